Source: an optimization exercise on an open RTL-to-GDS flow (aim: a short achievable clock period and few clock cycles per item). Production flows keep margins and buffers that such runs may drop. Only simulation tests tie the RTL to the original design; equivalence was not proved. Order is by start time. A run may have started before the one above it ended, and the first run may already hold edits. Not every run is shown, and edits may drop behaviour that the tests do not exercise. Power figures rest on the tool's default switching activity, not on a simulated workload.

### flow/design.v
package scsr_pkg;
  typedef enum logic [1:0] {
    CMD_LOAD = 2'd0,
    CMD_REL  = 2'd1,
    CMD_ABS  = 2'd2,
    CMD_TICK = 2'd3
  } cmd_t;
  typedef enum logic [1:0] {
    PH_STOP  = 2'd0,
    PH_ACCEL = 2'd1,
    PH_RUN   = 2'd2,
    PH_DECEL = 2'd3
  } phase_t;
endpackage
module s_curve_stepper_ramp_core #(
  parameter int RAMP_STEPS = 64
) (
  input  logic                   clk,
  input  logic                   rst_n,
  input  logic                   in_valid,
  output logic                   in_ready,
  input  logic [1:0]             in_command,
  input  logic [7:0]             in_table_index,
  input  logic [15:0]            in_table_value,
  input  logic signed [31:0]     in_steps,
  input  logic [15:0]            in_single_step_reload,
  output logic                   out_valid,
  input  logic                   out_ready,
  output logic [15:0]            out_reload,
  output logic [14:0]            out_compare,
  output logic                   out_direction,
  output logic                   out_timer_on,
  output logic                   out_moving,
  output logic [1:0]             out_phase,
  output logic signed [31:0]     out_position
);
  localparam logic [1:0] C_LOAD = 2'd0, C_REL = 2'd1, C_ABS = 2'd2, C_TICK = 2'd3;
  localparam logic [1:0] P_STOP = 2'd0, P_ACCEL = 2'd1, P_RUN = 2'd2, P_DECEL = 2'd3;
  localparam int IF_D = 4;    
  localparam int OF_D = 8;    
  localparam int CAP  = OF_D + 1;
  localparam logic [3:0] IF_LIM = IF_D - 1;
  localparam logic [4:0] CR_LIM = CAP;
  logic        in_ready_r;
  logic        v0;
  logic [1:0]  c0;
  logic [7:0]  i0;
  logic [15:0] tv0;
  logic [31:0] s0;
  logic [15:0] ssr0;
  assign in_ready = in_ready_r;
  always_ff @(posedge clk) begin
    v0   <= rst_n & in_valid & in_ready_r;
    c0   <= in_command;
    i0   <= in_table_index;
    tv0  <= in_table_value;
    s0   <= in_steps;
    ssr0 <= in_single_step_reload;
  end
  logic [31:0] pa0;
  logic [15:0] pb0;
  assign pa0 = (c0 == C_LOAD) ? {25'd0, (i0[7:6] == 2'b00), i0[5:0]} : s0;
  assign pb0 = (c0 == C_LOAD) ? tv0 : ssr0;
  logic [1:0]  if_c [IF_D];
  logic [31:0] if_a [IF_D];
  logic [15:0] if_b [IF_D];
  logic [1:0]  if_wp, if_rp;
  logic [2:0]  if_cnt, if_cnt_nxt;
  logic        if_pop;
  logic        xv;
  logic [1:0]  xc;
  logic [31:0] xa;
  logic [15:0] xb;
  logic        x_move;
  logic        cons;
  logic        ok_r;
  logic        mv_a;    
  assign x_move = (xc == C_REL) || (xc == C_ABS);
  assign cons   = xv && ok_r && (!x_move || mv_a);
  assign if_pop = (if_cnt != 3'd0) && (!xv || cons);
  assign if_cnt_nxt = if_cnt + {2'd0, v0} - {2'd0, if_pop};
  always_ff @(posedge clk) begin
    if (v0) begin
      if_c[if_wp] <= c0;
      if_a[if_wp] <= pa0;
      if_b[if_wp] <= pb0;
    end
    if (if_pop) begin
      xc <= if_c[if_rp];
      xa <= if_a[if_rp];
      xb <= if_b[if_rp];
    end
  end
  always_ff @(posedge clk) begin
    if (!rst_n) begin
      if_wp      <= '0;
      if_rp      <= '0;
      if_cnt     <= '0;
      xv         <= 1'b0;
      in_ready_r <= 1'b1;
    end else begin
      if (v0) if_wp <= if_wp + 2'd1;
      if (if_pop) if_rp <= if_rp + 2'd1;
      if_cnt <= if_cnt_nxt;
      if (if_pop) xv <= 1'b1;
      else if (cons) xv <= 1'b0;
      in_ready_r <= (({1'b0, if_cnt_nxt} + {3'd0, in_ready_r}) <= IF_LIM);
    end
  end
  logic [1:0]  ph;
  logic        dir, mov, ton;
  logic [31:0] pos;
  logic [31:0] rem;
  logic [5:0]  n, np1, lm1;
  logic        sml;
  logic [31:0] trav_r, ntrav_r;
  logic [31:0] pbase;
  assign pbase = (xc == C_REL) ? 32'd0 : pos;
  always_ff @(posedge clk) begin
    trav_r  <= xa - pbase;
    ntrav_r <= pbase - xa;
  end
  always_ff @(posedge clk) begin
    if (!rst_n) mv_a <= 1'b0;
    else        mv_a <= xv && x_move && !cons;
  end
  logic        sgn;
  logic [31:0] mag;
  logic        m0, m1, msmall;
  logic [6:0]  mh;
  assign sgn    = trav_r[31];
  assign mag    = sgn ? ntrav_r : trav_r;
  assign m0     = (trav_r == 32'd0);
  assign m1     = (trav_r == 32'd1) || (ntrav_r == 32'd1);
  assign msmall = (mag[31:8] == 24'd0) && !(mag[7] && (mag[6:0] != 7'd0));
  assign mh     = mag[7:1] - 7'd1;
  logic        tk, stepping;
  logic        hit_acc, r_is65, r_is1, r_ge65;
  logic [5:0]  rm1;
  logic [31:0] pos_st;
  assign tk       = (xc == C_TICK);
  assign stepping = cons && tk && (ph != P_STOP);
  assign hit_acc  = (n == lm1);
  assign r_is65   = (rem == 32'd65);
  assign r_is1    = (rem == 32'd1);
  assign r_ge65   = (rem[31:7] != 25'd0) || (rem[6] && (rem[5:0] != 6'd0));
  assign rm1      = rem[5:0] - 6'd1;
  assign pos_st   = dir ? pos - 32'd1 : pos + 32'd1;
  logic       rd_c, single_c;
  logic [5:0] ridx_c;
  logic [1:0] ph_c;
  always_comb begin
    rd_c     = 1'b0;
    single_c = 1'b0;
    ridx_c   = 6'd0;
    ph_c     = ph;
    if (x_move) begin
      if (m0) begin
        ph_c = P_STOP;
      end else if (m1) begin
        ph_c     = P_DECEL;
        single_c = 1'b1;
      end else begin
        ph_c = P_ACCEL;
        rd_c = 1'b1;
      end
    end else if (tk) begin
      case (ph)
        P_ACCEL: begin
          rd_c = 1'b1;
          if (hit_acc) begin
            ridx_c = n;
            ph_c   = sml ? P_DECEL : P_RUN;
          end else begin
            ridx_c = np1;
          end
        end
        P_RUN: begin
          if (r_is65) begin
            rd_c   = 1'b1;
            ridx_c = 6'd63;
            ph_c   = P_DECEL;
          end
        end
        P_DECEL: begin
          if (!r_is1) begin
            rd_c   = 1'b1;
            ridx_c = r_ge65 ? 6'd63 : rm1;
          end else begin
            ph_c = P_STOP;
          end
        end
        default: ;
      endcase
    end
  end
  always_ff @(posedge clk) begin
    if (!rst_n) begin
      ph    <= P_STOP;
      dir   <= 1'b0;
      mov   <= 1'b0;
      ton   <= 1'b0;
      pos   <= 32'd0;
      rem   <= 32'd0;
      n     <= 6'd0;
      np1   <= 6'd1;
      lm1   <= 6'd0;
      sml <= 1'b0;
    end else begin
      if (cons) ph <= ph_c;
      if (stepping) begin
        pos <= pos_st;
        rem <= rem - 32'd1;
        n   <= np1;
        np1 <= np1 + 6'd1;
      end
      if (cons && tk && ph == P_STOP) begin
        ton <= 1'b0;
        mov <= 1'b0;
      end
      if (cons && x_move) begin
        dir   <= sgn;
        ton   <= 1'b1;
        if (!m0) mov <= 1'b1;
        rem   <= mag;
        n     <= 6'd0;
        np1   <= 6'd1;
        sml <= msmall;
        lm1   <= msmall ? mh[5:0] : 6'd63;
      end
    end
  end
  logic        dv, d_rd, d_single, d_wr;
  logic [5:0]  d_ridx, d_widx;
  logic [15:0] d_b;
  always_ff @(posedge clk) begin
    if (!rst_n) dv <= 1'b0;
    else        dv <= cons;
    d_rd     <= rd_c;
    d_single <= single_c;
    d_ridx   <= ridx_c;
    d_wr     <= (xc == C_LOAD) && xa[6];
    d_widx   <= xa[5:0];
    d_b      <= xb;
  end
  logic        t1v, t1_rd, t1_single;
  logic [63:0] t1_rsel, t1_wsel;
  logic [15:0] t1_b;
  logic [1:0]  t1_ph;
  logic        t1_dir, t1_mov, t1_ton;
  logic [31:0] t1_pos;
  always_ff @(posedge clk) begin
    if (!rst_n) t1v <= 1'b0;
    else        t1v <= dv;
    t1_rd     <= d_rd;
    t1_single <= d_single;
    t1_b      <= d_b;
    for (int i = 0; i < 64; i++) begin
      t1_rsel[i] <= (d_ridx == i[5:0]);
      t1_wsel[i] <= dv && d_wr && (d_widx == i[5:0]);
    end
    t1_ph  <= ph;
    t1_dir <= dir;
    t1_mov <= mov;
    t1_ton <= ton;
    t1_pos <= pos;
  end
  logic [63:0][15:0] tbl;
  logic [15:0]       rdq;
  always_ff @(posedge clk) begin
    for (int i = 0; i < 64; i++) begin
      if (t1_wsel[i]) tbl[i] <= t1_b;
    end
  end
  always_comb begin
    rdq = 16'd0;
    for (int i = 0; i < 64; i++) begin
      rdq = rdq | (tbl[i] & {16{t1_rsel[i]}});
    end
  end
  logic        t2v;
  logic [15:0] reload_r;
  logic [1:0]  t2_ph;
  logic        t2_dir, t2_mov, t2_ton;
  logic [31:0] t2_pos;
  always_ff @(posedge clk) begin
    if (!rst_n) begin
      t2v      <= 1'b0;
      reload_r <= 16'd0;
    end else begin
      t2v <= t1v;
      if (t1v && t1_rd) reload_r <= rdq;
      else if (t1v && t1_single) reload_r <= t1_b;
    end
    t2_ph  <= t1_ph;
    t2_dir <= t1_dir;
    t2_mov <= t1_mov;
    t2_ton <= t1_ton;
    t2_pos <= t1_pos;
  end
  localparam int RW = 53;
  logic [RW-1:0] of_d [OF_D];
  logic [2:0]    of_wp, of_rp;
  logic [3:0]    of_cnt;
  logic          of_pop;
  logic          ov;
  logic [RW-1:0] o_r;
  logic          taken_d;
  logic [3:0]    cr, cr_nxt;
  assign of_pop = (of_cnt != 4'd0) && (!ov || out_ready);
  assign cr_nxt = cr + {3'd0, cons} - {3'd0, taken_d};
  always_ff @(posedge clk) begin
    if (t2v) of_d[of_wp] <= {reload_r, t2_dir, t2_ton, t2_mov, t2_ph, t2_pos};
    if (of_pop) o_r <= of_d[of_rp];
  end
  always_ff @(posedge clk) begin
    if (!rst_n) begin
      of_wp   <= '0;
      of_rp   <= '0;
      of_cnt  <= '0;
      ov      <= 1'b0;
      taken_d <= 1'b0;
      cr      <= '0;
      ok_r    <= 1'b1;
    end else begin
      if (t2v) of_wp <= of_wp + 3'd1;
      if (of_pop) of_rp <= of_rp + 3'd1;
      of_cnt  <= of_cnt + {3'd0, t2v} - {3'd0, of_pop};
      ov      <= (of_cnt != 4'd0) || (ov && !out_ready);
      taken_d <= ov && out_ready;
      cr      <= cr_nxt;
      ok_r    <= (({1'b0, cr_nxt} + 5'd1) <= CR_LIM);
    end
  end
  assign out_valid     = ov;
  assign out_reload    = o_r[52:37];
  assign out_compare   = o_r[52:38];
  assign out_direction = o_r[36];
  assign out_timer_on  = o_r[35];
  assign out_moving    = o_r[34];
  assign out_phase     = o_r[33:32];
  assign out_position  = o_r[31:0];
endmodule
### flow/run.sh
#!/bin/bash
# synth_recipe.tcl (not shown) runs the flow's synth.tcl, then flattens the netlist and writes it again
# the make line also repeats each setting of config.mk as NAME=value (left out here)
make -C /OpenROAD-flow-scripts/flow DESIGN_CONFIG=/design/flow/config.mk WORK_HOME=/design/flow/orfs CLKGATE_MAP_FILE= SYNTH_SCRIPT=/design/flow/synth_recipe.tcl finish
### flow/config.mk
export PLATFORM = sky130hd
export DESIGN_NAME = s_curve_stepper_ramp_core
export DESIGN_NICKNAME = s_curve_stepper_ramp_core
export VERILOG_FILES = /design/flow/design.v
export SDC_FILE = /design/flow/constraint.sdc
export NUM_CORES = 4
export LEC_CHECK = 0
export CAP_MARGIN = 20
export CORE_MARGIN = 2
export CORE_UTILIZATION = 35
export SLEW_MARGIN = 20
export SYNTH_MEMORY_MAX_BITS = 8192
### flow/constraint.sdc
create_clock -name core_clock -period 10.0 [get_ports {clk}]
set_input_delay 2.0000 -clock core_clock [delete_from_list [all_inputs] [get_ports {clk}]]
set_output_delay 2.0000 -clock core_clock [all_outputs]
set_load 0.01 [all_outputs]
==> summary.txt, run 1 <==
# TYPE chip_impl_metric gauge
chip_impl_info{name="run_status",value="timing/DRC/antenna clean"} 1
chip_impl_metric{name="clk_path_buf_depth",unit=""} 3
chip_impl_info{name="critical_path_end_type",value="register"} 1
chip_impl_metric{name="num_io_pins",unit=""} 148
chip_impl_metric{name="vertical_die_dimension",unit="um"} 493
chip_impl_info{name="grt_setup_unrepaired",value="false"} 1
chip_impl_metric{name="fin_crit_sh",unit="%"} 43.7
chip_impl_metric{name="arrival",unit="ps"} 5150
chip_impl_metric{name="grt_antenna_before_repair",unit=""} 16
chip_impl_metric{name="port_buffers",unit=""} 147
chip_impl_metric{name="setup-tns-final",unit="ps"} 0
chip_impl_metric{name="largest_net_degree_at_the_start_of_global_routing",unit=""} 66
chip_impl_metric{name="layout-drive-gt1-share",unit="%"} 15.3
chip_impl_metric{name="grt_pass1_vias",unit=""} 46200
chip_impl_metric{name="synth_enable_flop_cells",unit=""} 1751
chip_impl_metric{name="synth_async_sr_flop_share",unit="%"} 0
chip_impl_metric{name="final_period_minus_worst_setup_slack",unit="ps"} 4370
chip_impl_metric{name="timing.final.hold_violations",unit=""} 0
chip_impl_metric{name="relSlewSlack",unit="%"} 18.6
chip_impl_info{name="yosys.cell_count.top_type",value="edfxtp_1"} 1
chip_impl_metric{name="hpwlAfterDp",unit="um"} 145000
chip_impl_metric{name="crit_fanout",unit=""} 48
chip_impl_info{name="slowest_stage",value="nor2_1"} 1
chip_impl_metric{name="die_w",unit="um"} 493
chip_impl_info{name="clk_tree_root_cell",value="clkbuf_16"} 1
chip_impl_metric{name="dp.cells",unit=""} 8194
chip_impl_metric{name="p_per_area",unit="nW/um2"} 262
chip_impl_info{name="type_of_origin_of_the_critical_path",value="register"} 1
chip_impl_metric{name="wirelength_met1",unit="um"} 100000
chip_impl_metric{name="clock_skew",unit="ps"} 63.3
chip_impl_metric{name="synth.cell_area",unit="um2"} 83700
chip_impl_metric{name="met3RoutedLength",unit="um"} 31000
chip_impl_metric{name="maxClockFrequency",unit="GHz"} 0.229
chip_impl_metric{name="total_leakage_power",unit="uW"} 0.0322
chip_impl_metric{name="placement.setup.worst_slack",unit="ps"} 5550
chip_impl_info{name="regToRegStartpoint",value="xc[0]$_DFFE_PP_"} 1
chip_impl_metric{name="post-route-worst-setup-slack",unit="ps"} 5630
chip_impl_metric{name="report.final.setup_viol",unit=""} 0
chip_impl_metric{name="slowest_delay",unit="ps"} 950
chip_impl_metric{name="floorplan.die_area",unit="um2"} 243000
chip_impl_metric{name="yosys_warnings",unit=""} 1
chip_impl_metric{name="detail_route.first_pass.iterations",unit=""} 17
chip_impl_info{name="synth.top_cells.by_area",value="edfxtp_1 (63%), dfxtp_1 (13%), mux4_2 (4.2%)"} 1
chip_impl_metric{name="post_cts.repair.setup_buffers",unit=""} 0
chip_impl_metric{name="placeableCoreArea",unit="um2"} 238000
chip_impl_info{name="hold_path_startpoint",value="d_b[10]$_DFF_P_"} 1
chip_impl_metric{name="area_growth_syn_to_layout",unit="%"} 15.4
chip_impl_metric{name="clock-sinks",unit=""} 2274
chip_impl_info{name="top_cell_types_by_occurrence_after_synthesis",value="edfxtp_1 (1751), dfxtp_1 (523), nor2_1 (291)"} 1
chip_impl_metric{name="route.final.wire_length",unit="um"} 250000
chip_impl_info{name="cp-startpoint",value="xc[0]$_DFFE_PP_"} 1
chip_impl_metric{name="post_cts_hold_buffer_count",unit=""} 0
chip_impl_info{name="critical_path.cell_chain",value="inv_1, ha_1, inv_1, o211ai_1, inv_1, nand2_1, or2_2, nor2_1, nand2_1, or4_1, a31oi_1"} 1
chip_impl_metric{name="post_cts_resize_count",unit=""} 0
chip_impl_info{name="cts_tree",value="done"} 1
chip_impl_metric{name="overall_global_routing_resource_usage",unit="%"} 19.9
chip_impl_metric{name="utilization",unit="%"} 40.6
chip_impl_metric{name="gpl.final_weighted_congestion",unit=""} 0.900
chip_impl_info{name="synthFlopType",value="edfxtp_1"} 1
chip_impl_metric{name="slew_viol_final",unit=""} 0
chip_impl_metric{name="std_cell_rows",unit=""} 179
chip_impl_metric{name="post_drt_wl_per_cell",unit="um"} 29.0
chip_impl_metric{name="postRouteAntennaNets",unit=""} 0
chip_impl_metric{name="detail_route.drc_violations",unit=""} 0
chip_impl_metric{name="cap_viol_max_count",unit=""} 0
chip_impl_metric{name="path_clk_slew",unit="ps"} 60
chip_impl_metric{name="synth_nets",unit=""} 5262
chip_impl_metric{name="synth.ff_latch_count",unit=""} 2274
chip_impl_metric{name="worst_ir_drop_vdd",unit="mV"} 0.186
chip_impl_metric{name="vias",unit=""} 48700
chip_impl_metric{name="met2_wirelength",unit="um"} 107000
chip_impl_metric{name="numCtsBuffers",unit=""} 221
chip_impl_metric{name="final_cell_count_no_fill",unit=""} 8610
chip_impl_metric{name="synth_top_cell_area_share",unit="%"} 62.8
chip_impl_metric{name="syn-instance-count",unit=""} 5052
chip_impl_metric{name="finalNetCount",unit=""} 5460
chip_impl_metric{name="ys_types",unit=""} 79
chip_impl_info{name="hold_path.class",value="reg -> reg"} 1
chip_impl_metric{name="synth.yosys.seq_area_share",unit="%"} 75.3
chip_impl_metric{name="global_route.overflow_total",unit=""} 0
chip_impl_metric{name="htreeDepth",unit=""} 4
chip_impl_metric{name="drt-initial-drc-count",unit=""} 7362
chip_impl_metric{name="worstMarginPinSlew",unit="ps"} 1220
chip_impl_metric{name="grt_first_pass_wirelength",unit="um"} 347000
chip_impl_info{name="critical_path_class",value="reg -> reg"} 1
chip_impl_metric{name="layout.filler_cells",unit=""} 21200
chip_impl_info{name="crit_path_frequent_cell",value="inv_1"} 1
chip_impl_metric{name="initial_utilization",unit="%"} 35.2
chip_impl_metric{name="via_per_inst",unit=""} 5.66
chip_impl_info{name="synthDominantAreaCellType",value="edfxtp_1"} 1
chip_impl_info{name="top_layer_used",value="met5"} 1
chip_impl_metric{name="syn_avg_cell_area",unit="um2"} 16.6
chip_impl_metric{name="clk_latency",unit="ps"} 860
chip_impl_metric{name="worst_ep_required",unit="ps"} 10780
## through the flow
stage	power (uW)	area (um2)	hold slack, ps
finish	25300	96600	323
global route	26200	96500	328
CTS	25400	96500	322
detailed placement	17000	89100	312
global placement	16900	89100	310
floorplan	15200	83700	310
## cell type report
| type | instances | area (um2) | area share (%) |
|---|---|---|---|
| sequential | 2274 | 63200 | 65.4 |
| multi-input combinational | 2375 | 19200 | 19.8 |
| clock buffer | 305 | 6280 | 6.50 |
| tap | 3167 | 3960 | 4.10 |
| timing repair buffer | 259 | 2310 | 2.39 |
| clock inverter | 106 | 1190 | 1.23 |
| inverter | 119 | 449 | 0.465 |
| antenna | 5 | 12.5 | 0.0130 |
## power by group
part           switching (uW)  internal (uW)  leakage (uW)
Combinational            2900           1760       0.00823
Clock                    3610           4860       0.00365
Sequential                557          11600        0.0203
Total                    7070          18200        0.0322
## metal layers
metal,up-vias,GRT usage (%)
li1,20300,-
met1,24800,27.7
met2,3047,29.6
met3,604,5.50
met4,6,7.94
met5,-,0
## state kept, by name (all words and copies together) (netlist names), 31 cells and up
register / cells
tbl: 1024
of_d: 424
if_a: 128
if_b: 64
t1_rsel: 64
t1_wsel: 64
o_r: 53
ntrav_r: 32
pos: 32
rem: 32
s0: 32
t1_pos: 32
t2_pos: 32
xa: 32
trav_r: 31
## logic make-up (layout without fill, tap and decap cells)
| group | count (synthesis) | after routing | synth area share (%) |
|---|---|---|---|
| other | 0 | 5 | 0 |
| muxes | 276 | 276 | 5.77 |
| adders and majority gates | 132 | 132 | 2.03 |
| and+or+nand+nor | 847 | 847 | 4.92 |
| DFF | 2274 | 2274 | 75.3 |
| AOI/OAI and AO/OA | 1006 | 1006 | 8.85 |
| buffers and inverters | 403 | 789 | 1.90 |
| xor gates and xnor gates | 114 | 114 | 1.19 |
## cells in the final DEF (no fill, tap or decap), types with 20 or more instances in the layout
cell type	synthesis	layout
xnor2_1	73	73
clkbuf_16	0	228
clkbuf_1	229	46
ha_1	126	125
mux2_2	89	89
clkdlybuf4s50_1	0	146
a222oi_1	20	20
buf_4	15	111
or4_1	20	20
mux2i_1	31	31
a31oi_1	23	23
dfxtp_1	523	423
clkinv_1	0	28
a22oi_1	100	100
a22o_1	193	193
a21o_1	63	63
o22ai_1	20	20
a221oi_1	197	197
nand3_1	35	35
mux4_2	156	156
inv_1	119	118
o21ai_0	91	91
edfxtp_1	1751	1751
nor2b_1	51	51
dfxtp_2	0	96
clkinv_2	0	33
nor2_1	291	282
clkbuf_8	0	28
nor4_1	30	30
xor2_1	41	41
nor3_1	32	30
a21oi_1	198	196
nand2_1	170	170
nand2b_1	49	49
nand4_1	116	116
## final timing paths
| kind | endpoint | slack [ps] | cells after the start |
|---|---|---|---|
| min | t1_b[10]$_DFF_P_ | 320 | 0 |
| min reg2reg | t1_b[10]$_DFF_P_ | 320 | 0 |
| max | rem[31]$_SDFFE_PN0P_ | 5630 | 11 |
| max reg2reg | rem[31]$_SDFFE_PN0P_ | 5630 | 11 |
## critical path, delay by kind of cell, from the launching register on
family          cells  cell delay, ps
simple gates        5            2440
flops               1             410
compound gates      2             470
fa+ha+maj           1             450
buf+inv             3             540
Testbench counts, summed over its fixed seeds: cycles 44,437, items 44,261.
==> inputs of run 2 (changes only) <==
==> flow/flow/run.sh (new file) <==
#!/bin/bash
# Standard synthesis and layout, with timing repair aimed well below the
# clock period (the SDC is the standard flow's, unchanged).
set -euo pipefail
MARGIN=${MARGIN:-6.5}
bash standard.sh synth > synth.log 2>&1
bash standard.sh SETUP_SLACK_MARGIN=$MARGIN finish > layout.log 2>&1
==> flow/standard.sh (new file) <==
#!/bin/bash
# synth_recipe.tcl (not shown) runs the flow's synth.tcl, then flattens the netlist and writes it again
# the make line also repeats each setting of config.mk as NAME=value (left out here)
make -C /OpenROAD-flow-scripts/flow DESIGN_CONFIG=/design/flow/config.mk WORK_HOME=/design/flow/orfs CLKGATE_MAP_FILE= SYNTH_SCRIPT=/design/flow/synth_recipe.tcl "${@:-finish}"
--- a/flow/config.mk
+++ b/flow/config.mk
@@ -5,6 +5,7 @@
 export SDC_FILE = /design/flow/constraint.sdc
 export NUM_CORES = 4
 export LEC_CHECK = 0
+export ABC_CLOCK_PERIOD_IN_PS = 3000
 export CAP_MARGIN = 20
 export CORE_MARGIN = 2
 export CORE_UTILIZATION = 35
removed: flow/run.sh
==> run 2 against run 1 <==
Net effect:
- power barely moved
- final cell count is 0.44% higher
- critical path type unchanged
- final area up 0.19%
- clock skew fell by 13 ps
- first-iteration DRC count shrank 2.8%
- sequential share of layout area fell by 0.10 points
- sequential cell count unchanged
- clock-buffer cell count fell by 9
==> summary.txt, run 2 <==
# TYPE chip_impl_metric gauge
chip_impl_info{name="run_status",value="timing/DRC/antenna clean"} 1
chip_impl_info{name="yosys.cell_count.top_type",value="edfxtp_1"} 1
chip_impl_metric{name="detail_route.first_pass.iterations",unit=""} 17
chip_impl_metric{name="crit_fanout",unit=""} 16
chip_impl_metric{name="worst-r2r-setup-slack",unit="ps"} 6510
chip_impl_metric{name="layout.filler_cells",unit=""} 21300
chip_impl_metric{name="global_route.overflow_total",unit=""} 0
chip_impl_metric{name="htreeDepth",unit=""} 4
chip_impl_metric{name="floorplan.die_area",unit="um2"} 243000
chip_impl_metric{name="synth.yosys.seq_area_share",unit="%"} 75.3
chip_impl_metric{name="numCtsBuffers",unit=""} 219
chip_impl_metric{name="setup-tns-final",unit="ps"} 0
chip_impl_metric{name="overall_global_routing_resource_usage",unit="%"} 20.2
chip_impl_metric{name="power.net_switching",unit="uW"} 7200
chip_impl_metric{name="path_clk_slew",unit="ps"} 70
chip_impl_info{name="synth.top_cells.by_area",value="edfxtp_1 (63%), dfxtp_1 (13%), mux4_2 (4.2%)"} 1
chip_impl_metric{name="std_cell_rows",unit=""} 179
chip_impl_metric{name="fin_crit_sh",unit="%"} 34.9
chip_impl_metric{name="die_w",unit="um"} 493
chip_impl_metric{name="synth_enable_flop_cells",unit=""} 1751
chip_impl_metric{name="area_taken_by_multi_input_logic_gates",unit="um2"} 19400
chip_impl_metric{name="hpwlAfterDp",unit="um"} 144000
chip_impl_metric{name="post_cts_hold_buffer_count",unit=""} 0
chip_impl_metric{name="clk_latency",unit="ps"} 890
chip_impl_info{name="largest-register",value="tbl"} 1
chip_impl_info{name="layout.cells.most_common",value="edfxtp_1"} 1
chip_impl_info{name="hold_path_startpoint",value="d_b[1]$_DFF_P_"} 1
chip_impl_info{name="timing.rr.end",value="reload_r[9]$_SDFFE_PN0P_"} 1
chip_impl_info{name="most-common-layout-cells",value="edfxtp_1 (1751), dfxtp_1 (416), nor2_1 (280)"} 1
chip_impl_metric{name="grt_antenna_before_repair",unit=""} 13
chip_impl_metric{name="ys_types",unit=""} 79
chip_impl_metric{name="min_path_cells",unit=""} 0
chip_impl_info{name="grt_most_used_layer",value="met2"} 1
chip_impl_metric{name="power_switching_share",unit="%"} 28.5
chip_impl_metric{name="arrival",unit="ps"} 4250
chip_impl_metric{name="synth_top_cell_area_share",unit="%"} 62.8
chip_impl_info{name="grt_setup_unrepaired",value="true"} 1
chip_impl_metric{name="synth_async_sr_flop_share",unit="%"} 0
chip_impl_metric{name="post_drt_wl_per_cell",unit="um"} 29.3
chip_impl_info{name="critical_path_end_type",value="register"} 1
chip_impl_metric{name="largest_net_degree_at_the_start_of_global_routing",unit=""} 74
chip_impl_metric{name="grt_use_met3",unit="%"} 5.86
chip_impl_metric{name="sequentialPowerShare",unit="%"} 47.9
chip_impl_metric{name="synth.cell_area",unit="um2"} 83700
chip_impl_info{name="hold_path.class",value="reg -> reg"} 1
chip_impl_metric{name="vias",unit=""} 48700
chip_impl_metric{name="grt_pass1_vias",unit=""} 46300
chip_impl_metric{name="clk_path_buf_depth",unit=""} 3
chip_impl_metric{name="syn_avg_cell_area",unit="um2"} 16.6
chip_impl_info{name="reg_top3",value="tbl x1024, of_d x424, if_a x128"} 1
chip_impl_metric{name="port_buffers",unit=""} 147
chip_impl_metric{name="worstMarginPinSlew",unit="ps"} 1250
chip_impl_metric{name="num_io_pins",unit=""} 148
chip_impl_info{name="synthDominantAreaCellType",value="edfxtp_1"} 1
chip_impl_metric{name="reg2reg_depth",unit=""} 9
chip_impl_metric{name="maxClockFrequency",unit="GHz"} 0.287
chip_impl_info{name="regToRegStartpoint",value="t1_rsel[61]$_DFF_P_"} 1
chip_impl_metric{name="grt_first_pass_wirelength",unit="um"} 350000
chip_impl_metric{name="synth_nets",unit=""} 5262
chip_impl_metric{name="clockPowerShare",unit="%"} 33.1
chip_impl_metric{name="layout-drive-gt1-share",unit="%"} 18.2
chip_impl_info{name="clk_tree_root_cell",value="clkbuf_16"} 1
chip_impl_metric{name="syn-instance-count",unit=""} 5052
chip_impl_metric{name="initial_utilization",unit="%"} 35.2
chip_impl_metric{name="yosys_warnings",unit=""} 1
chip_impl_metric{name="finalNetCount",unit=""} 5487
chip_impl_info{name="min_to",value="t1_b[1]$_DFF_P_"} 1
chip_impl_metric{name="gpl.final_weighted_congestion",unit=""} 0.906
chip_impl_metric{name="placeableCoreArea",unit="um2"} 238000
chip_impl_metric{name="worst_ep_required",unit="ps"} 10760
chip_impl_metric{name="clock_skew",unit="ps"} 50.4
chip_impl_metric{name="globalRouteMet1Util",unit="%"} 27.5
chip_impl_metric{name="synth.ff_latch_count",unit=""} 2274
chip_impl_info{name="critical_path_class",value="reg -> reg"} 1
chip_impl_info{name="top_cell_types_by_occurrence_after_synthesis",value="edfxtp_1 (1751), dfxtp_1 (523), nor2_1 (291)"} 1
chip_impl_metric{name="route.final.wire_length",unit="um"} 253000
chip_impl_metric{name="relSlewSlack",unit="%"} 16.6
chip_impl_metric{name="cap_viol_max_count",unit=""} 0
chip_impl_info{name="cts_tree",value="done"} 1
chip_impl_metric{name="via_per_inst",unit=""} 5.64
chip_impl_metric{name="grt.met2_usage",unit="%"} 30.1
chip_impl_metric{name="timing.final.hold_violations",unit=""} 0
chip_impl_metric{name="fin_hold_ws",unit="ps"} 290
chip_impl_metric{name="largest_register_ff_count",unit=""} 1024
chip_impl_metric{name="p_per_area",unit="nW/um2"} 262
chip_impl_metric{name="detail_route.drc_violations",unit=""} 0
chip_impl_metric{name="comb_power_share",unit="%"} 18.9
chip_impl_metric{name="worst_ir_drop_vdd",unit="mV"} 0.177
chip_impl_metric{name="clock-sinks",unit=""} 2274
chip_impl_metric{name="final_period_minus_worst_setup_slack",unit="ps"} 3490
chip_impl_metric{name="slew_viol_final",unit=""} 0
chip_impl_info{name="synthFlopType",value="edfxtp_1"} 1
chip_impl_metric{name="area_growth_syn_to_layout",unit="%"} 15.6
chip_impl_metric{name="postRouteAntennaNets",unit=""} 0
chip_impl_info{name="type_of_origin_of_the_critical_path",value="register"} 1
chip_impl_metric{name="total_leakage_power",unit="uW"} 0.0323
chip_impl_metric{name="layout.area.seq",unit="um2"} 63200
chip_impl_metric{name="report.final.setup_viol",unit=""} 0
chip_impl_metric{name="vertical_die_dimension",unit="um"} 493
chip_impl_metric{name="p_int",unit="uW"} 18100
chip_impl_metric{name="drt-initial-drc-count",unit=""} 7159
[run 2: cell types whose count changed in the layout (fill, tap and decap cells not counted), moves of 8 or more]
cell             before  now
ha_1                125  112
a21oi_2               2   10
a21oi_1             196  185
clkdlybuf4s50_1     146   76
ha_2                  1    9
clkinv_2             33   41
buf_4               111  134
buf_2                 1   70
[run 2: repair_timing]
item                                    4_1_cts  5_1_grt
setup buffers                                10       16
pin swaps                                     2       12
gates cloned                                  1        0
resized for setup                           314       50
endpoints found under the setup margin      181       48
[run 2: final cells by class]
cell class / count / share of cell area, %
antenna: 6 / 0.0155
clock buffer: 296 / 6.38
clock inverter: 123 / 1.25
inverter: 119 / 0.481
multi-input combinational: 2375 / 20.1
sequential: 2274 / 65.3
tap: 3167 / 4.10
timing repair buffer: 288 / 2.33
[run 2: power by group through the flow]
stage	clock (uW)	sequential (uW)	combinational [uW]
final	8380	12100	4790
after detailed placement	0	12400	4660
after floorplan	0	12400	2800
after CTS	8480	12100	4680
after global routing	8830	12200	5200
after global placement	0	12300	4580
[run 2: layer usage]
metal	vias up	share of wire [%]
met1	24600	39
met2	3139	43
li1	20300	-
met4	4	4.9
met3	639	12
met5	-	0.013
[run 2: worst max-delay path, stage by stage (launching register included)]
cell,delay (ps)
dfxtp_2,320
buf_4,290
a22o_1,270
a221oi_1,760
nand4_1,300
or4_1,540
o22ai_1,580
nor2_1,90
a21oi_1,140
nor2_1,50
[run 2: cell families (layout without fill, tap and decap cells)]
group | after synthesis | count (layout) | share of synthesized area [%]
multiplexers | 276 | 276 | 5.77
AND/OR/NAND/NOR | 847 | 847 | 4.92
buffers and inverters | 403 | 826 | 1.90
XOR/XNOR | 114 | 114 | 1.19
flip-flops | 2274 | 2274 | 75.3
AO/OA/AOI/OAI | 1006 | 1006 | 8.85
adder cells (fa/ha/maj) | 132 | 132 | 2.03
other | 0 | 6 | 0
[run 2: worst max-delay path by stage]
stage	start	endpoint	slack, ps
2_1_floorplan	out_ready	of_cnt[2]$_SDFF_PN0_	5700
3_3_place_gp	out_ready	of_cnt[2]$_SDFF_PN0_	5130
3_5_place_dp	out_ready	of_cnt[2]$_SDFF_PN0_	5160
4_1_cts	o_r[14]$_DFFE_PP_	out_position[14]	6440
5_1_grt	xc[0]$_DFFE_PP_	ok_r$_SDFF_PN1_	6450
6_report	t1_rsel[61]$_DFF_P_	reload_r[9]$_SDFFE_PN0P_	6510
[run 2: metrics by stage]
stage | total power (uW) | utilization [%] | instance area [um2] | setup slack, ps | instances
after floorplan | 15200 | - | 83800 | 5700 | 5052
after global placement | 16900 | 37.5 | 89100 | 5130 | 8196
after detailed placement | 17000 | 37.5 | 89100 | 5160 | 8196
after CTS | 25300 | 40.5 | 96400 | 6440 | 8626
after global routing | 26200 | 40.7 | 96700 | 6450 | 8645
final | 25300 | 40.7 | 96700 | 6510 | 8648
==> inputs of run 3 (changes only) <==
==> flow/design.v (replaced) <==
package scsr_pkg;
  typedef enum logic [1:0] {
    CMD_LOAD = 2'd0,
    CMD_REL  = 2'd1,
    CMD_ABS  = 2'd2,
    CMD_TICK = 2'd3
  } cmd_t;
  typedef enum logic [1:0] {
    PH_STOP  = 2'd0,
    PH_ACCEL = 2'd1,
    PH_RUN   = 2'd2,
    PH_DECEL = 2'd3
  } phase_t;
endpackage
module s_curve_stepper_ramp_core #(
  parameter int RAMP_STEPS = 64
) (
  input  logic                   clk,
  input  logic                   rst_n,
  input  logic                   in_valid,
  output logic                   in_ready,
  input  logic [1:0]             in_command,
  input  logic [7:0]             in_table_index,
  input  logic [15:0]            in_table_value,
  input  logic signed [31:0]     in_steps,
  input  logic [15:0]            in_single_step_reload,
  output logic                   out_valid,
  input  logic                   out_ready,
  output logic [15:0]            out_reload,
  output logic [14:0]            out_compare,
  output logic                   out_direction,
  output logic                   out_timer_on,
  output logic                   out_moving,
  output logic [1:0]             out_phase,
  output logic signed [31:0]     out_position
);
  localparam logic [1:0] C_LOAD = 2'd0, C_REL = 2'd1, C_ABS = 2'd2, C_TICK = 2'd3;
  localparam logic [1:0] P_STOP = 2'd0, P_ACCEL = 2'd1, P_RUN = 2'd2, P_DECEL = 2'd3;
  localparam int          OF_D   = 4;
  localparam logic [3:0]  CR_LIM = 4'd5;    
  logic        in_ready_r;
  logic        acc;
  logic [3:0]  if_k [2];
  logic [31:0] if_a [2];
  logic [15:0] if_b [2];
  logic        if_wp, if_rp;
  logic [1:0]  if_cnt, if_cnt_nxt;
  logic        if_pop;
  logic [3:0]  in_k;
  logic [31:0] in_a;
  logic [15:0] in_b;
  assign in_k = {in_command == C_LOAD, in_command == C_REL, in_command == C_ABS,
                 in_command == C_TICK};
  assign in_a = (in_command == C_LOAD) ?
                {25'd0, (in_table_index[7:6] == 2'b00), in_table_index[5:0]} : in_steps;
  assign in_b = (in_command == C_LOAD) ? in_table_value : in_single_step_reload;
  assign in_ready   = in_ready_r;
  assign acc        = in_valid && in_ready_r;
  assign if_cnt_nxt = if_cnt + {1'b0, acc} - {1'b0, if_pop};
  logic        xv;
  logic        x_load, x_rel, x_abs, x_tick, x_move;
  logic [31:0] xa;
  logic [15:0] xb;
  logic        cons;
  logic        ok_r;
  logic        xok;     
  logic [3:0]  if_k_head;
  assign x_move    = x_rel || x_abs;
  assign cons      = xok && ok_r;
  assign if_pop    = (if_cnt != 2'd0) && (!xv || cons);
  assign if_k_head = if_k[if_rp];
  always_ff @(posedge clk) begin
    if (acc) begin
      if_k[if_wp] <= in_k;
      if_a[if_wp] <= in_a;
      if_b[if_wp] <= in_b;
    end
    if (if_pop) begin
      xa <= if_a[if_rp];
      xb <= if_b[if_rp];
    end
  end
  always_ff @(posedge clk) begin
    if (!rst_n) begin
      {x_load, x_rel, x_abs, x_tick} <= 4'd0;
      xok <= 1'b0;
    end else if (if_pop) begin
      {x_load, x_rel, x_abs, x_tick} <= if_k_head;
      xok <= if_k_head[3] || if_k_head[0];
    end else if (cons) begin
      xok <= 1'b0;
    end else if (xv) begin
      xok <= 1'b1;
    end
  end
  always_ff @(posedge clk) begin
    if (!rst_n) begin
      if_wp      <= 1'b0;
      if_rp      <= 1'b0;
      if_cnt     <= 2'd0;
      xv         <= 1'b0;
      in_ready_r <= 1'b1;
    end else begin
      if (acc) if_wp <= !if_wp;
      if (if_pop) if_rp <= !if_rp;
      if_cnt <= if_cnt_nxt;
      if (if_pop) xv <= 1'b1;
      else if (cons) xv <= 1'b0;
      in_ready_r <= acc ? (if_pop ? (if_cnt != 2'd2) : (if_cnt == 2'd0))
                        : (if_pop ? 1'b1 : (if_cnt != 2'd2));
    end
  end
  function automatic logic [31:0] ks_add(input logic [31:0] a, input logic [31:0] b,
                                         input logic c);
    logic [31:0] g, p, gn, pn;
    g    = a & b;
    p    = a ^ b;
    g[0] = g[0] | (p[0] & c);
    for (int s = 0; s < 5; s++) begin
      for (int i = 0; i < 32; i++) begin
        if (i >= (1 << s)) begin
          gn[i] = g[i] | (p[i] & g[i - (1 << s)]);
          pn[i] = p[i] & p[i - (1 << s)];
        end else begin
          gn[i] = g[i];
          pn[i] = p[i];
        end
      end
      g = gn;
      p = pn;
    end
    ks_add = (a ^ b) ^ {g[30:0], c};
  endfunction
  function automatic logic [31:0] all_below(input logic [31:0] v);
    logic [31:0] t, tn;
    t = {v[30:0], 1'b1};
    for (int s = 0; s < 5; s++) begin
      for (int i = 0; i < 32; i++) begin
        tn[i] = (i >= (1 << s)) ? (t[i] & t[i - (1 << s)]) : t[i];
      end
      t = tn;
    end
    all_below = t;
  endfunction
  logic [1:0]  ph;
  logic        dir, mov, ton;
  logic [31:0] pos;
  logic [31:0] rem;
  logic [5:0]  n, np1, lm1;
  logic        sml;
  logic [31:0] trav_r, ntrav_r;
  logic [31:0] pbase;
  assign pbase = x_rel ? 32'd0 : pos;
  always_ff @(posedge clk) begin
    trav_r  <= ks_add(xa, ~pbase, 1'b1);
    ntrav_r <= ks_add(pbase, ~xa, 1'b1);
  end
  logic        sgn;
  logic [31:0] mag;
  logic        m0, m1, msml;
  logic [6:0]  mh;
  assign sgn  = trav_r[31];
  assign mag  = sgn ? ntrav_r : trav_r;
  assign m0   = (trav_r == 32'd0);
  assign m1   = (trav_r == 32'd1) || (ntrav_r == 32'd1);
  assign msml = (mag[31:8] == 24'd0) && !(mag[7] && (mag[6:0] != 7'd0));
  assign mh   = mag[7:1] - 7'd1;
  logic        stepping;
  logic        hit_acc, r_is65, r_is1, r_ge65;
  logic [5:0]  rm1;
  logic [31:0] pos_st;
  assign stepping = cons && x_tick && (ph != P_STOP);
  assign hit_acc  = (n == lm1);
  assign r_is65   = (rem == 32'd65);
  assign r_is1    = (rem == 32'd1);
  assign r_ge65   = (rem[31:7] != 25'd0) || (rem[6] && (rem[5:0] != 6'd0));
  assign rm1      = rem[5:0] - 6'd1;
  assign pos_st   = pos ^ all_below(pos ^ {32{dir}});
  logic       rd_c, single_c;
  logic [5:0] ridx_c;
  logic [1:0] ph_c;
  always_comb begin
    rd_c     = 1'b0;
    single_c = 1'b0;
    ridx_c   = 6'd0;
    ph_c     = ph;
    if (x_move) begin
      if (m0) begin
        ph_c = P_STOP;
      end else if (m1) begin
        ph_c     = P_DECEL;
        single_c = 1'b1;
      end else begin
        ph_c = P_ACCEL;
        rd_c = 1'b1;
      end
    end else if (x_tick) begin
      case (ph)
        P_ACCEL: begin
          rd_c = 1'b1;
          if (hit_acc) begin
            ridx_c = n;
            ph_c   = sml ? P_DECEL : P_RUN;
          end else begin
            ridx_c = np1;
          end
        end
        P_RUN: begin
          if (r_is65) begin
            rd_c   = 1'b1;
            ridx_c = 6'd63;
            ph_c   = P_DECEL;
          end
        end
        P_DECEL: begin
          if (!r_is1) begin
            rd_c   = 1'b1;
            ridx_c = r_ge65 ? 6'd63 : rm1;
          end else begin
            ph_c = P_STOP;
          end
        end
        default: ;
      endcase
    end
  end
  always_ff @(posedge clk) begin
    if (!rst_n) begin
      ph  <= P_STOP;
      dir <= 1'b0;
      mov <= 1'b0;
      ton <= 1'b0;
      pos <= 32'd0;
      rem <= 32'd0;
      n   <= 6'd0;
      np1 <= 6'd1;
      lm1 <= 6'd0;
      sml <= 1'b0;
    end else begin
      if (cons) ph <= ph_c;
      if (stepping) begin
        pos <= pos_st;
        rem <= rem ^ all_below(~rem);
        n   <= np1;
        np1 <= np1 + 6'd1;
      end
      if (cons && x_tick && ph == P_STOP) begin
        ton <= 1'b0;
        mov <= 1'b0;
      end
      if (cons && x_move) begin
        dir <= sgn;
        ton <= 1'b1;
        if (!m0) mov <= 1'b1;
        rem <= mag;
        n   <= 6'd0;
        np1 <= 6'd1;
        sml <= msml;
        lm1 <= msml ? mh[5:0] : 6'd63;
      end
    end
  end
  logic        dv, d_rd, d_single;
  logic [63:0] d_rsel, d_wsel;
  logic [15:0] d_b;
  always_ff @(posedge clk) begin
    if (!rst_n) dv <= 1'b0;
    else        dv <= cons;
    d_rd     <= rd_c;
    d_single <= single_c;
    d_b      <= xb;
    for (int i = 0; i < 64; i++) begin
      d_rsel[i] <= (ridx_c == i[5:0]);
      d_wsel[i] <= cons && x_load && xa[6] && (xa[5:0] == i[5:0]);
    end
  end
  logic [63:0][15:0] tbl;
  logic [15:0]       rdq;
  always_ff @(posedge clk) begin
    for (int i = 0; i < 64; i++) begin
      if (d_wsel[i]) tbl[i] <= d_b;
    end
  end
  always_comb begin
    rdq = 16'd0;
    for (int i = 0; i < 64; i++) begin
      rdq = rdq | (tbl[i] & {16{d_rsel[i]}});
    end
  end
  logic        tv;
  logic [15:0] reload_r;
  logic [1:0]  t_ph;
  logic        t_dir, t_mov, t_ton;
  logic [31:0] t_pos;
  always_ff @(posedge clk) begin
    if (!rst_n) begin
      tv       <= 1'b0;
      reload_r <= 16'd0;
    end else begin
      tv <= dv;
      if (dv && d_rd) reload_r <= rdq;
      else if (dv && d_single) reload_r <= d_b;
    end
    t_ph  <= ph;
    t_dir <= dir;
    t_mov <= mov;
    t_ton <= ton;
    t_pos <= pos;
  end
  localparam int RW = 53;
  logic [RW-1:0] t_res;
  logic [RW-1:0] of_d [OF_D];
  logic [1:0]    of_wp, of_rp;
  logic [2:0]    of_cnt;
  logic          of_nz;
  logic          o_free, o_load, bypass;
  logic          ov;
  logic [RW-1:0] o_r;
  logic          taken_d;
  logic [3:0]    cr, cr_nxt;
  assign t_res  = {reload_r, t_dir, t_ton, t_mov, t_ph, t_pos};
  assign of_nz  = (of_cnt != 3'd0);
  assign o_free = !ov || out_ready;
  assign o_load = o_free && (of_nz || tv);
  assign bypass = o_free && !of_nz && tv;
  assign cr_nxt = cr + {3'd0, cons} - {3'd0, taken_d};
  always_ff @(posedge clk) begin
    if (tv) of_d[of_wp] <= t_res;
  end
  always_ff @(posedge clk) begin
    if (!rst_n) o_r <= '0;
    else if (o_load) o_r <= of_nz ? of_d[of_rp] : t_res;
  end
  always_ff @(posedge clk) begin
    if (!rst_n) begin
      of_wp   <= '0;
      of_rp   <= '0;
      of_cnt  <= '0;
      ov      <= 1'b0;
      taken_d <= 1'b0;
      cr      <= '0;
      ok_r    <= 1'b1;
    end else begin
      if (tv && !bypass) of_wp <= of_wp + 2'd1;
      if (o_free && of_nz) of_rp <= of_rp + 2'd1;
      of_cnt  <= of_cnt + {2'd0, tv && !bypass} - {2'd0, o_free && of_nz};
      ov      <= o_load || !o_free;
      taken_d <= ov && out_ready;
      cr      <= cr_nxt;
      ok_r    <= cons ? (taken_d ? (cr < CR_LIM) : (cr < CR_LIM - 4'd1))
                      : (taken_d ? (cr <= CR_LIM) : (cr < CR_LIM));
    end
  end
  assign out_valid     = ov;
  assign out_reload    = o_r[52:37];
  assign out_compare   = o_r[52:38];
  assign out_direction = o_r[36];
  assign out_timer_on  = o_r[35];
  assign out_moving    = o_r[34];
  assign out_phase     = o_r[33:32];
  assign out_position  = o_r[31:0];
endmodule
==> flow/flow/run.sh (replaced) <==
#!/bin/bash
# Standard synthesis and layout, with timing repair aimed well below the
# clock period (the SDC is the standard flow's, unchanged).
set -euo pipefail
MARGIN=${MARGIN:-6.8}
bash standard.sh synth > synth.log 2>&1
bash standard.sh SETUP_SLACK_MARGIN=$MARGIN finish > layout.log 2>&1
==> run 3 against run 2 <==
Net effect:
- clock power fell by about 20%
- clock-buffer cell count is 42 lower
- area after synthesis shrank 18%
- worst setup slack gained 140 ps
- first-iteration DRC count down 4.7%
- combinational power fell by 17%
- sequential share of layout area shrank 2.2 points
- register-to-register slack better by 280 ps
- power down 19%
- utilization grew 0.38 points
- global-route usage up 2.4 points
- routed wire length decreased by 8.7%
- largest power group unchanged
==> summary.txt, run 3 <==
# TYPE chip_impl_metric gauge
chip_impl_info{name="run_status",value="timing/DRC/antenna clean"} 1
chip_impl_metric{name="floorplan.die_area",unit="um2"} 201000
chip_impl_info{name="critical_path.top_delay_family",value="flip-flops"} 1
chip_impl_metric{name="fin_crit_sh",unit="%"} 33.5
chip_impl_metric{name="numCtsBuffers",unit=""} 182
chip_impl_metric{name="worstMarginPinSlew",unit="ps"} 1230
chip_impl_metric{name="slowest_delay",unit="ps"} 400
chip_impl_metric{name="die_w",unit="um"} 448
chip_impl_metric{name="grt_antenna_before_repair",unit=""} 6
chip_impl_metric{name="worst_ep_required",unit="ps"} 8000
chip_impl_metric{name="post-route-worst-setup-slack",unit="ps"} 6650
chip_impl_info{name="slowest_stage",value="dfxtp_4"} 1
chip_impl_info{name="yosys.cell_count.top_type",value="edfxtp_1"} 1
chip_impl_info{name="synth.top_cells.by_area",value="edfxtp_1 (60%), dfxtp_1 (13%), a22oi_1 (2.1%)"} 1
chip_impl_metric{name="dp.cells",unit=""} 7199
chip_impl_metric{name="worst-r2r-setup-slack",unit="ps"} 6790
chip_impl_metric{name="synth_top_cell_area_share",unit="%"} 60.4
chip_impl_metric{name="vertical_die_dimension",unit="um"} 448
chip_impl_metric{name="p_per_area",unit="nW/um2"} 256
chip_impl_metric{name="finalNetCount",unit=""} 4951
chip_impl_metric{name="detail_route.first_pass.iterations",unit=""} 6
chip_impl_metric{name="layout.filler_cells",unit=""} 17800
chip_impl_metric{name="yosys_warnings",unit=""} 1
chip_impl_info{name="reg_top3",value="tbl x1024, of_d x212"} 1
chip_impl_metric{name="route.final.wire_length",unit="um"} 231000
chip_impl_metric{name="clk_latency",unit="ps"} 860
chip_impl_metric{name="grt_use_met3",unit="%"} 6.10
chip_impl_metric{name="hpwlAfterDp",unit="um"} 134000
chip_impl_info{name="hold_path_startpoint",value="xb[4]$_DFFE_PP_"} 1
chip_impl_metric{name="gpl.final_weighted_congestion",unit=""} 0.904
chip_impl_metric{name="utilization",unit="%"} 41.1
chip_impl_info{name="layout.cells.most_common",value="edfxtp_1"} 1
chip_impl_metric{name="worst_ir_drop_vdd",unit="mV"} 0.200
chip_impl_metric{name="path_clk_slew",unit="ps"} 60
chip_impl_metric{name="detail_route.drc_violations",unit=""} 0
chip_impl_metric{name="largest_net_degree_at_the_start_of_global_routing",unit=""} 73
chip_impl_metric{name="clk_path_buf_depth",unit=""} 3
chip_impl_metric{name="setup-tns-final",unit="ps"} 0
chip_impl_metric{name="timing.final.hold_violations",unit=""} 0
chip_impl_metric{name="port_buffers",unit=""} 147
chip_impl_metric{name="final_period_minus_worst_setup_slack",unit="ps"} 3350
chip_impl_info{name="most-common-layout-cells",value="edfxtp_1 (1388), nor2_1 (336), dfxtp_1 (277)"} 1
chip_impl_info{name="type_of_origin_of_the_critical_path",value="register"} 1
chip_impl_metric{name="cap_viol_max_count",unit=""} 0
chip_impl_metric{name="synth_enable_flop_cells",unit=""} 1388
chip_impl_metric{name="num_io_pins",unit=""} 148
chip_impl_info{name="regToRegStartpoint",value="d_rsel[30]$_DFF_P_"} 1
chip_impl_metric{name="placement.setup.worst_slack",unit="ps"} 5370
chip_impl_metric{name="ys_types",unit=""} 88
chip_impl_metric{name="synth.cell_area",unit="um2"} 69000
chip_impl_metric{name="min_path_cells",unit=""} 0
chip_impl_metric{name="crit_fanout",unit=""} 3
chip_impl_metric{name="via_per_inst",unit=""} 5.78
chip_impl_metric{name="global_route.overflow_total",unit=""} 0
chip_impl_metric{name="area_taken_by_multi_input_logic_gates",unit="um2"} 17400
chip_impl_metric{name="layout.area.seq",unit="um2"} 50600
chip_impl_info{name="timing.rr.end",value="reload_r[12]$_SDFFE_PN0P_"} 1
chip_impl_metric{name="syn-instance-count",unit=""} 4609
chip_impl_metric{name="arrival",unit="ps"} 1350
chip_impl_metric{name="relSlewSlack",unit="%"} 18.2
chip_impl_metric{name="slew_viol_final",unit=""} 0
chip_impl_metric{name="grt_pass1_vias",unit=""} 41200
chip_impl_info{name="hold_path.class",value="reg -> reg"} 1
chip_impl_info{name="clk_tree_root_cell",value="clkbuf_16"} 1
chip_impl_metric{name="placeableCoreArea",unit="um2"} 195000
chip_impl_metric{name="maxClockFrequency",unit="GHz"} 0.299
chip_impl_metric{name="final_cell_count_no_fill",unit=""} 7566
chip_impl_info{name="largest-register",value="tbl"} 1
chip_impl_metric{name="postRouteAntennaNets",unit=""} 0
chip_impl_metric{name="htreeDepth",unit=""} 4
chip_impl_info{name="synthFlopType",value="edfxtp_1"} 1
chip_impl_info{name="synthDominantAreaCellType",value="edfxtp_1"} 1
chip_impl_info{name="critical_path_class",value="reg -> out"} 1
chip_impl_metric{name="vias",unit=""} 43800
chip_impl_metric{name="report.final.setup_viol",unit=""} 0
chip_impl_metric{name="largest_register_ff_count",unit=""} 1024
chip_impl_metric{name="overall_global_routing_resource_usage",unit="%"} 22.6
chip_impl_info{name="cp-startpoint",value="o_r[39]$_SDFFE_PN0P_"} 1
chip_impl_metric{name="synth.yosys.seq_area_share",unit="%"} 73.0
chip_impl_info{name="critical_path_end_type",value="output pin"} 1
chip_impl_info{name="cts_tree",value="done"} 1
chip_impl_metric{name="initial_utilization",unit="%"} 35.3
chip_impl_metric{name="synth_async_sr_flop_share",unit="%"} 0
chip_impl_info{name="grt_most_used_layer",value="met2"} 1
chip_impl_metric{name="clock_skew",unit="ps"} 55.3
chip_impl_metric{name="grt_first_pass_wirelength",unit="um"} 318000
chip_impl_metric{name="synth.ff_latch_count",unit=""} 1821
chip_impl_metric{name="total_leakage_power",unit="uW"} 0.0266
chip_impl_metric{name="grt.met2_usage",unit="%"} 33.5
chip_impl_info{name="min_to",value="d_b[4]$_DFF_P_"} 1
chip_impl_info{name="grt_setup_unrepaired",value="true"} 1
chip_impl_info{name="top_cell_types_by_occurrence_after_synthesis",value="edfxtp_1 (1388), dfxtp_1 (433), nor2_1 (341)"} 1
chip_impl_metric{name="synth_nets",unit=""} 4776
chip_impl_info{name="critical_path.cell_chain",value="buf_6"} 1
chip_impl_metric{name="area_growth_syn_to_layout",unit="%"} 16.3
chip_impl_metric{name="globalRouteMet1Util",unit="%"} 30.4
chip_impl_metric{name="layout-drive-gt1-share",unit="%"} 17.6
chip_impl_metric{name="clock-sinks",unit=""} 1821
chip_impl_metric{name="reg2reg_depth",unit=""} 7
chip_impl_metric{name="std_cell_rows",unit=""} 162
chip_impl_metric{name="cp_num_buf_inv",unit=""} 1
chip_impl_metric{name="syn_avg_cell_area",unit="um2"} 15.0
chip_impl_metric{name="post_drt_wl_per_cell",unit="um"} 30.6
chip_impl_metric{name="drt-initial-drc-count",unit=""} 6822
-- run 3: where the power goes --
group | switching, uW | internal (uW) | leakage [uW]
Combinational | 2540 | 1450 | 0.00749
Clock | 2970 | 3740 | 0.00286
Sequential | 531 | 9320 | 0.0162
-- run 3: layout make-up --
type                            count  area share (%)
Antenna cell                        2         0.00624
Clock buffer                      254            6.25
Clock inverter                     86            1.09
Inverter                          104           0.493
Multi-Input combinational cell   2397            21.7
Sequential cell                  1821            63.1
Tap cell                         2624            4.09
Timing Repair Buffer              278            3.21
-- run 3: metrics by stage --
step | power (uW) | instance area [um2] | hold slack [ps]
after CTS | 20600 | 79900 | 312
after global placement | 13700 | 73600 | 326
after detailed placement | 13800 | 73600 | 328
after global routing | 21300 | 80200 | 317
after floorplan | 12200 | 69000 | 323
final | 20600 | 80200 | 301
-- run 3: kinds of logic (layout without fill, tap and decap cells) --
kind of cell    after synthesis  in the layout  synth area share (%)
compound gates              947            947                  10.3
xor+xnor                    140            140                  1.78
fa+ha+maj                    89             89                  1.66
buf+inv                     392            722                  2.25
flops                      1821           1821                  73.0
mux                         168            168                  3.55
other cells                   0              2                     0
simple gates               1052           1053                  7.44
-- run 3: routing by layer --
| metal | up-vias | part of all wire, % | wire length, um |
|---|---|---|---|
| met5 | - | 0.073 | 170 |
| met4 | 8 | 5.4 | 12400 |
| met3 | 559 | 13 | 28900 |
| met2 | 2899 | 43 | 100000 |
| met1 | 22100 | 39 | 89500 |
| li1 | 18200 | - | - |
-- run 3: how the worst max path moves through the flow --
stage / slack, ps / endpoint / depth (start not counted)
3_5_place_dp: 5370 / o_r[9]$_SDFFE_PN0P_ / 6
4_1_cts: 6580 / out_reload[2] / 1
3_3_place_gp: 5400 / o_r[46]$_SDFFE_PN0P_ / 6
5_1_grt: 6590 / out_reload[2] / 1
2_1_floorplan: 6450 / of_cnt[2]$_SDFF_PN0_ / 10
6_report: 6650 / out_reload[2] / 1
-- run 3: timing repair --
item,4_1_cts,5_1_grt
setup endpoints to repair,228,209
pin swaps,3,7
gates cloned,1,0
setup buffers,7,17
hold buffers,0,0
gates resized for setup,474,49
Testbench counts for the RTL of run 3, summed over its fixed seeds: cycles 44,413, items 44,261.
==> inputs of run 4 (changes only) <==
--- a/flow/config.mk
+++ b/flow/config.mk
@@ -8,6 +8,6 @@
 export ABC_CLOCK_PERIOD_IN_PS = 3000
 export CAP_MARGIN = 20
 export CORE_MARGIN = 2
-export CORE_UTILIZATION = 35
+export CORE_UTILIZATION = 60
 export SLEW_MARGIN = 20
 export SYNTH_MEMORY_MAX_BITS = 8192
==> run 4 against run 3 <==
Net effect:
- still clean on timing, DRC and antenna
- final area is 1.1% lower
- sequential cell count unchanged
- combinational power hardly changed
- sequential power about the same
- die area decreased by 41%
- clock-buffer cell count is 16 lower
- synthesized cell count unchanged
- via count up 0.91%
- worst setup slack improved by 17 ps
- final cell count decreased by 14%
- worst hold slack gained 36 ps
- register-to-register slack worse by 70 ps
==> summary.txt, run 4 <==
# TYPE chip_impl_metric gauge
chip_impl_info{name="run_status",value="timing/DRC/antenna clean"} 1
chip_impl_metric{name="synth_enable_flop_cells",unit=""} 1388
chip_impl_metric{name="synth.cell_area",unit="um2"} 69000
chip_impl_metric{name="port_buffers",unit=""} 147
chip_impl_metric{name="clk_latency",unit="ps"} 790
chip_impl_metric{name="cap_viol_max_count",unit=""} 0
chip_impl_metric{name="p_per_area",unit="nW/um2"} 263
chip_impl_metric{name="final_cell_count_no_fill",unit=""} 6472
chip_impl_info{name="regToRegStartpoint",value="d_rsel[35]$_DFF_P_"} 1
chip_impl_metric{name="clock-sinks",unit=""} 1821
chip_impl_info{name="synthDominantAreaCellType",value="edfxtp_1"} 1
chip_impl_metric{name="dp.cells",unit=""} 6094
chip_impl_metric{name="numCtsBuffers",unit=""} 179
chip_impl_metric{name="worst-r2r-setup-slack",unit="ps"} 6720
chip_impl_metric{name="initial_utilization",unit="%"} 60.4
chip_impl_metric{name="synth_async_sr_flop_share",unit="%"} 0
chip_impl_metric{name="gpl.final_weighted_congestion",unit=""} 0.927
chip_impl_info{name="reg_top3",value="tbl x1024, of_d x212"} 1
chip_impl_metric{name="route.final.wire_length",unit="um"} 224000
chip_impl_metric{name="syn-instance-count",unit=""} 4609
chip_impl_info{name="grt_setup_unrepaired",value="true"} 1
chip_impl_info{name="top_cell_types_by_occurrence_after_synthesis",value="edfxtp_1 (1388), dfxtp_1 (433), nor2_1 (341)"} 1
chip_impl_info{name="cp-startpoint",value="o_r[52]$_SDFFE_PN0P_"} 1
chip_impl_metric{name="ys_types",unit=""} 88
chip_impl_metric{name="drt-initial-drc-count",unit=""} 7625
chip_impl_metric{name="hpwlAfterDp",unit="um"} 130000
chip_impl_metric{name="area_growth_syn_to_layout",unit="%"} 15.0
chip_impl_metric{name="wirelength_met1",unit="um"} 84500
chip_impl_metric{name="yosys_warnings",unit=""} 1
chip_impl_metric{name="detail_route.first_pass.iterations",unit=""} 7
chip_impl_metric{name="htreeDepth",unit=""} 4
chip_impl_metric{name="worst_ep_required",unit="ps"} 8000
chip_impl_metric{name="reg2reg_depth",unit=""} 8
chip_impl_metric{name="global_route.overflow_total",unit=""} 0
chip_impl_info{name="yosys.cell_count.top_type",value="edfxtp_1"} 1
chip_impl_metric{name="setup-tns-final",unit="ps"} 0
chip_impl_metric{name="slowest_delay",unit="ps"} 340
chip_impl_metric{name="floorplan.die_area",unit="um2"} 118000
chip_impl_metric{name="relSlewSlack",unit="%"} 22.9
chip_impl_metric{name="layout.area.seq",unit="um2"} 50600
chip_impl_info{name="critical_path_end_type",value="output pin"} 1
chip_impl_metric{name="total_leakage_power",unit="uW"} 0.0269
chip_impl_metric{name="timing.final.hold_violations",unit=""} 0
chip_impl_metric{name="grt_pass1_vias",unit=""} 40400
chip_impl_info{name="top_layer_used",value="met5"} 1
chip_impl_info{name="layout.cells.most_common",value="edfxtp_1"} 1
chip_impl_metric{name="post_drt_wl_per_cell",unit="um"} 34.6
chip_impl_metric{name="met3RoutedLength",unit="um"} 36400
chip_impl_metric{name="fin_crit_sh",unit="%"} 33.3
chip_impl_metric{name="path_length_in_cells_of_the_critical_path",unit=""} 2
chip_impl_metric{name="postRouteAntennaNets",unit=""} 0
chip_impl_info{name="last_element_of_the_critical_path",value="out_reload[15]"} 1
chip_impl_metric{name="vias",unit=""} 44200
chip_impl_info{name="timing.rr.end",value="reload_r[12]$_SDFFE_PN0P_"} 1
chip_impl_metric{name="grt_first_pass_wirelength",unit="um"} 306000
chip_impl_metric{name="clk_path_buf_depth",unit=""} 3
chip_impl_metric{name="fin_hold_ws",unit="ps"} 337
chip_impl_metric{name="std_cell_rows",unit=""} 124
chip_impl_metric{name="slew_viol_final",unit=""} 0
chip_impl_metric{name="cp_num_buf_inv",unit=""} 2
chip_impl_info{name="critical_path_class",value="reg -> out"} 1
chip_impl_info{name="critical_path.top_delay_family",value="flip-flops"} 1
chip_impl_metric{name="worstMarginPinSlew",unit="ps"} 1160
chip_impl_metric{name="largest_register_ff_count",unit=""} 1024
chip_impl_metric{name="worst_ir_drop_vdd",unit="mV"} 0.181
chip_impl_metric{name="synth_top_cell_area_share",unit="%"} 60.4
chip_impl_metric{name="post_dp_cell_area",unit="um2"} 72200
chip_impl_metric{name="maxClockFrequency",unit="GHz"} 0.300
chip_impl_metric{name="via_per_inst",unit=""} 6.82
chip_impl_metric{name="synth.yosys.seq_area_share",unit="%"} 73.0
chip_impl_metric{name="post_cts_hold_buffer_count",unit=""} 0
chip_impl_info{name="most-common-layout-cells",value="edfxtp_1 (1388), nor2_1 (336), dfxtp_1 (276)"} 1
chip_impl_metric{name="finalNetCount",unit=""} 4966
chip_impl_metric{name="total_power",unit="uW"} 20900
chip_impl_metric{name="path_clk_slew",unit="ps"} 60
chip_impl_metric{name="grt_antenna_before_repair",unit=""} 10
chip_impl_metric{name="crit_fanout",unit=""} 3
chip_impl_info{name="largest-register",value="tbl"} 1
chip_impl_metric{name="final_area",unit="um2"} 79300
chip_impl_metric{name="synth.ff_latch_count",unit=""} 1821
chip_impl_info{name="synthFlopType",value="edfxtp_1"} 1
chip_impl_metric{name="syn_avg_cell_area",unit="um2"} 15.0
chip_impl_info{name="clk_tree_root_cell",value="clkbuf_16"} 1
chip_impl_metric{name="synth_nets",unit=""} 4776
chip_impl_metric{name="detail_route.drc_violations",unit=""} 0
chip_impl_info{name="critical_path.cell_chain",value="buf_6, buf_6"} 1
chip_impl_info{name="hold_path.class",value="reg -> reg"} 1
chip_impl_metric{name="vertical_die_dimension",unit="um"} 343
chip_impl_metric{name="final_period_minus_worst_setup_slack",unit="ps"} 3330
chip_impl_metric{name="placeableCoreArea",unit="um2"} 114000
chip_impl_metric{name="arrival",unit="ps"} 1330
chip_impl_metric{name="overall_global_routing_resource_usage",unit="%"} 37.7
chip_impl_info{name="slowest_stage",value="dfxtp_2"} 1
chip_impl_metric{name="num_io_pins",unit=""} 148
chip_impl_metric{name="die_w",unit="um"} 343
chip_impl_info{name="synth.top_cells.by_area",value="edfxtp_1 (60%), dfxtp_1 (13%), a22oi_1 (2.1%)"} 1
chip_impl_metric{name="layout-drive-gt1-share",unit="%"} 18.2
chip_impl_metric{name="report.final.setup_viol",unit=""} 0
chip_impl_metric{name="area_taken_by_multi_input_logic_gates",unit="um2"} 17500
chip_impl_metric{name="layout.filler_cells",unit=""} 7784
chip_impl_info{name="cts_tree",value="done"} 1
chip_impl_metric{name="largest_net_degree_at_the_start_of_global_routing",unit=""} 70
chip_impl_info{name="crit_path_frequent_cell",value="buf_6"} 1
chip_impl_info{name="type_of_origin_of_the_critical_path",value="register"} 1
chip_impl_metric{name="met2_wirelength",unit="um"} 92900
chip_impl_metric{name="clock_skew",unit="ps"} 48.4
run 4: per-stage QoR:
step,utilization (%),setup slack [ps]
2_1_floorplan,-,6450
3_3_place_gp,63.2,5420
3_5_place_dp,63.2,5360
4_1_cts,69.1,6510
5_1_grt,69.4,6640
6_report,69.5,6670
run 4: final cells by class:
type                    count  share of cell area (%)
diodes                      6                  0.0189
inverters                 104                   0.499
repair buffers            295                    3.41
clock buffers             238                    6.35
flip-flops and latches   1821                    63.8
clock inverters            98                    1.54
multi-input cells        2398                    22.0
well taps                1512                    2.39
run 4: cells by family (layout without fill, tap and decap cells):
family / count (synthesis) / in the layout / share of synthesized area [%]
DFF: 1821 / 1821 / 73.0
and+or+nand+nor: 1052 / 1054 / 7.44
AOI/OAI and AO/OA: 947 / 947 / 10.3
buffers and inverters: 392 / 735 / 2.25
muxes: 168 / 168 / 3.55
xor gates and xnor gates: 140 / 140 / 1.78
adders and majority gates: 89 / 89 / 1.66
other: 0 / 6 / 0
run 4: power by group:
part	switching, uW	internal, uW
registers	550	9300
clock network	2900	4150
logic	2470	1480
run 4: timing repair:
action,4_1_cts,5_1_grt
setup buffers,20,14
resized for setup,442,60
gates cloned,2,0
endpoints found under the setup margin,245,182
pin swaps,6,13
run 4: worst min-delay path by stage:
stage          cells past startpoint         endpoint              from
5_1_grt                            0  d_b[10]$_DFF_P_  xb[10]$_DFFE_PP_
4_1_cts                            0  d_b[14]$_DFF_P_  xb[14]$_DFFE_PP_
3_5_place_dp                       0  d_b[15]$_DFF_P_  xb[15]$_DFFE_PP_
2_1_floorplan                      0   d_b[0]$_DFF_P_   xb[0]$_DFFE_PP_
6_report                           0  d_b[14]$_DFF_P_  xb[14]$_DFFE_PP_
3_3_place_gp                       0   d_b[5]$_DFF_P_   xb[5]$_DFFE_PP_
run 4: layer usage:
layer,vias up,GRT usage (%)
li1,18200,-
met1,22000,54.0
met2,3427,52.3
met3,531,14.5
met4,9,14.4
met5,-,0.641
==> inputs of run 5 (changes only) <==
--- a/flow/design.v
+++ b/flow/design.v
@@ -149,6 +149,8 @@
   logic [5:0]  n, np1, lm1;
   logic        sml;
   logic [31:0] trav_r, ntrav_r;
+  logic        hit_acc, r_is65, r_is1, r_ge65;
+  logic [5:0]  rm1;
   logic [31:0] pbase;
   assign pbase = x_rel ? 32'd0 : pos;
   always_ff @(posedge clk) begin
@@ -166,16 +168,10 @@
   assign msml = (mag[31:8] == 24'd0) && !(mag[7] && (mag[6:0] != 7'd0));
   assign mh   = mag[7:1] - 7'd1;
   logic        stepping;
-  logic        hit_acc, r_is65, r_is1, r_ge65;
-  logic [5:0]  rm1;
   logic [31:0] pos_st;
   assign stepping = cons && x_tick && (ph != P_STOP);
-  assign hit_acc  = (n == lm1);
-  assign r_is65   = (rem == 32'd65);
-  assign r_is1    = (rem == 32'd1);
-  assign r_ge65   = (rem[31:7] != 25'd0) || (rem[6] && (rem[5:0] != 6'd0));
-  assign rm1      = rem[5:0] - 6'd1;
-  assign pos_st   = pos ^ all_below(pos ^ {32{dir}});
+  logic        rhz;
+  assign pos_st   = pos ^ (dir ? all_below(~pos) : all_below(pos));
   logic       rd_c, single_c;
   logic [5:0] ridx_c;
   logic [1:0] ph_c;
@@ -236,6 +232,12 @@
       np1 <= 6'd1;
       lm1 <= 6'd0;
       sml <= 1'b0;
+      hit_acc <= 1'b1;
+      r_is65  <= 1'b0;
+      r_is1   <= 1'b0;
+      r_ge65  <= 1'b0;
+      rm1     <= 6'd63;
+      rhz     <= 1'b1;
     end else begin
       if (cons) ph <= ph_c;
       if (stepping) begin
@@ -243,6 +245,12 @@
         rem <= rem ^ all_below(~rem);
         n   <= np1;
         np1 <= np1 + 6'd1;
+        hit_acc <= (np1 == lm1);
+        r_is65  <= rhz && (rem[6:0] == 7'd66);
+        r_is1   <= rhz && (rem[6:0] == 7'd2);
+        r_ge65  <= !rhz || (rem[6:0] >= 7'd66);
+        rm1     <= rem[5:0] - 6'd2;
+        if (rem[6:0] == 7'd0) rhz <= (rem[31:7] == 25'd1);
       end
       if (cons && x_tick && ph == P_STOP) begin
         ton <= 1'b0;
@@ -257,6 +265,13 @@
         np1 <= 6'd1;
         sml <= msml;
         lm1 <= msml ? mh[5:0] : 6'd63;
+        hit_acc <= (mag[31:2] == 30'd0);
+        r_is65  <= sgn ? (ntrav_r == 32'd65) : (trav_r == 32'd65);
+        r_is1   <= m1;
+        r_ge65  <= sgn ? (ntrav_r[31:7] != 25'd0 || ntrav_r[6:0] >= 7'd65)
+                       : (trav_r[31:7] != 25'd0 || trav_r[6:0] >= 7'd65);
+        rm1     <= mag[5:0] - 6'd1;
+        rhz     <= sgn ? (ntrav_r[31:7] == 25'd0) : (trav_r[31:7] == 25'd0);
       end
     end
   end
==> flow/flow/run.sh (replaced) <==
#!/bin/bash
# Standard synthesis and layout, with timing repair aimed well below the
# clock period (the SDC is the standard flow's, unchanged).
set -euo pipefail
MARGIN=${MARGIN:-7.1}
bash standard.sh synth > synth.log 2>&1
bash standard.sh SETUP_SLACK_MARGIN=$MARGIN finish > layout.log 2>&1
--- a/flow/config.mk
+++ b/flow/config.mk
@@ -8,6 +8,8 @@
 export ABC_CLOCK_PERIOD_IN_PS = 3000
 export CAP_MARGIN = 20
 export CORE_MARGIN = 2
-export CORE_UTILIZATION = 60
+export CORE_UTILIZATION = 70
+export CTS_CLUSTER_DIAMETER = 100
+export CTS_CLUSTER_SIZE = 25
 export SLEW_MARGIN = 20
 export SYNTH_MEMORY_MAX_BITS = 8192
==> run 5 against run 4 <==
Net effect:
- global-route usage increased by 4.1 points
- still clean on timing, DRC and antenna
- sequential share of layout area rose by 1.9 points
- final area fell by 2.5%
- synthesized cell count is 0.61% higher
- via count up 0.99%
- worst hold slack better by 4.2 ps
- utilization up 9.2 points
- maximum frequency rose by 3.0%
- register-to-register slack better by 210 ps
- die area fell by 14%
==> summary.txt, run 5 <==
# TYPE chip_impl_metric gauge
chip_impl_metric{name="global_route.overflow_total",unit=""} 0
chip_impl_info{name="synth.top_cells.by_area",value="edfxtp_1 (60%), dfxtp_1 (13%), a22oi_1 (3.4%)"} 1
chip_impl_metric{name="fin_crit_sh",unit="%"} 32.3
chip_impl_info{name="most-common-layout-cells",value="edfxtp_1 (1388), nor2_1 (340), a22oi_1 (311)"} 1
chip_impl_metric{name="slowest_delay",unit="ps"} 410
chip_impl_info{name="synthDominantAreaCellType",value="edfxtp_1"} 1
chip_impl_metric{name="reg2reg_depth",unit=""} 8
chip_impl_info{name="run_status",value="timing/DRC/antenna clean"} 1
chip_impl_metric{name="vias",unit=""} 44600
chip_impl_metric{name="port_buffers",unit=""} 147
chip_impl_info{name="regToRegStartpoint",value="d_rsel[2]$_DFF_P_"} 1
chip_impl_metric{name="final_area",unit="um2"} 77300
chip_impl_info{name="type_of_origin_of_the_critical_path",value="register"} 1
chip_impl_metric{name="num_io_pins",unit=""} 148
chip_impl_metric{name="slew_viol_final",unit=""} 0
chip_impl_metric{name="setup-tns-final",unit="ps"} 0
chip_impl_metric{name="gpl.final_weighted_congestion",unit=""} 0.971
chip_impl_metric{name="area_growth_syn_to_layout",unit="%"} 11.6
chip_impl_metric{name="vertical_die_dimension",unit="um"} 319
chip_impl_info{name="last_element_of_the_critical_path",value="in_ready"} 1
chip_impl_metric{name="p_per_area",unit="nW/um2"} 231
chip_impl_metric{name="relSlewSlack",unit="%"} 20.5
chip_impl_info{name="hold_path.class",value="reg -> reg"} 1
chip_impl_info{name="slowest_stage",value="dfxtp_4"} 1
chip_impl_metric{name="grt_first_pass_wirelength",unit="um"} 297000
chip_impl_metric{name="worst-r2r-setup-slack",unit="ps"} 6930
chip_impl_metric{name="drt-initial-drc-count",unit=""} 8361
chip_impl_info{name="critical_path.cell_chain",value="buf_6"} 1
chip_impl_info{name="cts_tree",value="done"} 1
chip_impl_metric{name="floorplan.die_area",unit="um2"} 101000
chip_impl_info{name="top_cell_types_by_occurrence_after_synthesis",value="edfxtp_1 (1388), dfxtp_1 (444), nor2_1 (351)"} 1
chip_impl_metric{name="arrival",unit="ps"} 1230
chip_impl_metric{name="synth_top_cell_area_share",unit="%"} 60.2
chip_impl_metric{name="yosys_warnings",unit=""} 1
chip_impl_info{name="critical_path.top_delay_family",value="flip-flops"} 1
chip_impl_info{name="clk_tree_root_cell",value="clkbuf_16"} 1
chip_impl_info{name="reg_top3",value="tbl x1024, of_d x212"} 1
chip_impl_metric{name="numCtsBuffers",unit=""} 83
chip_impl_metric{name="clock-sinks",unit=""} 1832
chip_impl_metric{name="worst_ep_required",unit="ps"} 8000
chip_impl_metric{name="std_cell_rows",unit=""} 115
chip_impl_info{name="cp-startpoint",value="in_ready_r$_SDFF_PN1_"} 1
chip_impl_metric{name="path_clk_slew",unit="ps"} 100
chip_impl_metric{name="cp_num_buf_inv",unit=""} 1
chip_impl_metric{name="synth.ff_latch_count",unit=""} 1832
chip_impl_metric{name="route.final.wire_length",unit="um"} 215000
chip_impl_metric{name="crit_fanout",unit=""} 3
chip_impl_info{name="layout.cells.most_common",value="edfxtp_1"} 1
chip_impl_metric{name="overall_global_routing_resource_usage",unit="%"} 41.8
chip_impl_info{name="critical_path_end_type",value="output pin"} 1
chip_impl_metric{name="synth.cell_area",unit="um2"} 69300
chip_impl_metric{name="syn_avg_cell_area",unit="um2"} 14.9
chip_impl_metric{name="grt_antenna_before_repair",unit=""} 8
chip_impl_metric{name="ys_types",unit=""} 73
chip_impl_info{name="timing.rr.end",value="reload_r[12]$_SDFFE_PN0P_"} 1
chip_impl_metric{name="layout-drive-gt1-share",unit="%"} 18.0
chip_impl_info{name="synthFlopType",value="edfxtp_1"} 1
chip_impl_metric{name="syn-instance-count",unit=""} 4637
chip_impl_metric{name="clock_skew",unit="ps"} 32.7
chip_impl_metric{name="total_leakage_power",unit="uW"} 0.0258
chip_impl_metric{name="via_per_inst",unit=""} 7.24
chip_impl_metric{name="synth.yosys.seq_area_share",unit="%"} 73.0
chip_impl_metric{name="synth_nets",unit=""} 4810
chip_impl_metric{name="postRouteAntennaNets",unit=""} 0
chip_impl_metric{name="synth_async_sr_flop_share",unit="%"} 0
chip_impl_metric{name="post_cts_hold_buffer_count",unit=""} 0
chip_impl_metric{name="report.final.setup_viol",unit=""} 0
chip_impl_metric{name="worstMarginPinSlew",unit="ps"} 1190
chip_impl_metric{name="cap_viol_max_count",unit=""} 0
chip_impl_metric{name="placeableCoreArea",unit="um2"} 98300
chip_impl_metric{name="clk_path_buf_depth",unit=""} 3
chip_impl_metric{name="post_drt_wl_per_cell",unit="um"} 35.0
chip_impl_info{name="grt_setup_unrepaired",value="true"} 1
chip_impl_metric{name="worst_ir_drop_vdd",unit="mV"} 0.198
chip_impl_metric{name="maxClockFrequency",unit="GHz"} 0.309
chip_impl_metric{name="largest_register_ff_count",unit=""} 1024
chip_impl_metric{name="synth_enable_flop_cells",unit=""} 1388
chip_impl_metric{name="hpwlAfterDp",unit="um"} 126000
chip_impl_metric{name="die_w",unit="um"} 319
chip_impl_metric{name="min_path_cells",unit=""} 0
chip_impl_metric{name="grt_pass1_vias",unit=""} 41200
chip_impl_info{name="yosys.cell_count.top_type",value="edfxtp_1"} 1
chip_impl_metric{name="path_length_in_cells_of_the_critical_path",unit=""} 1
chip_impl_metric{name="finalNetCount",unit=""} 4977
chip_impl_metric{name="initial_utilization",unit="%"} 70.5
chip_impl_metric{name="largest_net_degree_at_the_start_of_global_routing",unit=""} 107
chip_impl_metric{name="htreeDepth",unit=""} 3
chip_impl_metric{name="timing.final.hold_violations",unit=""} 0
chip_impl_info{name="critical_path_class",value="reg -> out"} 1
chip_impl_metric{name="post_dp_cell_area",unit="um2"} 72400
chip_impl_metric{name="detail_route.drc_violations",unit=""} 0
chip_impl_metric{name="clk_latency",unit="ps"} 730
chip_impl_metric{name="final_period_minus_worst_setup_slack",unit="ps"} 3230
chip_impl_info{name="largest-register",value="tbl"} 1
chip_impl_metric{name="detail_route.first_pass.iterations",unit=""} 8
run 5: cell count changes after synthesis, sizes merged, moves of 49 or more:
cell    change
a22oi     +119
a221oi     -55
nand2      -60
a211oi     +74
a311oi     -50
mux2i      +49
a22o       -59
run 5: area by class of cell:
class                           instances  area, um2
Antenna cell                            7       17.5
Clock buffer                          136       2300
Clock inverter                          7       91.3
Fill cell                            5630      21000
Inverter                              107        432
Multi-Input combinational cell       2412      18500
Sequential cell                      1832      50800
Tap cell                             1287       1610
Timing Repair Buffer                  368       3570
run 5: through the flow:
step	instances	total power, uW	worst slack (ps)	hold slack [ps]	util [%]
after floorplan	4637	12200	6490	323	-
after detailed placement	5917	13600	5210	327	73.7
after CTS	6114	17600	6700	342	77.6
final	6156	17900	6770	341	78.7
after global placement	5917	13500	5240	325	73.7
after global routing	6149	18400	6740	359	78.7
run 5: per-layer routing:
| layer | part of all wire [%] | track usage (%) | vias to the layer above |
|---|---|---|---|
| li1 | - | - | 18100 |
| met1 | 35 | 58.4 | 21600 |
| met2 | 41 | 57.0 | 4078 |
| met3 | 18 | 17.9 | 833 |
| met4 | 6.2 | 19.9 | 6 |
| met5 | 0.024 | 0 | - |
run 5: worst reg2reg max path: stages, from the launching register on:
cell and delay [ps]:
dfxtp_1 330, buf_6 200, a22o_1 260, a221oi_2 300
nand3_2 160, nor4_2 300, nand4_1 670, nor4_4 590
o21ai_0 120
run 5: timing repair:
item                                    4_1_cts  5_1_grt
setup buffers                                49       34
cloned                                        5        1
endpoints found under the setup margin      414      218
resized for setup                           609      168
hold endpoints to repair                      0        0
pin swaps                                    44       76
run 5: cell families (layout without fill, tap and decap cells):
logic type	after synthesis	after routing	synth area share, %
xor gates and xnor gates	147	147	1.86
buffers and inverters	394	618	2.22
adders and majority gates	95	95	1.76
DFF	1832	1832	73.0
muxes	213	213	4.18
and+or+nand+nor	999	1000	7.00
other	0	7	0
AOI/OAI and AO/OA	957	957	9.96
run 5: where the power goes:
| part | switching, uW | total [uW] | leakage, uW | internal, uW |
|---|---|---|---|---|
| clock network | 2290 | 3890 | 0.00114 | 1600 |
| registers | 445 | 9770 | 0.0163 | 9320 |
| logic | 2540 | 4220 | 0.00839 | 1680 |
| total | 5270 | 17900 | 0.0258 | 12600 |
run 5: how the worst min path moves through the flow:
stage                          end            start  slack (ps)
global route        d_b[7]$_DFF_P_  xb[7]$_DFFE_PP_         360
detailed placement  d_b[7]$_DFF_P_  xb[7]$_DFFE_PP_         330
floorplan           d_b[0]$_DFF_P_  xb[0]$_DFFE_PP_         320
finish              d_b[9]$_DFF_P_  xb[9]$_DFFE_PP_         340
CTS                 d_b[9]$_DFF_P_  xb[9]$_DFFE_PP_         340
global placement    d_b[3]$_DFF_P_  xb[3]$_DFFE_PP_         320
Testbench counts for the RTL of run 5, summed over its fixed seeds: cycles 44,413, items 44,261.
==> inputs of run 6 (changes only) <==
--- a/flow/design.v
+++ b/flow/design.v
@@ -342,9 +342,20 @@
   always_ff @(posedge clk) begin
     if (tv) of_d[of_wp] <= t_res;
   end
+  logic [RW-1:0] o_src, o_h;
+  logic [14:0]   oc_r;
+  assign o_src = of_nz ? of_d[of_rp] : t_res;
   always_ff @(posedge clk) begin
-    if (!rst_n) o_r <= '0;
-    else if (o_load) o_r <= of_nz ? of_d[of_rp] : t_res;
+    if (o_load) o_h <= o_src;
+  end
+  always_ff @(posedge clk) begin
+    if (!rst_n) begin
+      o_r  <= '0;
+      oc_r <= '1;
+    end else begin
+      o_r  <= o_load ? o_src : o_h;
+      oc_r <= o_load ? o_src[52:38] : o_h[52:38];
+    end
   end
   always_ff @(posedge clk) begin
     if (!rst_n) begin
@@ -368,7 +379,7 @@
   end
   assign out_valid     = ov;
   assign out_reload    = o_r[52:37];
-  assign out_compare   = o_r[52:38];
+  assign out_compare   = oc_r;
   assign out_direction = o_r[36];
   assign out_timer_on  = o_r[35];
   assign out_moving    = o_r[34];
==> run 6 against run 5 <==
Net effect:
- largest cell class unchanged
- area after synthesis rose by 2.3%
- register-to-register slack barely moved
- synthesized cell count rose by 3.0%
- combinational power fell by 6.9%
- worst setup slack improved by 44 ps
- maximum frequency rose by 1.4%
- via count rose by 1.4%
- largest power group unchanged
- sequential cell count rose by 68
==> summary.txt, run 6 <==
# TYPE chip_impl_metric gauge
chip_impl_metric{name="synth.yosys.seq_area_share",unit="%"} 73.3
chip_impl_metric{name="worstMarginPinSlew",unit="ps"} 1300
chip_impl_metric{name="p_per_area",unit="nW/um2"} 230
chip_impl_metric{name="vertical_die_dimension",unit="um"} 322
chip_impl_info{name="critical_path.cell_chain",value="buf_6"} 1
chip_impl_metric{name="worst_ep_required",unit="ps"} 8000
chip_impl_info{name="most-common-layout-cells",value="edfxtp_1 (1388), dfxtp_1 (383), nor2_1 (331)"} 1
chip_impl_metric{name="crit_fanout",unit=""} 2
chip_impl_metric{name="arrival",unit="ps"} 1190
chip_impl_metric{name="placeableCoreArea",unit="um2"} 100000
chip_impl_metric{name="syn_avg_cell_area",unit="um2"} 14.8
chip_impl_metric{name="layout.filler_cells",unit=""} 5982
chip_impl_info{name="critical_path.top_delay_family",value="flip-flops"} 1
chip_impl_metric{name="timing.final.hold_violations",unit=""} 0
chip_impl_metric{name="clk_path_buf_depth",unit=""} 3
chip_impl_metric{name="largest_net_degree_at_the_start_of_global_routing",unit=""} 85
chip_impl_metric{name="overall_global_routing_resource_usage",unit="%"} 41.9
chip_impl_metric{name="clock_skew",unit="ps"} 25.3
chip_impl_metric{name="htreeDepth",unit=""} 3
chip_impl_metric{name="synth_nets",unit=""} 4951
chip_impl_metric{name="synth_simple_gate_area_share",unit="%"} 7.43
chip_impl_metric{name="setup-tns-final",unit="ps"} 0
chip_impl_metric{name="hpwlAfterDp",unit="um"} 128000
chip_impl_metric{name="postRouteAntennaNets",unit=""} 0
chip_impl_metric{name="worst_ir_drop_vdd",unit="mV"} 0.197
chip_impl_metric{name="detail_route.drc_violations",unit=""} 0
chip_impl_metric{name="std_cell_rows",unit=""} 116
chip_impl_metric{name="ys_types",unit=""} 85
chip_impl_info{name="grt_setup_unrepaired",value="true"} 1
chip_impl_metric{name="drt-initial-drc-count",unit=""} 8445
chip_impl_metric{name="synth_enable_flop_cells",unit=""} 1388
chip_impl_metric{name="synth_async_sr_flop_share",unit="%"} 0
chip_impl_info{name="hold_path.class",value="reg -> reg"} 1
chip_impl_metric{name="finalNetCount",unit=""} 5101
chip_impl_metric{name="port_buffers",unit=""} 147
chip_impl_metric{name="relSlewSlack",unit="%"} 13.1
chip_impl_metric{name="numCtsBuffers",unit=""} 86
chip_impl_info{name="slowest_stage",value="dfxtp_4"} 1
chip_impl_info{name="cts_tree",value="done"} 1
chip_impl_info{name="run_status",value="timing/DRC/antenna clean"} 1
chip_impl_metric{name="via_per_inst",unit=""} 7.19
chip_impl_metric{name="mux_share_of_post_synthesis_cell_area",unit="%"} 4.06
chip_impl_metric{name="cap_viol_max_count",unit=""} 0
chip_impl_info{name="reg_top3",value="tbl x1024, of_d x212"} 1
chip_impl_metric{name="path_clk_slew",unit="ps"} 90
chip_impl_metric{name="layout.area.seq",unit="um2"} 52100
chip_impl_metric{name="final_area",unit="um2"} 78100
chip_impl_metric{name="clock-sinks",unit=""} 1900
chip_impl_metric{name="xor_and_xnor_area_share_after_synthesis",unit="%"} 1.74
chip_impl_metric{name="post_dp_cell_area",unit="um2"} 74100
chip_impl_metric{name="grt_antenna_before_repair",unit=""} 8
chip_impl_metric{name="slew_viol_final",unit=""} 0
chip_impl_metric{name="syn-instance-count",unit=""} 4778
chip_impl_metric{name="detail_route.first_pass.iterations",unit=""} 14
chip_impl_info{name="largest-register",value="tbl"} 1
chip_impl_metric{name="die_w",unit="um"} 322
chip_impl_info{name="critical_path_end_type",value="output pin"} 1
chip_impl_metric{name="fraction_of_the_mapped_netlist_area_in_adder_cells",unit="%"} 1.72
chip_impl_metric{name="fin_crit_sh",unit="%"} 31.9
chip_impl_metric{name="slowest_delay",unit="ps"} 370
chip_impl_metric{name="yosys_warnings",unit=""} 1
chip_impl_metric{name="floorplan.die_area",unit="um2"} 104000
chip_impl_metric{name="num_io_pins",unit=""} 148
chip_impl_metric{name="synth_top_cell_area_share",unit="%"} 58.9
chip_impl_metric{name="layout-drive-gt1-share",unit="%"} 16.0
chip_impl_metric{name="clk_latency",unit="ps"} 720
chip_impl_metric{name="synth.ff_latch_count",unit=""} 1900
chip_impl_metric{name="post_cts_hold_buffer_count",unit=""} 0
chip_impl_metric{name="area_growth_syn_to_layout",unit="%"} 10.3
chip_impl_info{name="synthFlopType",value="edfxtp_1"} 1
chip_impl_info{name="critical_path_class",value="reg -> out"} 1
chip_impl_info{name="yosys.cell_count.top_type",value="edfxtp_1"} 1
chip_impl_metric{name="cp_num_buf_inv",unit=""} 1
chip_impl_metric{name="report.final.setup_viol",unit=""} 0
chip_impl_metric{name="vias",unit=""} 45200
chip_impl_metric{name="global_route.overflow_total",unit=""} 0
chip_impl_metric{name="utilization",unit="%"} 78.0
chip_impl_metric{name="area_taken_by_multi_input_logic_gates",unit="um2"} 18500
chip_impl_metric{name="post_drt_wl_per_cell",unit="um"} 34.7
chip_impl_info{name="synth.top_cells.by_area",value="edfxtp_1 (59%), dfxtp_1 (14%), a22oi_1 (3.3%)"} 1
chip_impl_info{name="top_cell_types_by_occurrence_after_synthesis",value="edfxtp_1 (1388), dfxtp_1 (512), nor2_1 (344)"} 1
chip_impl_metric{name="final_period_minus_worst_setup_slack",unit="ps"} 3190
chip_impl_metric{name="maxClockFrequency",unit="GHz"} 0.314
chip_impl_info{name="clk_tree_root_cell",value="clkbuf_16"} 1
chip_impl_info{name="main_combinational_cell_family_by_area_after_synthesis",value="compound AO/OA/AOI/OAI gates"} 1
chip_impl_metric{name="route.final.wire_length",unit="um"} 218000
chip_impl_metric{name="grt_pass1_vias",unit=""} 41800
chip_impl_info{name="type_of_origin_of_the_critical_path",value="register"} 1
chip_impl_metric{name="initial_utilization",unit="%"} 70.7
chip_impl_metric{name="largest_register_ff_count",unit=""} 1024
chip_impl_metric{name="synth_compound_gate_area_share",unit="%"} 9.52
chip_impl_info{name="layout.cells.most_common",value="edfxtp_1"} 1
chip_impl_metric{name="gpl.final_weighted_congestion",unit=""} 0.929
chip_impl_metric{name="grt_first_pass_wirelength",unit="um"} 301000
chip_impl_metric{name="total_leakage_power",unit="uW"} 0.0262
chip_impl_info{name="synthDominantAreaCellType",value="edfxtp_1"} 1
chip_impl_metric{name="synth.cell_area",unit="um2"} 70800
## run 6: cell types whose count changed after synthesis, moves of 16 or more
cell / previous run / this run
inv_1: 106 / 122
dfxtp_1: 444 / 512
a211oi_1: 109 / 52
nand2_1: 191 / 241
and2_1: 19 / 55
o21ai_0: 116 / 152
a21oi_1: 112 / 135
## run 6: metrics by stage
| step | hold slack, ps | cells | setup WS [ps] | total power (uW) |
|---|---|---|---|---|
| floorplan | 323 | 4778 | 6500 | 12500 |
| global placement | 323 | 6083 | 5850 | 13700 |
| detailed placement | 327 | 6083 | 5840 | 13800 |
| CTS | 349 | 6260 | 6780 | 17700 |
| global route | 358 | 6284 | 6780 | 18600 |
| finish | 348 | 6287 | 6810 | 18000 |
## run 6: logic make-up after synthesis
kind of cell / Yosys count
flops: 1900
simple gates: 1076
compound gates: 956
buf+inv: 399
mux: 211
xor+xnor: 141
fa+ha+maj: 95
## run 6: area by class of cell
| type | count | area share [%] |
|---|---|---|
| inverters | 124 | 0.607 |
| well taps | 1298 | 2.08 |
| multi-input cells | 2481 | 23.7 |
| clock inverters | 3 | 0.0465 |
| repair buffers | 335 | 3.76 |
| clock buffers | 142 | 3.06 |
| flip-flops and latches | 1900 | 66.8 |
| diodes | 4 | 0.0128 |
## run 6: per-layer routing
layer	up-vias	GRT usage [%]	share of wire, %
met5	-	1.56	0.14
met4	15	20.2	6.5
met3	889	18.9	18
met2	3973	57.0	40
met1	21900	57.4	35
li1	18400	-	-
## run 6: final timing paths
kind / depth (start not counted) / end / from / slack, ps
max: 1 / in_ready / in_ready_r$_SDFF_PN1_ / 6810
min: 0 / d_b[4]$_DFF_P_ / xb[4]$_DFFE_PP_ / 350
max reg2reg: 7 / reload_r[12]$_SDFFE_PN0P_ / d_rsel[26]$_DFF_P_ / 6940
min reg2reg: 0 / d_b[4]$_DFF_P_ / xb[4]$_DFFE_PP_ / 350
## run 6: where the power goes
| group | switching, uW | internal [uW] |
|---|---|---|
| registers | 428 | 9660 |
| logic | 2470 | 1460 |
| clock network | 2320 | 1660 |
| total | 5210 | 12800 |
## run 6: what timing repair did
item,CTS,global route
cloned,2,0
resized for setup,473,180
setup buffers,30,23
pin swaps,22,46
setup endpoints to repair,507,309
Testbench counts for the RTL of run 6, summed over its fixed seeds: cycles 44,413, items 44,261.
==> inputs of run 7 (changes only) <==
--- a/flow/design.v
+++ b/flow/design.v
@@ -43,8 +43,8 @@
   logic [3:0]  if_k [2];
   logic [31:0] if_a [2];
   logic [15:0] if_b [2];
-  logic        if_wp, if_rp;
   logic [1:0]  if_cnt, if_cnt_nxt;
+  logic        w0_in, w0_sh, w1_in;
   logic        if_pop;
   logic [3:0]  in_k;
   logic [31:0] in_a;
@@ -55,7 +55,7 @@
                 {25'd0, (in_table_index[7:6] == 2'b00), in_table_index[5:0]} : in_steps;
   assign in_b = (in_command == C_LOAD) ? in_table_value : in_single_step_reload;
   assign in_ready   = in_ready_r;
-  assign acc        = in_valid && in_ready_r;
+  assign acc        = in_valid && (if_cnt != 2'd2);
   assign if_cnt_nxt = if_cnt + {1'b0, acc} - {1'b0, if_pop};
   logic        xv;
   logic        x_load, x_rel, x_abs, x_tick, x_move;
@@ -63,46 +63,55 @@
   logic [15:0] xb;
   logic        cons;
   logic        ok_r;
-  logic        xok;     
   logic [3:0]  if_k_head;
+  logic [31:0] if_a_head;
   assign x_move    = x_rel || x_abs;
-  assign cons      = xok && ok_r;
+  assign cons      = xv && ok_r;
   assign if_pop    = (if_cnt != 2'd0) && (!xv || cons);
-  assign if_k_head = if_k[if_rp];
+  assign if_k_head = if_k[0];
+  assign if_a_head = if_a[0];
+  assign w0_in = acc && ((if_cnt == 2'd0) || (if_cnt == 2'd1 && if_pop));
+  assign w0_sh = if_pop && (if_cnt == 2'd2);
+  assign w1_in = acc && ((if_cnt == 2'd1 && !if_pop) || (if_cnt == 2'd2 && if_pop));
   always_ff @(posedge clk) begin
-    if (acc) begin
-      if_k[if_wp] <= in_k;
-      if_a[if_wp] <= in_a;
-      if_b[if_wp] <= in_b;
+    if (!rst_n) begin
+      if_k[0] <= '0;
+      if_a[0] <= '0;
+      if_b[0] <= '0;
+    end else if (w0_in) begin
+      if_k[0] <= in_k;
+      if_a[0] <= in_a;
+      if_b[0] <= in_b;
+    end else if (w0_sh) begin
+      if_k[0] <= if_k[1];
+      if_a[0] <= if_a[1];
+      if_b[0] <= if_b[1];
+    end
+  end
+  always_ff @(posedge clk) begin
+    if (w1_in) begin
+      if_k[1] <= in_k;
+      if_a[1] <= in_a;
+      if_b[1] <= in_b;
     end
     if (if_pop) begin
-      xa <= if_a[if_rp];
-      xb <= if_b[if_rp];
+      xa <= if_a[0];
+      xb <= if_b[0];
     end
   end
   always_ff @(posedge clk) begin
     if (!rst_n) begin
       {x_load, x_rel, x_abs, x_tick} <= 4'd0;
-      xok <= 1'b0;
     end else if (if_pop) begin
       {x_load, x_rel, x_abs, x_tick} <= if_k_head;
-      xok <= if_k_head[3] || if_k_head[0];
-    end else if (cons) begin
-      xok <= 1'b0;
-    end else if (xv) begin
-      xok <= 1'b1;
     end
   end
   always_ff @(posedge clk) begin
     if (!rst_n) begin
-      if_wp      <= 1'b0;
-      if_rp      <= 1'b0;
       if_cnt     <= 2'd0;
       xv         <= 1'b0;
       in_ready_r <= 1'b1;
     end else begin
-      if (acc) if_wp <= !if_wp;
-      if (if_pop) if_rp <= !if_rp;
       if_cnt <= if_cnt_nxt;
       if (if_pop) xv <= 1'b1;
       else if (cons) xv <= 1'b0;
@@ -144,19 +153,44 @@
   endfunction
   logic [1:0]  ph;
   logic        dir, mov, ton;
-  logic [31:0] pos;
+  logic [31:0] pos, pos_p1, pos_m1;    
   logic [31:0] rem;
   logic [5:0]  n, np1, lm1;
   logic        sml;
   logic [31:0] trav_r, ntrav_r;
+  logic [31:0] t0_r, n0_r, tp_r, np_r, tm_r, nm_r;
+  logic [31:0] nr_r;
+  logic        sel_p, sel_m, sel_r;
+  logic        stepping;
   logic        hit_acc, r_is65, r_is1, r_ge65;
   logic [5:0]  rm1;
-  logic [31:0] pbase;
-  assign pbase = x_rel ? 32'd0 : pos;
   always_ff @(posedge clk) begin
-    trav_r  <= ks_add(xa, ~pbase, 1'b1);
-    ntrav_r <= ks_add(pbase, ~xa, 1'b1);
+    if (!rst_n) begin
+      t0_r  <= '0;
+      n0_r  <= '0;
+      tp_r  <= '0;
+      np_r  <= '0;
+      tm_r  <= '0;
+      nm_r  <= '0;
+      nr_r  <= '0;
+      sel_p <= 1'b0;
+      sel_m <= 1'b0;
+      sel_r <= 1'b0;
+    end else if (if_pop) begin
+      t0_r  <= ks_add(if_a_head, ~pos, 1'b1);        
+      n0_r  <= ks_add(pos, ~if_a_head, 1'b1);        
+      nr_r  <= ks_add(32'd0, ~if_a_head, 1'b1);      
+      tp_r  <= ks_add(if_a_head, ~pos_p1, 1'b1);     
+      np_r  <= ks_add(pos_p1, ~if_a_head, 1'b1);     
+      tm_r  <= ks_add(if_a_head, ~pos_m1, 1'b1);     
+      nm_r  <= ks_add(pos_m1, ~if_a_head, 1'b1);     
+      sel_p <= stepping && !dir && if_k_head[1];
+      sel_m <= stepping && dir && if_k_head[1];
+      sel_r <= if_k_head[2];
+    end
   end
+  assign trav_r  = sel_r ? xa : (sel_p ? tp_r : (sel_m ? tm_r : t0_r));
+  assign ntrav_r = sel_r ? nr_r : (sel_p ? np_r : (sel_m ? nm_r : n0_r));
   logic        sgn;
   logic [31:0] mag;
   logic        m0, m1, msml;
@@ -167,11 +201,12 @@
   assign m1   = (trav_r == 32'd1) || (ntrav_r == 32'd1);
   assign msml = (mag[31:8] == 24'd0) && !(mag[7] && (mag[6:0] != 7'd0));
   assign mh   = mag[7:1] - 7'd1;
-  logic        stepping;
-  logic [31:0] pos_st;
+  logic [31:0] pos_st, pos_p2, pos_m2;
   assign stepping = cons && x_tick && (ph != P_STOP);
   logic        rhz;
   assign pos_st   = pos ^ (dir ? all_below(~pos) : all_below(pos));
+  assign pos_p2   = pos ^ (all_below({pos[31:1], 1'b1}) & 32'hffff_fffe);
+  assign pos_m2   = pos ^ (all_below({~pos[31:1], 1'b1}) & 32'hffff_fffe);
   logic       rd_c, single_c;
   logic [5:0] ridx_c;
   logic [1:0] ph_c;
@@ -227,6 +262,8 @@
       mov <= 1'b0;
       ton <= 1'b0;
       pos <= 32'd0;
+      pos_p1 <= 32'd1;
+      pos_m1 <= 32'hffff_ffff;
       rem <= 32'd0;
       n   <= 6'd0;
       np1 <= 6'd1;
@@ -242,6 +279,8 @@
       if (cons) ph <= ph_c;
       if (stepping) begin
         pos <= pos_st;
+        pos_p1 <= dir ? pos : pos_p2;
+        pos_m1 <= dir ? pos_m2 : pos;
         rem <= rem ^ all_below(~rem);
         n   <= np1;
         np1 <= np1 + 6'd1;
@@ -329,13 +368,13 @@
   logic [2:0]    of_cnt;
   logic          of_nz;
   logic          o_free, o_load, bypass;
-  logic          ov;
+  logic          ov, ov_i;    
   logic [RW-1:0] o_r;
   logic          taken_d;
   logic [3:0]    cr, cr_nxt;
   assign t_res  = {reload_r, t_dir, t_ton, t_mov, t_ph, t_pos};
   assign of_nz  = (of_cnt != 3'd0);
-  assign o_free = !ov || out_ready;
+  assign o_free = !ov_i || out_ready;
   assign o_load = o_free && (of_nz || tv);
   assign bypass = o_free && !of_nz && tv;
   assign cr_nxt = cr + {3'd0, cons} - {3'd0, taken_d};
@@ -363,6 +402,7 @@
       of_rp   <= '0;
       of_cnt  <= '0;
       ov      <= 1'b0;
+      ov_i    <= 1'b0;
       taken_d <= 1'b0;
       cr      <= '0;
       ok_r    <= 1'b1;
@@ -370,8 +410,9 @@
       if (tv && !bypass) of_wp <= of_wp + 2'd1;
       if (o_free && of_nz) of_rp <= of_rp + 2'd1;
       of_cnt  <= of_cnt + {2'd0, tv && !bypass} - {2'd0, o_free && of_nz};
-      ov      <= o_load || !o_free;
-      taken_d <= ov && out_ready;
+      ov      <= o_load || (ov && !out_ready);
+      ov_i    <= o_load || !o_free;
+      taken_d <= ov_i && out_ready;
       cr      <= cr_nxt;
       ok_r    <= cons ? (taken_d ? (cr < CR_LIM) : (cr < CR_LIM - 4'd1))
                       : (taken_d ? (cr <= CR_LIM) : (cr < CR_LIM));
==> run 7 against run 6 <==
Net effect:
- clock-buffer cell count grew 14
- non-clock buffer count grew 306
- utilization grew 3.2 points
- critical path depth grew 12
- first-iteration DRC count grew 81%
- register-to-register slack lost 250 ps
- critical path type is now reg -> reg
==> summary.txt, run 7 <==
# TYPE chip_impl_metric gauge
chip_impl_metric{name="crit_fanout",unit=""} 6
chip_impl_metric{name="maxClockFrequency",unit="GHz"} 0.302
chip_impl_metric{name="slew_viol_final",unit=""} 0
chip_impl_info{name="synthFlopType",value="edfxtp_1"} 1
chip_impl_info{name="hold_path.class",value="reg -> reg"} 1
chip_impl_info{name="most-common-layout-cells",value="edfxtp_1 (1336), nand2_1 (704), dfxtp_1 (593)"} 1
chip_impl_info{name="critical_path_class",value="reg -> reg"} 1
chip_impl_metric{name="dp.cells",unit=""} 8981
chip_impl_metric{name="detail_route.drc_violations",unit=""} 0
chip_impl_metric{name="worst_ep_required",unit="ps"} 10690
chip_impl_metric{name="postRouteAntennaNets",unit=""} 0
chip_impl_metric{name="clk_latency",unit="ps"} 820
chip_impl_metric{name="hpwlAfterDp",unit="um"} 207000
chip_impl_metric{name="power_switching_share",unit="%"} 35.8
chip_impl_metric{name="port_buffers",unit=""} 147
chip_impl_info{name="clk_tree_root_cell",value="clkbuf_16"} 1
chip_impl_metric{name="yosys_warnings",unit=""} 4
chip_impl_metric{name="numCtsBuffers",unit=""} 96
chip_impl_metric{name="total_leakage_power",unit="uW"} 0.0365
chip_impl_metric{name="synth_nets",unit=""} 7787
chip_impl_metric{name="power.net_switching",unit="uW"} 8740
chip_impl_info{name="run_status",value="timing/DRC/antenna clean"} 1
chip_impl_metric{name="gpl.final_weighted_congestion",unit=""} 1.16
chip_impl_metric{name="grt_pass1_vias",unit=""} 64800
chip_impl_metric{name="clock_skew",unit="ps"} 50.4
chip_impl_metric{name="std_cell_rows",unit=""} 131
chip_impl_metric{name="worst_ir_drop_vdd",unit="mV"} 0.185
chip_impl_metric{name="drt-initial-drc-count",unit=""} 15300
chip_impl_metric{name="finalNetCount",unit=""} 8056
chip_impl_metric{name="htreeDepth",unit=""} 3
chip_impl_metric{name="die_w",unit="um"} 361
chip_impl_metric{name="final_period_minus_worst_setup_slack",unit="ps"} 3310
chip_impl_metric{name="timing.final.hold_violations",unit=""} 0
chip_impl_metric{name="via_per_inst",unit=""} 7.49
chip_impl_metric{name="grt_antenna_before_repair",unit=""} 24
chip_impl_metric{name="relSlewSlack",unit="%"} 16.8
chip_impl_metric{name="clock-sinks",unit=""} 2119
chip_impl_info{name="layout.cells.most_common",value="edfxtp_1"} 1
chip_impl_metric{name="area_growth_syn_to_layout",unit="%"} 15.4
chip_impl_info{name="top_cell_types_by_occurrence_after_synthesis",value="edfxtp_1 (1336), dfxtp_1 (783), nand2_1 (725)"} 1
chip_impl_info{name="type_of_origin_of_the_critical_path",value="register"} 1
chip_impl_metric{name="setup-tns-final",unit="ps"} 0
chip_impl_metric{name="initial_utilization",unit="%"} 70.3
chip_impl_metric{name="layout-drive-gt1-share",unit="%"} 20.5
chip_impl_info{name="cts_tree",value="done"} 1
chip_impl_metric{name="floorplan.die_area",unit="um2"} 131000
chip_impl_metric{name="worstMarginPinSlew",unit="ps"} 1250
chip_impl_info{name="reg_top3",value="tbl x1024, of_d x212"} 1
chip_impl_metric{name="post_drt_wl_per_cell",unit="um"} 35.7
chip_impl_metric{name="path_clk_slew",unit="ps"} 120
chip_impl_metric{name="arrival",unit="ps"} 4000
chip_impl_metric{name="comb_power_share",unit="%"} 33.8
chip_impl_metric{name="grt_first_pass_wirelength",unit="um"} 462000
chip_impl_metric{name="syn-instance-count",unit=""} 7485
chip_impl_metric{name="synth.yosys.seq_area_share",unit="%"} 62.4
chip_impl_metric{name="synth.ff_latch_count",unit=""} 2119
chip_impl_metric{name="vertical_die_dimension",unit="um"} 361
chip_impl_metric{name="report.final.setup_viol",unit=""} 0
chip_impl_metric{name="final_cell_count_no_fill",unit=""} 9507
chip_impl_info{name="critical_path_end_type",value="register"} 1
chip_impl_metric{name="placeableCoreArea",unit="um2"} 127000
chip_impl_metric{name="sequentialPowerShare",unit="%"} 47.1
chip_impl_metric{name="num_io_pins",unit=""} 148
chip_impl_metric{name="syn_avg_cell_area",unit="um2"} 11.9
chip_impl_metric{name="p_int",unit="uW"} 15700
chip_impl_metric{name="fin_crit_sh",unit="%"} 33.1
chip_impl_metric{name="clockPowerShare",unit="%"} 19.1
chip_impl_metric{name="synth_async_sr_flop_share",unit="%"} 0
chip_impl_metric{name="route.final.wire_length",unit="um"} 340000
chip_impl_metric{name="p_per_area",unit="nW/um2"} 237
chip_impl_metric{name="clk_path_buf_depth",unit=""} 3
chip_impl_metric{name="layout.filler_cells",unit=""} 7061
chip_impl_metric{name="detail_route.first_pass.iterations",unit=""} 14
chip_impl_metric{name="synth_top_cell_area_share",unit="%"} 44.9
chip_impl_metric{name="ys_types",unit=""} 95
chip_impl_metric{name="global_route.overflow_total",unit=""} 0
chip_impl_metric{name="largest_register_ff_count",unit=""} 1024
chip_impl_info{name="synth.top_cells.by_area",value="edfxtp_1 (45%), dfxtp_1 (18%), nand2_1 (3.0%)"} 1
chip_impl_metric{name="vias",unit=""} 71200
chip_impl_metric{name="synth.cell_area",unit="um2"} 89300
chip_impl_metric{name="overall_global_routing_resource_usage",unit="%"} 50.1
chip_impl_info{name="synthDominantAreaCellType",value="edfxtp_1"} 1
chip_impl_info{name="yosys.cell_count.top_type",value="edfxtp_1"} 1
chip_impl_info{name="largest-register",value="tbl"} 1
chip_impl_info{name="grt_setup_unrepaired",value="true"} 1
chip_impl_metric{name="synth_enable_flop_cells",unit=""} 1336
chip_impl_metric{name="largest_net_degree_at_the_start_of_global_routing",unit=""} 98
chip_impl_metric{name="cap_viol_max_count",unit=""} 0
[run 7: cell count changes in the layout (fill, tap and decap cells not counted), moves of 94 or more]
cell / delta
nand2_1: +470
a21oi_1: +331
dfxtp_1: +210
a22oi_1: -204
buf_4: +203
nor2_1: +203
a22o_1: +133
a221oi_1: +101
xnor2_1: +95
mux2i_1: +94
[run 7: kinds of logic after synthesis]
group / synth area share [%]
and+or+nand+nor: 10.6
muxes: 3.87
xor gates and xnor gates: 2.62
adders and majority gates: 3.20
buffers and inverters: 3.04
AOI/OAI and AO/OA: 14.3
DFF: 62.4
[run 7: through the flow]
stage	area [um2]	power, uW	utilization [%]	hold WS (ps)	setup slack, ps
after global routing	103000	25000	81.1	356	6700
after global placement	92800	17800	73.0	324	5250
final	103000	24400	81.2	345	6690
after floorplan	90000	15500	-	323	6290
after detailed placement	92800	18000	73.0	327	5240
after CTS	99900	23200	78.7	345	6740
[run 7: final cells by class]
class / instances / area (um2) / area share, %
clock inverters: 10 / 185 / 0.180
repair buffers: 641 / 6250 / 6.07
clock buffers: 156 / 2700 / 2.62
flip-flops and latches: 2119 / 56200 / 54.5
multi-input cells: 4671 / 34700 / 33.6
inverters: 224 / 966 / 0.937
repair inverters: 1 / 16.3 / 0.0158
diodes: 23 / 57.6 / 0.0558
well taps: 1662 / 2080 / 2.02
[run 7: path summary, 6_finish.rpt]
| path | end | cells past startpoint | slack [ps] | start |
|---|---|---|---|---|
| max | lm1[0]$_SDFFE_PN0P_ | 13 | 6690 | sel_m$_SDFFE_PN0P_ |
| max reg2reg | lm1[0]$_SDFFE_PN0P_ | 13 | 6690 | sel_m$_SDFFE_PN0P_ |
| min | d_b[10]$_DFF_P_ | 0 | 340 | xb[10]$_DFFE_PP_ |
| min reg2reg | d_b[10]$_DFF_P_ | 0 | 340 | xb[10]$_DFFE_PP_ |
[run 7: power groups by stage]
stage | registers (uW) | logic [uW] | clock network [uW]
floorplan | 11600 | 3950 | 0
finish | 11500 | 8260 | 4670
global placement | 11600 | 6240 | 0
CTS | 11400 | 7160 | 4590
global route | 11600 | 8540 | 4900
detailed placement | 11600 | 6380 | 0
[run 7: what timing repair did]
item / in CTS / in global routing
resized for setup: 995 / 458
pin swaps: 132 / 222
endpoints found under the setup margin: 727 / 365
setup buffers: 179 / 141
cloned: 17 / 0
hold buffers: 0 / 0
[run 7: worst max-delay path, cell delays in order (launching register included)]
cell and delay, ps:
dfxtp_4 390, buf_12 140, buf_6 110, buf_12 130
buf_12 120, mux2i_1 160, o21ai_0 190, mux2i_1 710
nand3_1 170, a21oi_1 260, nand4_1 150, buf_6 160
or2_4 230, o221a_2 240
[run 7: per-layer routing]
metal	share of wire (%)	global-route usage, %	vias to the layer above	routed length, um
li1	-	-	28300	-
met1	32	62.2	33800	108000
met2	40	69.9	7001	137000
met3	18	23.5	2052	61400
met4	9.6	33.7	26	32500
met5	0.071	0.222	-	241
Testbench counts for the RTL of run 7, summed over its fixed seeds: cycles 44,301, items 44,261.
==> inputs of run 8 (changes only) <==
--- a/flow/design.v
+++ b/flow/design.v
@@ -43,8 +43,8 @@
   logic [3:0]  if_k [2];
   logic [31:0] if_a [2];
   logic [15:0] if_b [2];
+  logic        if_wp, if_rp;
   logic [1:0]  if_cnt, if_cnt_nxt;
-  logic        w0_in, w0_sh, w1_in;
   logic        if_pop;
   logic [3:0]  in_k;
   logic [31:0] in_a;
@@ -63,55 +63,46 @@
   logic [15:0] xb;
   logic        cons;
   logic        ok_r;
+  logic        xok;     
   logic [3:0]  if_k_head;
-  logic [31:0] if_a_head;
   assign x_move    = x_rel || x_abs;
-  assign cons      = xv && ok_r;
+  assign cons      = xok && ok_r;
   assign if_pop    = (if_cnt != 2'd0) && (!xv || cons);
-  assign if_k_head = if_k[0];
-  assign if_a_head = if_a[0];
-  assign w0_in = acc && ((if_cnt == 2'd0) || (if_cnt == 2'd1 && if_pop));
-  assign w0_sh = if_pop && (if_cnt == 2'd2);
-  assign w1_in = acc && ((if_cnt == 2'd1 && !if_pop) || (if_cnt == 2'd2 && if_pop));
+  assign if_k_head = if_k[if_rp];
   always_ff @(posedge clk) begin
-    if (!rst_n) begin
-      if_k[0] <= '0;
-      if_a[0] <= '0;
-      if_b[0] <= '0;
-    end else if (w0_in) begin
-      if_k[0] <= in_k;
-      if_a[0] <= in_a;
-      if_b[0] <= in_b;
-    end else if (w0_sh) begin
-      if_k[0] <= if_k[1];
-      if_a[0] <= if_a[1];
-      if_b[0] <= if_b[1];
-    end
-  end
-  always_ff @(posedge clk) begin
-    if (w1_in) begin
-      if_k[1] <= in_k;
-      if_a[1] <= in_a;
-      if_b[1] <= in_b;
+    if (acc) begin
+      if_k[if_wp] <= in_k;
+      if_a[if_wp] <= in_a;
+      if_b[if_wp] <= in_b;
     end
     if (if_pop) begin
-      xa <= if_a[0];
-      xb <= if_b[0];
+      xa <= if_a[if_rp];
+      xb <= if_b[if_rp];
     end
   end
   always_ff @(posedge clk) begin
     if (!rst_n) begin
       {x_load, x_rel, x_abs, x_tick} <= 4'd0;
+      xok <= 1'b0;
     end else if (if_pop) begin
       {x_load, x_rel, x_abs, x_tick} <= if_k_head;
+      xok <= if_k_head[3] || if_k_head[0];
+    end else if (cons) begin
+      xok <= 1'b0;
+    end else if (xv) begin
+      xok <= 1'b1;
     end
   end
   always_ff @(posedge clk) begin
     if (!rst_n) begin
+      if_wp      <= 1'b0;
+      if_rp      <= 1'b0;
       if_cnt     <= 2'd0;
       xv         <= 1'b0;
       in_ready_r <= 1'b1;
     end else begin
+      if (acc) if_wp <= !if_wp;
+      if (if_pop) if_rp <= !if_rp;
       if_cnt <= if_cnt_nxt;
       if (if_pop) xv <= 1'b1;
       else if (cons) xv <= 1'b0;
@@ -153,44 +144,19 @@
   endfunction
   logic [1:0]  ph;
   logic        dir, mov, ton;
-  logic [31:0] pos, pos_p1, pos_m1;    
+  logic [31:0] pos;
   logic [31:0] rem;
   logic [5:0]  n, np1, lm1;
   logic        sml;
   logic [31:0] trav_r, ntrav_r;
-  logic [31:0] t0_r, n0_r, tp_r, np_r, tm_r, nm_r;
-  logic [31:0] nr_r;
-  logic        sel_p, sel_m, sel_r;
-  logic        stepping;
   logic        hit_acc, r_is65, r_is1, r_ge65;
   logic [5:0]  rm1;
+  logic [31:0] pbase;
+  assign pbase = x_rel ? 32'd0 : pos;
   always_ff @(posedge clk) begin
-    if (!rst_n) begin
-      t0_r  <= '0;
-      n0_r  <= '0;
-      tp_r  <= '0;
-      np_r  <= '0;
-      tm_r  <= '0;
-      nm_r  <= '0;
-      nr_r  <= '0;
-      sel_p <= 1'b0;
-      sel_m <= 1'b0;
-      sel_r <= 1'b0;
-    end else if (if_pop) begin
-      t0_r  <= ks_add(if_a_head, ~pos, 1'b1);        
-      n0_r  <= ks_add(pos, ~if_a_head, 1'b1);        
-      nr_r  <= ks_add(32'd0, ~if_a_head, 1'b1);      
-      tp_r  <= ks_add(if_a_head, ~pos_p1, 1'b1);     
-      np_r  <= ks_add(pos_p1, ~if_a_head, 1'b1);     
-      tm_r  <= ks_add(if_a_head, ~pos_m1, 1'b1);     
-      nm_r  <= ks_add(pos_m1, ~if_a_head, 1'b1);     
-      sel_p <= stepping && !dir && if_k_head[1];
-      sel_m <= stepping && dir && if_k_head[1];
-      sel_r <= if_k_head[2];
-    end
+    trav_r  <= ks_add(xa, ~pbase, 1'b1);
+    ntrav_r <= ks_add(pbase, ~xa, 1'b1);
   end
-  assign trav_r  = sel_r ? xa : (sel_p ? tp_r : (sel_m ? tm_r : t0_r));
-  assign ntrav_r = sel_r ? nr_r : (sel_p ? np_r : (sel_m ? nm_r : n0_r));
   logic        sgn;
   logic [31:0] mag;
   logic        m0, m1, msml;
@@ -201,12 +167,11 @@
   assign m1   = (trav_r == 32'd1) || (ntrav_r == 32'd1);
   assign msml = (mag[31:8] == 24'd0) && !(mag[7] && (mag[6:0] != 7'd0));
   assign mh   = mag[7:1] - 7'd1;
-  logic [31:0] pos_st, pos_p2, pos_m2;
+  logic        stepping;
+  logic [31:0] pos_st;
   assign stepping = cons && x_tick && (ph != P_STOP);
   logic        rhz;
   assign pos_st   = pos ^ (dir ? all_below(~pos) : all_below(pos));
-  assign pos_p2   = pos ^ (all_below({pos[31:1], 1'b1}) & 32'hffff_fffe);
-  assign pos_m2   = pos ^ (all_below({~pos[31:1], 1'b1}) & 32'hffff_fffe);
   logic       rd_c, single_c;
   logic [5:0] ridx_c;
   logic [1:0] ph_c;
@@ -262,8 +227,6 @@
       mov <= 1'b0;
       ton <= 1'b0;
       pos <= 32'd0;
-      pos_p1 <= 32'd1;
-      pos_m1 <= 32'hffff_ffff;
       rem <= 32'd0;
       n   <= 6'd0;
       np1 <= 6'd1;
@@ -279,8 +242,6 @@
       if (cons) ph <= ph_c;
       if (stepping) begin
         pos <= pos_st;
-        pos_p1 <= dir ? pos : pos_p2;
-        pos_m1 <= dir ? pos_m2 : pos;
         rem <= rem ^ all_below(~rem);
         n   <= np1;
         np1 <= np1 + 6'd1;
==> run 8 against run 7 <==
Net effect:
- final cell count shrank 34%
- combinational power shrank 47%
- maximum frequency grew 1.7%
- clock power down 13%
- register-to-register slack gained 60 ps
- clock skew shrank 2.4 ps
- critical path depth decreased by 5
- sequential power shrank 11%
- routed wire length fell by 36%
- largest power group unchanged
==> summary.txt, run 8 <==
# TYPE chip_impl_metric gauge
chip_impl_metric{name="worstMarginPinSlew",unit="ps"} 1260
chip_impl_metric{name="xor_and_xnor_area_share_after_synthesis",unit="%"} 1.62
chip_impl_metric{name="relSlewSlack",unit="%"} 16.0
chip_impl_metric{name="total_power",unit="uW"} 18700
chip_impl_info{name="type_of_origin_of_the_critical_path",value="register"} 1
chip_impl_metric{name="layout-drive-gt1-share",unit="%"} 16.2
chip_impl_metric{name="num_io_pins",unit=""} 148
chip_impl_info{name="most-common-layout-cells",value="edfxtp_1 (1388), dfxtp_1 (391), nor2_1 (368)"} 1
chip_impl_metric{name="comb_power_share",unit="%"} 23.5
chip_impl_info{name="grt_setup_unrepaired",value="true"} 1
chip_impl_info{name="synthDominantAreaCellType",value="edfxtp_1"} 1
chip_impl_metric{name="gpl.final_weighted_congestion",unit=""} 0.964
chip_impl_info{name="top_cell_types_by_occurrence_after_synthesis",value="edfxtp_1 (1388), dfxtp_1 (513), nor2_1 (379)"} 1
chip_impl_metric{name="post-route-worst-setup-slack",unit="ps"} 6740
chip_impl_info{name="critical_path_end_type",value="register"} 1
chip_impl_metric{name="placement.setup.worst_slack",unit="ps"} 5710
chip_impl_metric{name="path_clk_slew",unit="ps"} 90
chip_impl_metric{name="port_buffers",unit=""} 147
chip_impl_metric{name="p_int",unit="uW"} 13100
chip_impl_metric{name="sequentialPowerShare",unit="%"} 54.8
chip_impl_metric{name="syn_avg_cell_area",unit="um2"} 14.9
chip_impl_info{name="main_combinational_cell_family_by_area_after_synthesis",value="compound AO/OA/AOI/OAI gates"} 1
chip_impl_metric{name="synth_top_cell_area_share",unit="%"} 59.0
chip_impl_metric{name="clock_skew",unit="ps"} 48.1
chip_impl_metric{name="overall_global_routing_resource_usage",unit="%"} 41.7
chip_impl_info{name="synthFlopType",value="edfxtp_1"} 1
chip_impl_metric{name="htreeDepth",unit=""} 3
chip_impl_metric{name="drt-initial-drc-count",unit=""} 8855
chip_impl_metric{name="route.final.wire_length",unit="um"} 218000
chip_impl_info{name="last_element_of_the_critical_path",value="reload_r[4]$_SDFFE_PN0P_"} 1
chip_impl_info{name="synth.top_cells.by_area",value="edfxtp_1 (59%), dfxtp_1 (15%), a22oi_1 (3.0%)"} 1
chip_impl_metric{name="report.final.setup_viol",unit=""} 0
chip_impl_metric{name="syn-instance-count",unit=""} 4758
chip_impl_info{name="timing.rr.end",value="reload_r[4]$_SDFFE_PN0P_"} 1
chip_impl_metric{name="area_growth_syn_to_layout",unit="%"} 10.5
chip_impl_metric{name="hpwlAfterDp",unit="um"} 130000
chip_impl_info{name="cts_tree",value="done"} 1
chip_impl_metric{name="synth_enable_flop_cells",unit=""} 1388
chip_impl_metric{name="vertical_die_dimension",unit="um"} 322
chip_impl_metric{name="largest_register_ff_count",unit=""} 1024
chip_impl_info{name="largest-register",value="tbl"} 1
chip_impl_info{name="clk_tree_root_cell",value="clkbuf_16"} 1
chip_impl_metric{name="timing.final.hold_violations",unit=""} 0
chip_impl_metric{name="postRouteAntennaNets",unit=""} 0
chip_impl_metric{name="detail_route.drc_violations",unit=""} 0
chip_impl_metric{name="synth.yosys.seq_area_share",unit="%"} 73.5
chip_impl_metric{name="post_cts_hold_buffer_count",unit=""} 0
chip_impl_metric{name="detail_route.first_pass.iterations",unit=""} 9
chip_impl_metric{name="arrival",unit="ps"} 3840
chip_impl_metric{name="cap_viol_max_count",unit=""} 0
chip_impl_metric{name="placeableCoreArea",unit="um2"} 100000
chip_impl_metric{name="worst_ir_drop_vdd",unit="mV"} 0.356
chip_impl_metric{name="grt_antenna_before_repair",unit=""} 11
chip_impl_info{name="reg_top3",value="tbl x1024, of_d x212"} 1
chip_impl_metric{name="grt_pass1_vias",unit=""} 41600
chip_impl_metric{name="initial_utilization",unit="%"} 70.6
chip_impl_metric{name="power_switching_share",unit="%"} 29.8
chip_impl_metric{name="floorplan.die_area",unit="um2"} 104000
chip_impl_metric{name="synth.cell_area",unit="um2"} 70700
chip_impl_metric{name="vias",unit=""} 45200
chip_impl_metric{name="synth_nets",unit=""} 4931
chip_impl_metric{name="setup-tns-final",unit="ps"} 0
chip_impl_metric{name="largest_net_degree_at_the_start_of_global_routing",unit=""} 108
chip_impl_metric{name="std_cell_rows",unit=""} 116
chip_impl_info{name="cp-startpoint",value="d_rsel[51]$_DFF_P_"} 1
chip_impl_metric{name="grt_first_pass_wirelength",unit="um"} 299000
chip_impl_info{name="run_status",value="timing/DRC/antenna clean"} 1
chip_impl_metric{name="clk_path_buf_depth",unit=""} 3
chip_impl_metric{name="numCtsBuffers",unit=""} 86
chip_impl_metric{name="synth_async_sr_flop_share",unit="%"} 0
chip_impl_metric{name="p_per_area",unit="nW/um2"} 239
chip_impl_metric{name="final_period_minus_worst_setup_slack",unit="ps"} 3260
chip_impl_metric{name="fraction_of_the_mapped_netlist_area_in_adder_cells",unit="%"} 1.72
chip_impl_metric{name="fin_crit_sh",unit="%"} 32.6
chip_impl_metric{name="clk_latency",unit="ps"} 740
chip_impl_metric{name="post_drt_wl_per_cell",unit="um"} 34.7
chip_impl_metric{name="clock-sinks",unit=""} 1901
chip_impl_metric{name="maxClockFrequency",unit="GHz"} 0.307
chip_impl_metric{name="synth_compound_gate_area_share",unit="%"} 9.50
chip_impl_metric{name="slew_viol_final",unit=""} 0
chip_impl_metric{name="layout.filler_cells",unit=""} 5782
chip_impl_metric{name="ys_types",unit=""} 82
chip_impl_metric{name="synth_simple_gate_area_share",unit="%"} 7.17
chip_impl_metric{name="via_per_inst",unit=""} 7.19
chip_impl_info{name="regToRegStartpoint",value="d_rsel[51]$_DFF_P_"} 1
chip_impl_info{name="yosys.cell_count.top_type",value="edfxtp_1"} 1
chip_impl_metric{name="yosys_warnings",unit=""} 1
chip_impl_info{name="hold_path.class",value="reg -> reg"} 1
chip_impl_metric{name="worst_ep_required",unit="ps"} 10590
chip_impl_metric{name="clockPowerShare",unit="%"} 21.7
chip_impl_metric{name="reg2reg_depth",unit=""} 8
chip_impl_metric{name="worst-r2r-setup-slack",unit="ps"} 6740
chip_impl_metric{name="finalNetCount",unit=""} 5083
chip_impl_metric{name="crit_fanout",unit=""} 11
chip_impl_metric{name="die_w",unit="um"} 322
chip_impl_metric{name="total_leakage_power",unit="uW"} 0.0262
chip_impl_info{name="layout.cells.most_common",value="edfxtp_1"} 1
chip_impl_metric{name="mux_share_of_post_synthesis_cell_area",unit="%"} 4.29
chip_impl_metric{name="global_route.overflow_total",unit=""} 0
chip_impl_metric{name="synth.ff_latch_count",unit=""} 1901
chip_impl_info{name="critical_path_class",value="reg -> reg"} 1
chip_impl_metric{name="power.net_switching",unit="uW"} 5580
run 8: per-layer routing:
layer	vias to the layer above	wire, um	global-route usage (%)
met5	-	55	0
met4	8	12300	17.4
met3	790	39300	18.7
met2	4049	90100	58.3
met1	21900	76200	57.1
li1	18400	-	-
run 8: what timing repair did:
action	CTS	global route
gates resized for setup	495	153
setup buffers	23	26
pin swaps	37	70
gates cloned	1	0
setup endpoints to repair	507	251
run 8: worst min-delay path by stage:
stage	from	endpoint	slack [ps]	cells after the start
after floorplan	xb[0]$_DFFE_PP_	d_b[0]$_DFF_P_	320	0
after global routing	xb[8]$_DFFE_PP_	d_b[8]$_DFF_P_	360	0
after global placement	xb[2]$_DFFE_PP_	d_b[2]$_DFF_P_	330	0
after detailed placement	xb[0]$_DFFE_PP_	d_b[0]$_DFF_P_	330	0
final	xb[0]$_DFFE_PP_	d_b[0]$_DFF_P_	350	0
after CTS	xb[6]$_DFFE_PP_	d_b[6]$_DFF_P_	350	0
run 8: kinds of logic (layout without fill, tap and decap cells):
| family | Yosys count | in the layout |
|---|---|---|
| buffers and inverters | 395 | 610 |
| other | 0 | 6 |
| AND/OR/NAND/NOR | 1051 | 1052 |
| XOR/XNOR | 131 | 131 |
| AO/OA/AOI/OAI | 959 | 959 |
| flip-flops | 1901 | 1901 |
| adder cells (fa/ha/maj) | 95 | 95 |
| multiplexers | 226 | 226 |
run 8: power groups by stage:
stage | combinational [uW] | sequential (uW) | clock (uW)
after floorplan | 2380 | 10500 | 0
after global placement | 3890 | 10400 | 0
after detailed placement | 3970 | 10400 | 0
after CTS | 4100 | 10200 | 4040
after global routing | 4710 | 10300 | 4290
final | 4400 | 10200 | 4050
run 8: critical path, cell delays in order, from the launching register on:
cell and delay, ps:
dfxtp_1 470, buf_4 350, a22o_1 250, a221oi_1 250, nand3_1 160, nor4_2 440
nand4_1 590, nor4_4 470, o21ai_0 150
run 8: final cells by class:
class | count | area [um2] | share of cell area, %
sequential | 1901 | 52100 | 66.7
multi-input combinational | 2463 | 18400 | 23.5
timing repair buffer | 334 | 2950 | 3.77
clock buffer | 148 | 2470 | 3.16
tap | 1298 | 1620 | 2.08
inverter | 124 | 483 | 0.618
clock inverter | 4 | 63.8 | 0.0817
antenna | 6 | 15.0 | 0.0192
run 8: stage by stage:
stage / util [%] / cell area [um2] / hold WS (ps) / cells
after global placement: 73.9 / 74000 / 326 / 6069
final: 78.0 / 78100 / 351 / 6278
after CTS: 77.1 / 77200 / 349 / 6245
after global routing: 78.0 / 78100 / 360 / 6272
after detailed placement: 73.9 / 74000 / 327 / 6069
after floorplan: - / 70800 / 323 / 4758
Testbench counts for the RTL of run 8, summed over its fixed seeds: cycles 44,413, items 44,261.

-- what the ideal ports hide --
How much do the figures lean on ideal ports? The routed layouts below were timed once more, with nothing changed but the port constraints.
Step 1, drivers: a clkbuf_16 drives clk and a buf_2 each remaining input, both assumed.
Step 2 also shifts input and output timing later by t, the mid clock arrival at the registers, as if the neighbouring blocks saw the same clock.
Slacks: no drivers / after step 1 / after step 2; pairs: no drivers / after step 1.
run	t (ns)	slack for setup (ns)	hold slack, ns	worst data-port slew with drivers (ns)	pins driven straight from the clock port
run 1	0.921	5.628 / 5.628 / 5.628	0.323 / 0.323 / 0.323	0.19	1
run 2	0.957	6.512 / 6.430 / 5.771	0.290 / 0.290 / 0.290	0.09	1
run 3	0.903	6.655 / 6.580 / 6.077	0.301 / 0.301 / 0.301	0.06	1
run 4	0.857	6.671 / 6.586 / 6.098	0.337 / 0.337 / 0.337	0.06	1
run 5	0.777	6.768 / 6.697 / 6.074	0.341 / 0.341 / 0.341	0.06	1
run 6	0.772	6.813 / 6.742 / 6.287	0.348 / 0.348 / 0.348	0.06	1
run 7	0.886	6.687 / 6.645 / 6.167	0.345 / 0.345 / 0.345	0.06	1
run 8	0.794	6.743 / 6.722 / 6.241	0.351 / 0.351 / 0.351	0.06	1
After both steps setup and hold are still met in every run listed. The setup slack of run 2, which loses most, moves by -0.082 ns with the drivers and by -0.741 ns with both steps.
